From an optimization exercise on the open Yosys and OpenROAD flow, aimed at small area; shortcuts taken in it are not production practice.
The RTL was checked by simulation tests, not by an equivalence proof against the original design.
Order is by start time. A run may have started before the one above it ended, and the first run may already hold edits.
Some runs may be left out. An edit can pass the tests and still lose a function that they never use.
Power and IR drop assume default switching activity.

## design.v

```verilog
package activation_pkg;
    localparam int unsigned DATA_WIDTH  = 8;
    localparam int unsigned MATRIX_SIZE = 196;
    localparam logic [1:0] FUNC_RELU    = 2'b00;
    localparam logic [1:0] FUNC_SIGMOID = 2'b01;
    localparam logic [1:0] FUNC_TANH    = 2'b10;
    localparam logic [1:0] FUNC_SOFTMAX = 2'b11;
    typedef enum logic [1:0] {
        ST_IDLE  = 2'd0,
        ST_FILL  = 2'd1,
        ST_ISSUE = 2'd2
    } packer_state_t;
endpackage
module packer_fsm #(
    parameter int unsigned SLOTS     = 196,
    parameter int unsigned CNT_WIDTH = 8
) (
    input  logic                 clk,
    input  logic                 rst,
    input  logic                 cfg_valid,
    input  logic [31:0]          cfg_size,
    input  logic                 s_valid,
    input  logic                 s_last,
    output logic                 cfg_ready,
    output logic                 s_ready,
    output logic                 cfg_take,
    output logic                 wr_en,
    output logic [CNT_WIDTH-1:0] count,
    output logic                 valid_out,
    output logic                 busy,
    output logic                 err_len,
    output logic                 err_cfg
);
    activation_pkg::packer_state_t state;
    activation_pkg::packer_state_t state_next;
    logic [CNT_WIDTH-1:0] size_q;
    logic                 cfg_ok;
    logic                 cfg_hs;
    logic                 s_hs;
    logic                 at_end;
    assign cfg_ok = (cfg_size != 32'd0) && (cfg_size <= 32'(SLOTS));
    assign cfg_hs = cfg_valid && cfg_ready;
    assign s_hs   = s_valid && s_ready;
    assign at_end = (count == size_q - CNT_WIDTH'(1));
    always_ff @(posedge clk or posedge rst) begin
        if (rst) state <= activation_pkg::ST_IDLE;
        else     state <= state_next;
    end
    always_comb begin
        state_next = state;
        case (state)
            activation_pkg::ST_IDLE:  if (cfg_hs && cfg_ok) state_next = activation_pkg::ST_FILL;
            activation_pkg::ST_FILL:  if (s_hs && (at_end || s_last)) state_next = activation_pkg::ST_ISSUE;
            activation_pkg::ST_ISSUE: state_next = activation_pkg::ST_IDLE;
            default:  state_next = activation_pkg::ST_IDLE;
        endcase
    end
    always_comb begin
        cfg_ready = 1'b0;
        s_ready   = 1'b0;
        valid_out = 1'b0;
        busy      = 1'b0;
        case (state)
            activation_pkg::ST_IDLE:  cfg_ready = !rst;
            activation_pkg::ST_FILL:  begin s_ready = !rst; busy = 1'b1; end
            activation_pkg::ST_ISSUE: begin valid_out = 1'b1; busy = 1'b1; end
            default:  busy = 1'b0;
        endcase
    end
    assign cfg_take = cfg_hs && cfg_ok;
    assign wr_en    = s_hs;
    always_ff @(posedge clk or posedge rst) begin
        if (rst) begin
            count   <= '0;
            size_q  <= '0;
            err_len <= 1'b0;
            err_cfg <= 1'b0;
        end else begin
            if (cfg_take) begin
                count  <= '0;
                size_q <= CNT_WIDTH'(cfg_size);
            end else if (s_hs) begin
                count <= count + CNT_WIDTH'(1);
            end
            if (cfg_hs && !cfg_ok)              err_cfg <= 1'b1;
            if (s_hs && (s_last != at_end))     err_len <= 1'b1;
        end
    end
endmodule
module activation_stream_packer #(
    parameter int unsigned DATA_WIDTH  = activation_pkg::DATA_WIDTH,
    parameter int unsigned MATRIX_SIZE = activation_pkg::MATRIX_SIZE,
    parameter int unsigned CNT_WIDTH   = 8
) (
    input  logic                                clk,
    input  logic                                rst,
    input  logic                                cfg_valid,
    output logic                                cfg_ready,
    input  logic [31:0]                         cfg_size,
    input  logic [1:0]                          cfg_func,
    input  logic                                s_valid,
    output logic                                s_ready,
    input  logic [DATA_WIDTH-1:0]               s_data,
    input  logic                                s_last,
    output logic [MATRIX_SIZE*DATA_WIDTH-1:0]   matrix_out,
    output logic [31:0]                         matrix_size_out,
    output logic [1:0]                          func_sel_out,
    output logic                                valid_out,
    output logic                                busy,
    output logic                                err_len,
    output logic                                err_cfg
);
    logic                 cfg_take;
    logic                 wr_en;
    logic [CNT_WIDTH-1:0] count;
    packer_fsm #(
        .SLOTS     (MATRIX_SIZE),
        .CNT_WIDTH (CNT_WIDTH)
    ) u_fsm (
        .clk       (clk),
        .rst       (rst),
        .cfg_valid (cfg_valid),
        .cfg_size  (cfg_size),
        .s_valid   (s_valid),
        .s_last    (s_last),
        .cfg_ready (cfg_ready),
        .s_ready   (s_ready),
        .cfg_take  (cfg_take),
        .wr_en     (wr_en),
        .count     (count),
        .valid_out (valid_out),
        .busy      (busy),
        .err_len   (err_len),
        .err_cfg   (err_cfg)
    );
    always_ff @(posedge clk or posedge rst) begin
        if (rst) begin
            matrix_out      <= '0;
            matrix_size_out <= '0;
            func_sel_out    <= '0;
        end else if (cfg_take) begin
            matrix_out      <= '0;
            matrix_size_out <= cfg_size;
            func_sel_out    <= cfg_func;
        end else if (wr_en) begin
            for (int unsigned i = 0; i < MATRIX_SIZE; i++) begin
                if (count == CNT_WIDTH'(i)) matrix_out[DATA_WIDTH*i +: DATA_WIDTH] <= s_data;
            end
        end
    end
endmodule
```

## run.sh

```bash
#!/bin/bash
# synth_recipe.tcl (not shown) runs the flow's synth.tcl, then flattens the netlist and writes it again
# the make line also repeats each setting of config.mk as NAME=value (left out here)
make -C /OpenROAD-flow-scripts/flow DESIGN_CONFIG=/design/flow/config.mk WORK_HOME=/design/flow/orfs CLKGATE_MAP_FILE= SYNTH_SCRIPT=/design/flow/synth_recipe.tcl finish
```

## config.mk

```make
export PLATFORM = sky130hd
export DESIGN_NAME = activation_stream_packer
export DESIGN_NICKNAME = activation_stream_packer
export VERILOG_FILES = /design/flow/design.v
export SDC_FILE = /design/flow/constraint.sdc
export NUM_CORES = 4
export LEC_CHECK = 0
export CAP_MARGIN = 20
export CORE_AREA = 10 10 570 570
export DIE_AREA = 0 0 580 580
export SLEW_MARGIN = 20
```

## constraint.sdc

```tcl
create_clock -name core_clock -period 5.0 [get_ports {clk}]
set_input_delay 1.0000 -clock core_clock [delete_from_list [all_inputs] [get_ports {clk}]]
set_output_delay 1.0000 -clock core_clock [all_outputs]
set_load 0.01 [all_outputs]
```

==> run summary, run 1 <==
Peak supply drop -> 0.000265 V
Total grt overflow -> 0
Post-route minimum period -> 3.57 ns
CP Capture Type -> output pin
Tot GR Track Use -> 0.195
Most frequent cells in the layout -> 1646 x clkdlybuf4s50_1, 1624 x nand2_1, 1614 x dfrtp_1
Clk network pwr share -> 0.508
Wire per inst -> 26.6 µm
Finished Cell Area -> 96100 µm²
Netlist cell types -> 52
Dpl hpwl -> 245000 µm
TritonCTS Sinks -> 1614
Via/cell ratio -> 4.84
Sequential area share after synthesis -> 0.593
Worst hold path depth -> 1
Layout Nets -> 8891
# IOs -> 1655
H-tree depth -> 4
CTS tree -> built
Pleak -> 39.0 nW
Worst Path Max Fanout -> 6
FILL cells -> 32565
Gpl congestion -> 0.846
Switching power -> 0.00663 W
Clk Latency, worst-skew pair -> 0.87 ns
Hold WC Path Type -> flop to flop
Vias in the first global route -> 61994
Initial antenna violation count -> 12
Clock Tree Root -> clkbuf_16
Pins Over Slew Limit -> 0
Worst hold start -> u_fsm.err_cfg
Non-filler cells, final -> 13123
Pre-CTS setup slack -> 0.664 ns
R2R setup slack -> 1.73 ns
CP arrival -> 2.57 ns
DP Cell Count -> 12787
Core area -> 312000 µm²
Status -> timing/DRC/antenna clean
Placed Area -> 89800 µm²
CTS buffer count -> 185
Avg Inst Size Synth -> 9.17 µm²
Clk buf depth -> 4
Synthesis-stage register bit count -> 1614
WS Path Type -> input pin to output pin
Drt pass-1 iters -> 7
Height of the die -> 580 µm
CP required -> 4.00 ns
Worst reg2reg endpoint -> matrix_out[1471]
Routed Antenna Nets -> 0
Cell Int Power -> 0.0215 W
Final hold vios -> 0
PortBufs -> 1654
Gate power share -> 0.028
Maxcap violations -> 0
Slew Limit Headroom -> 0.360
Cts hold-fix bufs -> 0
Post-synth EDFFs -> 0
Max Clk Rate -> 280 MHz
Worst-margin pin slew -> 0.961 ns
Worst-path clk slew -> 0.06 ns
Hold EP -> u_fsm.err_cfg
First-pass GRT wire length -> 490000 µm
Routed Wire Length -> 348000 µm
Via count -> 63482
Mapped Cells -> 7422
Post-CTS Repair Setup Buffers -> 0
Final core utilization -> 0.308
Setup_tns -> 0 ns
Area of the multi-input gates -> 24300 µm²
Setup ws final -> 1.43 ns
Seq. cell area -> 40400 µm²
Asr flop ratio synth -> 1.00
Worst r2r src -> u_fsm.count[7]
Final period utilization -> 0.714
Synth Flop Type -> dfrtp_1
Die width -> 580 µm
Worst Skew -> 0.0687 ns
Syn. warnings -> 2
R2R cell count -> 6
Switching power share of the total -> 0.236
Seq pwr share -> 0.464
# setup viols final -> 0
Placement row count -> 205
Synthesized area -> 68100 µm²
Cell Pwr Density -> 293 nW/µm²
First DRT Iteration DRCs -> 6696
RSZ-0062 raised after global routing -> no
Startpoint types -> input pin
Pin count of the biggest net entering global routing -> 132
Drt drc -> 0
Post-CTS Resized -> 0
Leading cell type in the layout, fill and taps excluded -> clkdlybuf4s50_1
Share of layout cells above drive strength 1 -> 0.0841
Area Growth Syn to Fin -> 41.1%
Die area -> 336000 µm²
Starting Density -> 0.218
[worst max-delay path by stage]
| stage | startpoint | end | cells after the start |
|---|---|---|---|
| floorplan | rst | func_sel_out[0] | 1 |
| global placement | rst | matrix_out[164] | 9 |
| detailed placement | rst | matrix_out[164] | 9 |
| CTS | u_fsm.state[1] | s_ready | 4 |
| global route | u_fsm.state[1] | s_ready | 4 |
| finish | rst | s_ready | 4 |
[cells in the mapped netlist, drive strengths merged, types with 2 or more instances]
library cell	instances	area share
nand2	1702	0.097
dfrtp	1614	0.59
a21oi	1542	0.11
nand3	999	0.074
o21ai	554	0.041
clkbuf	417	0.023
buf	309	0.029
nor2	125	0.012
and2	35	0.0033
mux2i	32	0.0047
inv	11	0.00061
nor3	11	0.0012
ha	10	0.0018
xor2	10	0.0013
nor4	9	0.00092
nor2b	6	0.00055
xnor2	6	0.00077
nand2b	5	0.00046
and3	4	0.00037
nand3b	3	0.00051
a21o	2	0.00022
a22oi	2	0.00022
nand4	2	0.00018
nor3b	2	0.00029
or3	2	0.00018
[final cells by class]
type                            count  share of cell area
Tap cell                         4140              0.0539
Timing Repair Buffer             1951               0.206
Multi-Input combinational cell   5071               0.253
Clock inverter                     62             0.00913
Antenna cell                        4            0.000104
Clock buffer                      270              0.0563
Inverter                           11            0.000469
Sequential cell                  1614               0.420
[state kept, by name, indices dropped and copies added, names as in the netlist]
signal and flops:
matrix_out 1568, matrix_size_out 32, u_fsm.count 8, func_sel_out 2, u_fsm.state 2, u_fsm.err_cfg 1, u_fsm.err_len 1
[critical path, stage by stage]
cell	delay [ns]
clkdlybuf4s50_1	0.46
buf_4	0.19
nor2b_1	0.26
clkdlybuf4s50_1	0.65
[power by group through the flow]
stage / clock network, W / registers [W] / logic [W]
after floorplan: 0 / 0.0133 / 0.000369
after global placement: 0 / 0.0133 / 0.000807
after detailed placement: 0 / 0.0133 / 0.000802
after CTS: 0.0145 / 0.0131 / 0.000803
after global routing: 0.0150 / 0.0131 / 0.000837
final: 0.0143 / 0.0131 / 0.000789
[per-stage QoR]
step,total power [W],hold WS (ns)
floorplan,0.0137,0.493
CTS,0.0284,0.465
global route,0.0289,0.480
detailed placement,0.0141,0.451
global placement,0.0141,0.442
finish,0.0281,0.467
[cell families after synthesis]
| group | count (synthesis) | share of synthesized area |
|---|---|---|
| buffers and inverters | 737 | 0.0524 |
| muxes | 33 | 0.00487 |
| and+or+nand+nor | 2907 | 0.191 |
| DFF | 1614 | 0.593 |
| AOI/OAI and AO/OA | 2105 | 0.155 |
| xor gates and xnor gates | 16 | 0.00206 |
| adders and majority gates | 10 | 0.00184 |
[routing by layer]
| metal | vias up | GRT usage | wire (µm) |
|---|---|---|---|
| li1 | 27943 | - | - |
| met1 | 31935 | 0.233 | 133000 |
| met2 | 2986 | 0.313 | 161000 |
| met3 | 618 | 0.0645 | 34400 |
| met4 | 0 | 0.0961 | 20600 |
| met5 | - | 0 | 0 |
==> inputs of run 2 (changes only) <==
==> design.v (replaced) <==
package activation_pkg;
    localparam int unsigned DATA_WIDTH  = 8;
    localparam int unsigned MATRIX_SIZE = 196;
    localparam logic [1:0] FUNC_RELU    = 2'b00;
    localparam logic [1:0] FUNC_SIGMOID = 2'b01;
    localparam logic [1:0] FUNC_TANH    = 2'b10;
    localparam logic [1:0] FUNC_SOFTMAX = 2'b11;
    typedef enum logic [1:0] {
        ST_IDLE  = 2'd0,
        ST_FILL  = 2'd1,
        ST_ISSUE = 2'd2
    } packer_state_t;
endpackage
module packer_fsm #(
    parameter int unsigned SLOTS     = 196,
    parameter int unsigned CNT_WIDTH = 8
) (
    input  logic                 clk,
    input  logic                 rst,
    input  logic                 cfg_valid,
    input  logic [31:0]          cfg_size,
    input  logic [1:0]           cfg_func,
    input  logic                 s_valid,
    input  logic                 s_last,
    output logic                 cfg_ready,
    output logic                 s_ready,
    output logic                 clr,        
    output logic                 wr_en,      
    output logic [CNT_WIDTH-1:0] count,
    output logic [CNT_WIDTH-1:0] size_q,
    output logic [1:0]           func_q,
    output logic                 valid_out,
    output logic                 busy,
    output logic                 err_len,
    output logic                 err_cfg
);
    logic st_fill;
    logic st_issue;
    logic idle;
    logic cfg_ok;
    logic cfg_hs;
    logic take;
    logic at_end;
    logic fin;
    logic [CNT_WIDTH-1:0] count_inc;
    assign idle      = !(st_fill || st_issue);
    assign cfg_ok    = (cfg_size[31:CNT_WIDTH] == '0) && (cfg_size[CNT_WIDTH-1:0] != '0) &&
                       (cfg_size[CNT_WIDTH-1:0] <= CNT_WIDTH'(SLOTS));
    assign cfg_hs    = cfg_valid && idle;
    assign take      = cfg_hs && cfg_ok;
    assign wr_en     = s_valid && st_fill;
    assign count_inc = count + CNT_WIDTH'(1);
    assign at_end    = (count_inc == size_q);
    assign fin       = wr_en && (at_end || s_last);
    assign clr       = rst || take;
    assign cfg_ready = idle;
    assign s_ready   = st_fill;
    assign valid_out = st_issue;
    assign busy      = !idle;
    always_ff @(posedge clk) begin
        if (rst) begin
            st_fill  <= 1'b0;
            st_issue <= 1'b0;
            size_q   <= '0;
            func_q   <= '0;
            err_len  <= 1'b0;
            err_cfg  <= 1'b0;
        end else begin
            st_fill  <= take || (st_fill && !fin);
            st_issue <= fin;
            if (take) begin
                size_q <= cfg_size[CNT_WIDTH-1:0];
                func_q <= cfg_func;
            end
            if (cfg_hs && !cfg_ok)             err_cfg <= 1'b1;
            if (wr_en && (s_last != at_end))   err_len <= 1'b1;
        end
    end
    always_ff @(posedge clk) begin
        if (!st_fill)   count <= '0;
        else if (s_valid) count <= count_inc;
    end
endmodule
module activation_stream_packer #(
    parameter int unsigned DATA_WIDTH  = activation_pkg::DATA_WIDTH,
    parameter int unsigned MATRIX_SIZE = activation_pkg::MATRIX_SIZE,
    parameter int unsigned CNT_WIDTH   = 8
) (
    input  logic                                clk,
    input  logic                                rst,
    input  logic                                cfg_valid,
    output logic                                cfg_ready,
    input  logic [31:0]                         cfg_size,
    input  logic [1:0]                          cfg_func,
    input  logic                                s_valid,
    output logic                                s_ready,
    input  logic [DATA_WIDTH-1:0]               s_data,
    input  logic                                s_last,
    output logic [MATRIX_SIZE*DATA_WIDTH-1:0]   matrix_out,
    output logic [31:0]                         matrix_size_out,
    output logic [1:0]                          func_sel_out,
    output logic                                valid_out,
    output logic                                busy,
    output logic                                err_len,
    output logic                                err_cfg
);
    logic                  clr;
    logic                  wr_en;
    logic [CNT_WIDTH-1:0]  count;
    logic [CNT_WIDTH-1:0]  size_q;
    logic                  keep;
    logic [DATA_WIDTH-1:0] din;
    logic [MATRIX_SIZE-1:0] sel;
    logic [MATRIX_SIZE*DATA_WIDTH-1:0] m_next;
    packer_fsm #(
        .SLOTS     (MATRIX_SIZE),
        .CNT_WIDTH (CNT_WIDTH)
    ) u_fsm (
        .clk       (clk),
        .rst       (rst),
        .cfg_valid (cfg_valid),
        .cfg_size  (cfg_size),
        .cfg_func  (cfg_func),
        .s_valid   (s_valid),
        .s_last    (s_last),
        .cfg_ready (cfg_ready),
        .s_ready   (s_ready),
        .clr       (clr),
        .wr_en     (wr_en),
        .count     (count),
        .size_q    (size_q),
        .func_q    (func_sel_out),
        .valid_out (valid_out),
        .busy      (busy),
        .err_len   (err_len),
        .err_cfg   (err_cfg)
    );
    assign matrix_size_out = {{(32-CNT_WIDTH){1'b0}}, size_q};
    assign keep = !clr;
    assign din  = rst ? '0 : s_data;
    always_comb begin
        for (int unsigned i = 0; i < MATRIX_SIZE; i++)
            sel[i] = wr_en && (count == CNT_WIDTH'(i));
    end
    always_comb begin
        for (int unsigned i = 0; i < MATRIX_SIZE; i++)
            for (int unsigned j = 0; j < DATA_WIDTH; j++)
                m_next[DATA_WIDTH*i+j] = (matrix_out[DATA_WIDTH*i+j] && keep) || (sel[i] && din[j]);
    end
    always_ff @(posedge clk) matrix_out <= m_next;
endmodule
==> flow/run.sh (new file) <==
#!/bin/bash
# Standard layout, with the port buffers made of the smallest buffer cell and clock tree
# synthesis without dummy loads. Each tool's full output stays in orfs/logs; make's own
# output goes to flow_make.log.
set -euo pipefail
cd "$(dirname "$0")/.."
bash standard.sh \
  BUFFER_PORTS_ARGS="-buffer_cell sky130_fd_sc_hd__buf_1" \
  CTS_ARGS="-sink_clustering_enable -repair_clock_nets -dont_use_dummy_load -buf_list sky130_fd_sc_hd__clkbuf_8" \
  finish > flow_make.log 2>&1
==> standard.sh (new file) <==
#!/bin/bash
# synth_recipe.tcl (not shown) runs the flow's synth.tcl, then flattens the netlist and writes it again
# the make line also repeats each setting of config.mk as NAME=value (left out here)
make -C /OpenROAD-flow-scripts/flow DESIGN_CONFIG=/design/flow/config.mk WORK_HOME=/design/flow/orfs CLKGATE_MAP_FILE= SYNTH_SCRIPT=/design/flow/synth_recipe.tcl "${@:-finish}"
--- a/config.mk
+++ b/config.mk
@@ -6,6 +6,7 @@
 export NUM_CORES = 4
 export LEC_CHECK = 0
 export CAP_MARGIN = 20
-export CORE_AREA = 10 10 570 570
-export DIE_AREA = 0 0 580 580
+export CORE_AREA = 5 5 295 295
+export CTS_BUF_LIST = sky130_fd_sc_hd__clkbuf_8
+export DIE_AREA = 0 0 300 300
 export SLEW_MARGIN = 20
removed: run.sh
==> run summary, run 2 <==
Status -> aborted with a tool error
Fail Step -> 3_2_place_iop
Stop Error -> [ERROR PPL-0024] Number of IO pins (1655) exceeds maximum number of available positions (1082). Increase the die perimeter from 1200.00um to 2250.80um.
Height of the die -> 300 µm (-48%)
Asr flop ratio synth -> 0 (-1.00)
Syn. warnings -> 2 (unchanged)
Avg Inst Size Synth -> 12.5 µm² (+37%)
Starting Density -> 0.592 (+0.374)
Synthesized area -> 49400 µm² (-27%)
Synthesis-stage register bit count -> 1590 (-1.5%)
Top-count cell post-synth -> dfxtp_1
Netlist cell types -> 42 (-19%)
Area share of the largest cell type after synthesis -> 0.644 (+0.0508)
Mapped Cells -> 3944 (-47%)
Placement row count -> 106 (-48%)
Die width -> 300 µm (-48%)
Sequential area share after synthesis -> 0.644 (+0.0508)
Leading cell types by count after synthesis -> 1590 x dfxtp_1, 1312 x o2bb2ai_1, 276 x clkbuf_1
Post-synth EDFFs -> 0 (unchanged)
Largest cells by area after synthesis -> dfxtp_1 64%, o2bb2ai_1 23%, a22o_1 4.5%
Synth Flop Type -> dfxtp_1
Dominant cell type by area after synthesis -> dfxtp_1
run 2: changes by cell type after synthesis, moves of 545 or more:
| cell | delta |
|---|---|
| dfrtp_1 | -1614 |
| a21oi_1 | -1540 |
| o2bb2ai_1 | +1312 |
| dfxtp_1 | +1590 |
| nand3_1 | -926 |
| o21ai_0 | -545 |
| nand2_1 | -1567 |
run 2: cells by family after synthesis:
logic type | synth area share
xor+xnor | 0.00230
flops | 0.644
compound gates | 0.280
fa+ha+maj | 0.00127
other cells | 0.0000759
simple gates | 0.0261
mux | 0.00246
buf+inv | 0.0440
==> inputs of run 3 (changes only) <==
--- a/flow/run.sh
+++ b/flow/run.sh
@@ -7,4 +7,5 @@
 bash standard.sh \
   BUFFER_PORTS_ARGS="-buffer_cell sky130_fd_sc_hd__buf_1" \
   CTS_ARGS="-sink_clustering_enable -repair_clock_nets -dont_use_dummy_load -buf_list sky130_fd_sc_hd__clkbuf_8" \
+  PLACE_PINS_ARGS="-min_distance 1 -min_distance_in_tracks" \
   finish > flow_make.log 2>&1
==> run summary, run 3 <==
# IOs -> 1655
Hold Worst Slack -> 0.422 ns
Pin count of the biggest net entering global routing -> 123
Largest registers -> matrix_out x1568, u_fsm.count x8, u_fsm.size_q x8
Gpl congestion -> 1.01
Drt drc -> 0
Placement row count -> 106 (unchanged)
Routed Wire Length -> 226000 µm
Crit-path slowest cell -> dfxtp_1
Final period utilization -> 0.679
Slowest stage delay, CP -> 0.73 ns
Setup_tns -> 0 ns
Synthesized area -> 49400 µm² (unchanged)
Synth Flop Type -> dfxtp_1
# setup viols final -> 0
Core area -> 83600 µm²
Syn. warnings -> 2 (unchanged)
Pleak -> 19.5 nW
CP required -> 5.78 ns
Tot GR Track Use -> 0.472
Family with the most delay on the worst path -> simple AND/OR/NAND/NOR gates
Worst Path Max Fanout -> 18
Clock Tree Root -> clkbuf_8
First DRT Iteration DRCs -> 5213
Sequential area share after synthesis -> 0.644 (unchanged)
Synthesis-stage register bit count -> 1590 (unchanged)
CP Capture Type -> flop
Initial antenna violation count -> 11
Cell Pwr Density -> 364 nW/µm²
WS Path Type -> flop to flop
CTS buffer count -> 233
TritonCTS Sinks -> 1590
Clk network pwr share -> 0.394
Worst-margin pin slew -> 1.20 ns
Dominant cell type by area after synthesis -> dfxtp_1
Mapped Cells -> 3944 (unchanged)
Most frequent cells in the layout -> 1629 x buf_1, 1590 x dfxtp_1, 1312 x o2bb2ai_1
Worst-path clk slew -> 0.06 ns
Via/cell ratio -> 6.63
Via count -> 43061
Vias in the first global route -> 39625
First-pass GRT wire length -> 311000 µm
Leading cell type in the layout, fill and taps excluded -> buf_1
Hold WC Path Type -> input pin to flop
Area share of the largest cell type after synthesis -> 0.644 (unchanged)
Pins Over Slew Limit -> 0
Avg Inst Size Synth -> 12.5 µm² (unchanged)
Total grt overflow -> 0
Worst Skew -> 0.0765 ns
RSZ-0062 raised after global routing -> no
Slew Limit Headroom -> 0.200
Post-CTS Repair Setup Buffers -> 0
Layout Nets -> 5462
Switching power -> 0.00471 W
Leading cell types by count after synthesis -> 1590 x dfxtp_1, 1312 x o2bb2ai_1, 276 x clkbuf_1
Area Growth Syn to Fin -> 19.8%
Dpl hpwl -> 152000 µm
Maxcap violations -> 0
Seq pwr share -> 0.588
CTS tree -> built
Post-synth EDFFs -> 0 (unchanged)
Starting Density -> 0.592 (unchanged)
Cts hold-fix bufs -> 0
Netlist cell types -> 42 (unchanged)
H-tree depth -> 4
Gate power share -> 0.017
Largest cells by area after synthesis -> dfxtp_1 64%, o2bb2ai_1 23%, a22o_1 4.5%
Clk Latency, worst-skew pair -> 0.90 ns
Post-CTS Resized -> 0
Most flops, register -> matrix_out
Startpoint types -> flop
Cell Int Power -> 0.0168 W
Finished Cell Area -> 59200 µm²
Switching power share of the total -> 0.219
Asr flop ratio synth -> 0 (unchanged)
Placed Area -> 56000 µm²
Drt pass-1 iters -> 6
Height of the die -> 300 µm (unchanged)
Top-count cell post-synth -> dfxtp_1
Crit path buf inv count -> 1
Tot Pwr -> 0.0215 W
Wire per inst -> 34.7 µm
Routed Antenna Nets -> 0
Final core utilization -> 0.709
Max FFs per register -> 1568
CP arrival -> 4.18 ns
PortBufs -> 1630
Max Clk Rate -> 295 MHz
Post-route minimum period -> 3.40 ns
Die width -> 300 µm (unchanged)
Status -> timing/DRC/antenna clean
Peak supply drop -> 0.000244 V
CP Cell Sequence -> nor2b_2 > buf_4 > nor2b_1 > nand2_1 > o2bb2ai_1
Share of layout cells above drive strength 1 -> 0.0647
Clk buf depth -> 3
Final hold vios -> 0
Die area -> 90000 µm²
-- run 3: cell counts after synthesis --
Identical to the previous run, type by type.
-- run 3: logic make-up (layout without fill, tap and decap cells) --
family | Yosys count | count (layout) | synth area share
AND/OR/NAND/NOR | 241 | 241 | 0.0261
buffers and inverters | 498 | 1939 | 0.0440
AO/OA/AOI/OAI | 1584 | 1584 | 0.280
other | 1 | 34 | 0.0000759
adder cells (fa/ha/maj) | 5 | 5 | 0.00127
flip-flops | 1590 | 1590 | 0.644
XOR/XNOR | 13 | 13 | 0.00230
multiplexers | 12 | 12 | 0.00246
-- run 3: path summary, 6_finish.rpt --
kind | startpoint | end | slack [ns] | cells after the start
setup reg to reg | u_fsm.count[4] | matrix_out[394] | 1.60 | 5
hold / removal | cfg_func[0] | u_fsm.func_q[0] | 0.42 | 3
setup / recovery | u_fsm.count[4] | matrix_out[394] | 1.60 | 5
hold reg to reg | matrix_out[64] | matrix_out[64] | 0.46 | 1
-- run 3: layer usage --
layer | global-route usage | up-vias | part of all wire
met5 | 0.0622 | - | 0.0035
met4 | 0.395 | 20 | 0.10
met3 | 0.273 | 858 | 0.16
met2 | 0.617 | 3338 | 0.39
met1 | 0.544 | 20978 | 0.35
li1 | - | 17867 | -
-- run 3: layout make-up --
| cell class | count | area, µm² |
|---|---|---|
| Antenna cell | 10 | 25.0 |
| Multi-Input combinational cell | 1879 | 15800 |
| Fill cell | 6463 | 24300 |
| Timing Repair Buffer | 1702 | 7010 |
| Tap cell | 1080 | 1350 |
| Sequential cell | 1590 | 31800 |
| Inverter | 4 | 15.0 |
| Clock buffer | 233 | 3210 |
-- run 3: per-stage QoR --
stage / setup WS (ns) / cells
3_5_place_dp: 1.16 / 6255
4_1_cts: 1.69 / 6488
2_1_floorplan: 2.39 / 3967
5_1_grt: 1.39 / 6497
6_report: 1.60 / 6498
3_3_place_gp: 1.22 / 6254
-- run 3: power groups by stage --
stage	Combinational (W)	Clock, W	Sequential [W]
2_1_floorplan	0.000256	0	0.0129
4_1_cts	0.000358	0.00849	0.0127
6_report	0.000372	0.00849	0.0127
5_1_grt	0.000387	0.00908	0.0127
3_3_place_gp	0.000359	0	0.0129
3_5_place_dp	0.000358	0	0.0129
-- run 3: worst register-to-register path, stage by stage (launching register included) --
cell and delay [ns]:
dfxtp_1 0.73, nor2b_2 0.59, buf_4 0.27, nor2b_1 0.62, nand2_1 0.73, o2bb2ai_1 0.40
==> inputs of run 4 (changes only) <==
--- a/design.v
+++ b/design.v
@@ -48,10 +48,10 @@
                        (cfg_size[CNT_WIDTH-1:0] <= CNT_WIDTH'(SLOTS));
     assign cfg_hs    = cfg_valid && idle;
     assign take      = cfg_hs && cfg_ok;
-    assign wr_en     = s_valid && st_fill;
+    assign wr_en     = s_valid && st_fill && !rst;
     assign count_inc = count + CNT_WIDTH'(1);
     assign at_end    = (count_inc == size_q);
-    assign fin       = wr_en && (at_end || s_last);
+    assign fin       = s_valid && st_fill && (at_end || s_last);
     assign clr       = rst || take;
     assign cfg_ready = idle;
     assign s_ready   = st_fill;
@@ -73,7 +73,7 @@
                 func_q <= cfg_func;
             end
             if (cfg_hs && !cfg_ok)             err_cfg <= 1'b1;
-            if (wr_en && (s_last != at_end))   err_len <= 1'b1;
+            if (s_valid && st_fill && (s_last != at_end)) err_len <= 1'b1;
         end
     end
     always_ff @(posedge clk) begin
@@ -109,7 +109,6 @@
     logic [CNT_WIDTH-1:0]  count;
     logic [CNT_WIDTH-1:0]  size_q;
     logic                  keep;
-    logic [DATA_WIDTH-1:0] din;
     logic [MATRIX_SIZE-1:0] sel;
     logic [MATRIX_SIZE*DATA_WIDTH-1:0] m_next;
     packer_fsm #(
@@ -137,7 +136,6 @@
     );
     assign matrix_size_out = {{(32-CNT_WIDTH){1'b0}}, size_q};
     assign keep = !clr;
-    assign din  = rst ? '0 : s_data;
     always_comb begin
         for (int unsigned i = 0; i < MATRIX_SIZE; i++)
             sel[i] = wr_en && (count == CNT_WIDTH'(i));
@@ -145,7 +143,7 @@
     always_comb begin
         for (int unsigned i = 0; i < MATRIX_SIZE; i++)
             for (int unsigned j = 0; j < DATA_WIDTH; j++)
-                m_next[DATA_WIDTH*i+j] = (matrix_out[DATA_WIDTH*i+j] && keep) || (sel[i] && din[j]);
+                m_next[DATA_WIDTH*i+j] = (matrix_out[DATA_WIDTH*i+j] && keep) || (sel[i] && s_data[j]);
     end
     always_ff @(posedge clk) matrix_out <= m_next;
 endmodule
--- a/flow/run.sh
+++ b/flow/run.sh
@@ -6,6 +6,7 @@
 cd "$(dirname "$0")/.."
 bash standard.sh \
   BUFFER_PORTS_ARGS="-buffer_cell sky130_fd_sc_hd__buf_1" \
-  CTS_ARGS="-sink_clustering_enable -repair_clock_nets -dont_use_dummy_load -buf_list sky130_fd_sc_hd__clkbuf_8" \
-  PLACE_PINS_ARGS="-min_distance 1 -min_distance_in_tracks" \
+  CTS_ARGS="-sink_clustering_enable -repair_clock_nets -dont_use_dummy_load -buf_list sky130_fd_sc_hd__clkbuf_8 -sink_clustering_size 18 -sink_clustering_max_diameter 60" \
+  PLACE_PINS_ARGS="-min_distance 1 -min_distance_in_tracks -exclude left:144-156" \
+  PRE_IO_PLACEMENT_TCL="$PWD/flow/io_pre.tcl" \
   finish > flow_make.log 2>&1
==> flow/io_pre.tcl (new file) <==
# Put the clock pin in the middle of the left edge, with no other pin within 6 um of it
# (place_pins below is given -exclude left:144-156), so its wiring has room.
place_pin -pin_name clk -layer met3 -location {0 150} -pin_size {0.8 0.3} -force_to_die_boundary
--- a/config.mk
+++ b/config.mk
@@ -5,8 +5,7 @@
 export SDC_FILE = /design/flow/constraint.sdc
 export NUM_CORES = 4
 export LEC_CHECK = 0
-export CAP_MARGIN = 20
+export CAP_MARGIN = 10
 export CORE_AREA = 5 5 295 295
-export CTS_BUF_LIST = sky130_fd_sc_hd__clkbuf_8
 export DIE_AREA = 0 0 300 300
-export SLEW_MARGIN = 20
+export SLEW_MARGIN = 10
==> run summary, run 4 <==
Die width -> 300 µm (unchanged)
Leading cell type in the layout, fill and taps excluded -> buf_1
Via count -> 42353 (-1.6%)
Hold WC Path Type -> flop to flop
CTS buffer count -> 103 (-56%)
Synthesis-stage register bit count -> 1590 (unchanged)
Mapped Cells -> 3960 (+0.41%)
Worst hold path depth -> 1 (-2)
Drt drc -> 0 (unchanged)
RSZ-0062 raised after global routing -> no
Status -> timing/DRC/antenna clean
CP arrival -> 3.92 ns (-0.26 ns)
Final core utilization -> 0.689 (-0.0192)
Max Clk Rate -> 304 MHz (+3.1%)
Peak supply drop -> 0.000251 V (+3.1%)
Avg Inst Size Synth -> 12.7 µm² (+0.99%)
Synth Flop Type -> dfxtp_1
CP Cell Sequence -> nand2b_1 > nor2_1 > nand2_1 > o2bb2ai_1
Slowest stage delay, CP -> 0.80 ns (+0.07 ns)
Clk buf depth -> 3 (unchanged)
Worst Skew -> 0.0780 ns (+0.00152 ns)
Synthesized area -> 50100 µm² (+1.4%)
Share of layout cells above drive strength 1 -> 0.0572 (-0.00754)
Via/cell ratio -> 6.59 (-0.48%)
# IOs -> 1655 (unchanged)
# setup viols final -> 0 (unchanged)
CTS tree -> built
Slew Limit Headroom -> 0.157 (-0.0428)
Gpl congestion -> 0.993 (-1.5%)
Drt pass-1 iters -> 6 (unchanged)
Post-route minimum period -> 3.29 ns (-0.103 ns)
H-tree depth -> 3 (-1)
Area Growth Syn to Fin -> 14.9%
Leading cell types by count after synthesis -> 1590 x dfxtp_1, 800 x a22o_1, 727 x o2bb2ai_1
Die area -> 90000 µm² (unchanged)
Worst Path Max Fanout -> 17 (-1)
Area share of the largest cell type after synthesis -> 0.635 (-0.00887)
Pin count of the biggest net entering global routing -> 173 (+41%)
Post-CTS Repair Setup Buffers -> 0 (unchanged)
Top-count cell post-synth -> dfxtp_1
TritonCTS Sinks -> 1590 (unchanged)
Setup ws final -> 1.71 ns (+0.103 ns)
Core area -> 83600 µm² (unchanged)
Sequential area share after synthesis -> 0.635 (-0.00887)
Non-filler cells, final -> 6422 (-1.2%)
Routed Wire Length -> 224000 µm (-0.68%)
Seq. cell area -> 31800 µm² (unchanged)
Startpoint types -> flop
Cell Pwr Density -> 325 nW/µm² (-11%)
Wire per inst -> 34.9 µm (+0.50%)
Post-CTS Resized -> 0 (unchanged)
Total grt overflow -> 0 (unchanged)
DP Cell Count -> 6311 (+0.90%)
Clock Tree Root -> clkbuf_8
Asr flop ratio synth -> 0 (unchanged)
Setup_tns -> 0 ns (unchanged)
First DRT Iteration DRCs -> 5619 (+7.8%)
Largest cells by area after synthesis -> dfxtp_1 64%, a22o_1 14%, o2bb2ai_1 13%
Layout Nets -> 5388 (-1.4%)
Post-synth EDFFs -> 0 (unchanged)
CP Capture Type -> flop
Most flops, register -> matrix_out
Worst-path clk slew -> 0.11 ns (+0.05 ns)
Crit-path slowest cell -> nand2_1
Pins Over Slew Limit -> 0 (unchanged)
Netlist cell types -> 38 (-9.5%)
Starting Density -> 0.600 (+0.00827)
Placement row count -> 106 (unchanged)
Final hold vios -> 0 (unchanged)
R2R cell count -> 4 (-1)
Maxcap violations -> 0 (unchanged)
Max FFs per register -> 1568 (unchanged)
Area of the multi-input gates -> 15800 µm² (about the same)
Tot Pwr -> 0.0187 W (-13%)
Height of the die -> 300 µm (unchanged)
Vias in the first global route -> 38059 (-4.0%)
Cts hold-fix bufs -> 0 (unchanged)
FILL cells -> 6592 (+2.0%)
Dpl hpwl -> 156000 µm (+2.4%)
WS Path Type -> flop to flop
Dominant cell type by area after synthesis -> dfxtp_1
PortBufs -> 1630 (unchanged)
CP required -> 5.63 ns (-0.15 ns)
Initial antenna violation count -> 7 (-4)
Most frequent cells in the layout -> 1630 x buf_1, 1590 x dfxtp_1, 800 x a22o_1
Largest registers -> matrix_out x1568, u_fsm.count x8, u_fsm.size_q x8
Tot GR Track Use -> 0.464 (-0.00821)
Pre-CTS setup slack -> 1.37 ns (+0.218 ns)
Clk Latency, worst-skew pair -> 0.77 ns (-0.13 ns)
First-pass GRT wire length -> 306000 µm (-1.6%)
Syn. warnings -> 2 (unchanged)
Final period utilization -> 0.659 (-0.0205)
Worst-margin pin slew -> 1.26 ns (+0.0629 ns)
Pleak -> 20.0 nW (+2.2%)
Routed Antenna Nets -> 0 (unchanged)
==> run 4: final timing paths <==
check | startpoint | endpoint | slack [ns]
setup / recovery | u_fsm.count[4] | matrix_out[915] | 1.71
hold / removal | matrix_out[95] | matrix_out[95] | 0.47
setup reg to reg | u_fsm.count[4] | matrix_out[915] | 1.71
hold reg to reg | matrix_out[95] | matrix_out[95] | 0.47
==> run 4: logic make-up after synthesis <==
logic type,synth area share
AO/OA/AOI/OAI,0.282
XOR/XNOR,0.00315
adder cells (fa/ha/maj),0.00125
buffers and inverters,0.0552
flip-flops,0.635
multiplexers,0.000200
other,0.0000748
AND/OR/NAND/NOR,0.0227
==> run 4: critical path: cells and delay by family, from the launching register on <==
family / cells / cell delay, ns
AOI/OAI and AO/OA: 1 / 0.39
and+or+nand+nor: 3 / 2.11
DFF: 1 / 0.65
==> run 4: layer usage <==
layer  track usage  vias up  share of wire
met5        0.0281        -         0.0017
met4         0.346       14          0.096
met3         0.244      727           0.15
met2         0.640     3234           0.40
met1         0.542    20757           0.35
li1              -    17621              -
==> run 4: stage by stage <==
stage | hold WS (ns) | instance area (µm²)
floorplan | 0.491 | 50200
global placement | 0.443 | 56200
detailed placement | 0.444 | 56200
CTS | 0.439 | 57600
global route | 0.476 | 57600
finish | 0.468 | 57600
==> run 4: cell type report <==
class,count,area share
sequential,1590,0.553
multi-input combinational,1891,0.274
timing repair buffer,1745,0.125
clock buffer,103,0.0246
tap,1080,0.0235
antenna,8,0.000348
inverter,5,0.000326
==> run 4: power breakdown <==
part	switching, W	internal, W	total (W)
sequential	0.000000366	0.0127	0.0127
combinational	0.000289	0.0000574	0.000347
clock	0.00385	0.00185	0.00570
==> inputs of run 5 (changes only) <==
==> flow/run.sh (replaced) <==
#!/bin/bash
# Standard layout, with the port buffers made of the smallest buffer cell and clock tree
# synthesis without dummy loads, the clock pin
# placed with room around it, and synthesis's larger gates swapped for drive-1 ones before
# global placement. Each tool's full output stays in orfs/logs; make's own
# output goes to flow_make.log.
set -euo pipefail
cd "$(dirname "$0")/.."
bash standard.sh \
  BUFFER_PORTS_ARGS="-buffer_cell sky130_fd_sc_hd__buf_1" \
  CTS_ARGS="-sink_clustering_enable -repair_clock_nets -dont_use_dummy_load -buf_list sky130_fd_sc_hd__clkbuf_8 -sink_clustering_size 18 -sink_clustering_max_diameter 60" \
  PLACE_PINS_ARGS="-min_distance 1 -min_distance_in_tracks -exclude left:144-156" \
  PRE_IO_PLACEMENT_TCL="$PWD/flow/io_pre.tcl" \
  PRE_GLOBAL_PLACE_TCL="$PWD/flow/downsize.tcl" \
  finish > flow_make.log 2>&1
==> flow/downsize.tcl (new file) <==
# Synthesis sizes some gates for speed the design does not need at this period. Swap every
# combinational gate for the drive-1 version of the same function; the repair steps that
# follow size up whatever then needs it.
set n_swapped 0
foreach inst [[ord::get_db_block] getInsts] {
  set name [[$inst getMaster] getName]
  if {![regexp {^(sky130_fd_sc_hd__([a-z0-9]+))_([0-9]+)$} $name -> base func drive]} { continue }
  if {$drive <= 1} { continue }
  if {[regexp {^(df|edf|sdf|dl|buf|clk|tap|conb|diode|fill|decap)} $func]} { continue }
  set small [[ord::get_db] findMaster ${base}_1]
  if {$small eq "NULL"} { continue }
  $inst swapMaster $small
  incr n_swapped
}
puts "downsize: swapped $n_swapped gates to drive 1"
==> run summary, run 5 <==
Status -> timing/DRC/antenna clean
Cell Int Power -> 0.0146 W (+0.22%)
Leading cell types by count after synthesis -> 1590 x dfxtp_1, 800 x a22o_1, 727 x o2bb2ai_1
Tot Pwr -> 0.0187 W (+0.13%)
CP arrival -> 3.78 ns (-0.14 ns)
RSZ-0062 raised after global routing -> no
Largest cells by area after synthesis -> dfxtp_1 64%, a22o_1 14%, o2bb2ai_1 13%
Family with the most delay on the worst path -> buffers and inverters
Clock Tree Root -> clkbuf_8
Sequential area share after synthesis -> 0.635 (unchanged)
Via count -> 42412 (+0.14%)
Routed Wire Length -> 226000 µm (+0.95%)
Gate power share -> 0.017 (-0.002)
Crit path buf inv count -> 3 (+3)
Placement row count -> 106 (unchanged)
R2R setup slack -> 1.95 ns (+0.24 ns)
Die width -> 300 µm (unchanged)
FILL cells -> 6674 (+1.2%)
Switching power share of the total -> 0.221 (-0.000683)
Final hold vios -> 0 (unchanged)
Post-synth EDFFs -> 0 (unchanged)
Netlist cell types -> 38 (unchanged)
CP Cell Sequence -> buf_1 > nor3_1 > nand3_1 > and4_1 > a21oi_4 > buf_4 > buf_12 > a22o_1
Post-CTS Repair Setup Buffers -> 0 (unchanged)
Area share of the largest cell type after synthesis -> 0.635 (unchanged)
CP required -> 5.69 ns (+0.06 ns)
Synthesis-stage register bit count -> 1590 (unchanged)
Via/cell ratio -> 6.61 (+0.25%)
Seq pwr share -> 0.676 (about the same)
Routed Antenna Nets -> 0 (unchanged)
CTS buffer count -> 106 (+2.9%)
Top-count cell post-synth -> dfxtp_1
Slowest stage delay, CP -> 0.71 ns (-0.09 ns)
Area Growth Syn to Fin -> 14.1%
Dpl hpwl -> 156000 µm (about the same)
First-pass GRT wire length -> 309000 µm (+1.1%)
Worst-margin pin slew -> 1.21 ns (-0.0473 ns)
Switching power -> 0.00413 W (-0.18%)
Clk network pwr share -> 0.307 (+0.002)
Syn. warnings -> 2 (unchanged)
Post-CTS Resized -> 0 (unchanged)
Hold WC Path Type -> flop to flop
Largest registers -> matrix_out x1568, u_fsm.count x8, u_fsm.size_q x8
Most flops, register -> matrix_out
Drt pass-1 iters -> 7 (+1)
WS Path Type -> input pin to flop
# IOs -> 1655 (unchanged)
TritonCTS Sinks -> 1590 (unchanged)
Clk buf depth -> 3 (unchanged)
Final period utilization -> 0.619 (-0.0396)
Post-route minimum period -> 3.09 ns (-0.198 ns)
Peak supply drop -> 0.000277 V (+10%)
Total grt overflow -> 0 (unchanged)
Tot GR Track Use -> 0.470 (+0.00695)
Synthesized area -> 50100 µm² (unchanged)
# setup viols final -> 0 (unchanged)
Dominant cell type by area after synthesis -> dfxtp_1
Most frequent cells in the layout -> 1630 x buf_1, 1590 x dfxtp_1, 800 x a22o_1
CTS tree -> built
Gpl congestion -> 1.03 (+3.4%)
Asr flop ratio synth -> 0 (unchanged)
Mapped Cells -> 3960 (unchanged)
Worst-path clk slew -> 0.10 ns (about the same)
Starting Density -> 0.600 (unchanged)
Wire per inst -> 35.3 µm (+1.1%)
Pleak -> 19.8 nW (-0.78%)
Crit-path slowest cell -> buf_12
Layout Nets -> 5377 (-0.20%)
Height of the die -> 300 µm (unchanged)
DR top layer -> met5
Vias in the first global route -> 38133 (+0.19%)
Pins Over Slew Limit -> 0 (unchanged)
Cell Pwr Density -> 327 nW/µm² (+0.86%)
Synth Flop Type -> dfxtp_1
Max Clk Rate -> 323 MHz (+6.4%)
H-tree depth -> 3 (unchanged)
Leading cell type in the layout, fill and taps excluded -> buf_1
CP Capture Type -> flop
Worst Path Max Fanout -> 221 (+204)
Setup_tns -> 0 ns (unchanged)
Worst Skew -> 0.0703 ns (-0.00775 ns)
Pin count of the biggest net entering global routing -> 222 (+28%)
PortBufs -> 1630 (unchanged)
Clk Latency, worst-skew pair -> 0.77 ns (about the same)
First DRT Iteration DRCs -> 5665 (+0.82%)
Avg Inst Size Synth -> 12.7 µm² (unchanged)
Metal3 WL -> 35800 µm (+3.3%)
Initial antenna violation count -> 8 (+1)
Maxcap violations -> 0 (unchanged)
Startpoint types -> input pin
Slew Limit Headroom -> 0.192 (+0.0346)
Met2 WL post-DR -> 90000 µm (+0.25%)
Die area -> 90000 µm² (unchanged)
Drt drc -> 0 (unchanged)
Max FFs per register -> 1568 (unchanged)
Met1 WL -> 77000 µm (-0.81%)
Core area -> 83600 µm² (unchanged)
Cts hold-fix bufs -> 0 (unchanged)
Share of layout cells above drive strength 1 -> 0.0458 (-0.0113)
[run 5: cell types whose count changed in the layout (fill, tap and decap cells not counted)]
cell | previous run | this run
buf_4 | 98 | 91
o2bb2ai_2 | 41 | 0
or2_2 | 3 | 2
nand2_2 | 14 | 6
nand2_1 | 40 | 48
clkbuf_8 | 103 | 106
or2_1 | 0 | 1
buf_12 | 17 | 10
o2bb2ai_1 | 727 | 768
diode_2 | 8 | 12
[run 5: kinds of logic (layout without fill, tap and decap cells)]
logic type / after synthesis / count (layout) / share of synthesized area
AO/OA/AOI/OAI: 1600 / 1600 / 0.282
flip-flops: 1590 / 1590 / 0.635
buffers and inverters: 502 / 1842 / 0.0552
AND/OR/NAND/NOR: 243 / 243 / 0.0227
XOR/XNOR: 18 / 18 / 0.00315
adder cells (fa/ha/maj): 5 / 5 / 0.00125
other: 1 / 36 / 0.0000748
multiplexers: 1 / 1 / 0.000200
[run 5: path summary, 6_finish.rpt]
| path | start | end | depth (start not counted) |
|---|---|---|---|
| setup / recovery | cfg_size[3] | matrix_out[1334] | 8 |
| hold / removal | matrix_out[83] | matrix_out[83] | 1 |
| setup reg to reg | u_fsm.st_issue | matrix_out[1038] | 6 |
| hold reg to reg | matrix_out[83] | matrix_out[83] | 1 |
[run 5: stage by stage]
step                      worst slack (ns)  area, µm²  utilization  instances  hold slack (ns)
after floorplan                       2.27      50200            -       3983            0.491
after global placement                1.30      55700        0.667       6297            0.442
after detailed placement              1.27      55700        0.667       6297            0.444
after CTS                             2.05      57200        0.684       6403            0.455
after global routing                  1.78      57200        0.684       6409            0.483
final                                 1.91      57200        0.684       6415            0.466
[run 5: cell type report]
class,count,area [µm²],area share
antenna,12,30.0,0.000525
clock buffer,106,1460,0.0255
inverter,5,18.8,0.000328
multi-input combinational,1891,15500,0.271
sequential,1590,31800,0.557
tap,1080,1350,0.0236
timing repair buffer,1731,7000,0.122
[run 5: layer usage]
metal  GRT usage  vias to the layer above
li1            -                    17597
met1       0.538                    20694
met2       0.646                     3309
met3       0.258                      798
met4       0.369                       14
met5      0.0433                        -
[run 5: worst reg2reg max path, delay by kind of cell (launching register included)]
kind	cells	cell delay, ns
buffers and inverters	2	0.54
AOI/OAI and AO/OA	2	0.91
and+or+nand+nor	2	1.16
DFF	1	0.34
[run 5: power by group through the flow]
| stage | logic [W] | registers (W) | clock network (W) |
|---|---|---|---|
| 2_1_floorplan | 0.000304 | 0.0129 | 0 |
| 3_5_place_dp | 0.000303 | 0.0129 | 0 |
| 5_1_grt | 0.000332 | 0.0127 | 0.00620 |
| 4_1_cts | 0.000304 | 0.0127 | 0.00573 |
| 3_3_place_gp | 0.000306 | 0.0129 | 0 |
| 6_report | 0.000319 | 0.0127 | 0.00575 |
==> inputs of run 6 (changes only) <==
--- a/design.v
+++ b/design.v
@@ -104,13 +104,12 @@
     output logic                                err_len,
     output logic                                err_cfg
 );
-    logic                  clr;
-    logic                  wr_en;
-    logic [CNT_WIDTH-1:0]  count;
-    logic [CNT_WIDTH-1:0]  size_q;
-    logic                  keep;
+    logic                   clr;
+    logic                   wr_en;
+    logic [CNT_WIDTH-1:0]   count;
+    logic [CNT_WIDTH-1:0]   size_q;
+    logic                   keep;
     logic [MATRIX_SIZE-1:0] sel;
-    logic [MATRIX_SIZE*DATA_WIDTH-1:0] m_next;
     packer_fsm #(
         .SLOTS     (MATRIX_SIZE),
         .CNT_WIDTH (CNT_WIDTH)
@@ -136,14 +135,61 @@
     );
     assign matrix_size_out = {{(32-CNT_WIDTH){1'b0}}, size_q};
     assign keep = !clr;
+    localparam int unsigned NLO = 16;
+    localparam int unsigned NHI = (MATRIX_SIZE + NLO - 1) / NLO;
+    logic [NLO-1:0] lo_n;
+    logic [NHI-1:0] hi_n;
+    packer_slot_predecoder #(
+        .NLO       (NLO),
+        .NHI       (NHI),
+        .CNT_WIDTH (CNT_WIDTH)
+    ) u_dec (
+        .wr_en (wr_en),
+        .count (count),
+        .lo_n  (lo_n),
+        .hi_n  (hi_n)
+    );
+    for (genvar i = 0; i < MATRIX_SIZE; i++) begin : g_slot
+        packer_slot #(
+            .DATA_WIDTH (DATA_WIDTH)
+        ) u_slot (
+            .clk  (clk),
+            .keep (keep),
+            .lo_n (lo_n[i % NLO]),
+            .hi_n (hi_n[i / NLO]),
+            .din  (s_data),
+            .q    (matrix_out[DATA_WIDTH*i +: DATA_WIDTH])
+        );
+    end
+endmodule
+module packer_slot_predecoder #(
+    parameter int unsigned NLO       = 16,
+    parameter int unsigned NHI       = 13,
+    parameter int unsigned CNT_WIDTH = 8
+) (
+    input  logic                 wr_en,
+    input  logic [CNT_WIDTH-1:0] count,
+    output logic [NLO-1:0]       lo_n,
+    output logic [NHI-1:0]       hi_n
+);
     always_comb begin
-        for (int unsigned i = 0; i < MATRIX_SIZE; i++)
-            sel[i] = wr_en && (count == CNT_WIDTH'(i));
+        for (int unsigned l = 0; l < NLO; l++)
+            lo_n[l] = !(count[3:0] == 4'(l));
+        for (int unsigned h = 0; h < NHI; h++)
+            hi_n[h] = !(wr_en && (count[CNT_WIDTH-1:4] == (CNT_WIDTH-4)'(h)));
     end
-    always_comb begin
-        for (int unsigned i = 0; i < MATRIX_SIZE; i++)
-            for (int unsigned j = 0; j < DATA_WIDTH; j++)
-                m_next[DATA_WIDTH*i+j] = (matrix_out[DATA_WIDTH*i+j] && keep) || (sel[i] && s_data[j]);
-    end
-    always_ff @(posedge clk) matrix_out <= m_next;
 endmodule
+module packer_slot #(
+    parameter int unsigned DATA_WIDTH = 8
+) (
+    input  logic                  clk,
+    input  logic                  keep,
+    input  logic                  lo_n,
+    input  logic                  hi_n,
+    input  logic [DATA_WIDTH-1:0] din,
+    output logic [DATA_WIDTH-1:0] q
+);
+    logic sel;
+    assign sel = !(lo_n || hi_n);
+    always_ff @(posedge clk) q <= (q & {DATA_WIDTH{keep}}) | (din & {DATA_WIDTH{sel}});
+endmodule
--- a/flow/run.sh
+++ b/flow/run.sh
@@ -2,7 +2,7 @@
 # Standard layout, with the port buffers made of the smallest buffer cell and clock tree
 # synthesis without dummy loads, the clock pin
 # placed with room around it, and synthesis's larger gates swapped for drive-1 ones before
-# global placement. Each tool's full output stays in orfs/logs; make's own
+# global placement, and gates with slack to spare sized down after global routing. Each tool's full output stays in orfs/logs; make's own
 # output goes to flow_make.log.
 set -euo pipefail
 cd "$(dirname "$0")/.."
@@ -12,4 +12,5 @@
   PLACE_PINS_ARGS="-min_distance 1 -min_distance_in_tracks -exclude left:144-156" \
   PRE_IO_PLACEMENT_TCL="$PWD/flow/io_pre.tcl" \
   PRE_GLOBAL_PLACE_TCL="$PWD/flow/downsize.tcl" \
+  RECOVER_POWER=100 \
   finish > flow_make.log 2>&1
--- a/config.mk
+++ b/config.mk
@@ -9,3 +9,5 @@
 export CORE_AREA = 5 5 295 295
 export DIE_AREA = 0 0 300 300
 export SLEW_MARGIN = 10
+export SYNTH_HIERARCHICAL = 1
+export SYNTH_MINIMUM_KEEP_SIZE = 0
==> run summary, run 6 <==
R2R cell count -> 8 (+2)
Startpoint types -> flop
Most flops, register -> g_slot.u_slot.q
Syn. warnings -> 9 (+7)
Routed Wire Length -> 220000 µm (-2.7%)
Pins Over Slew Limit -> 829 (+829)
Cell Pwr Density -> 334 nW/µm² (+2.1%)
Pin count of the biggest net entering global routing -> 265 (+19%)
Largest registers -> g_slot.u_slot.q x1568, u_fsm.count x8, u_fsm.size_q x8
Peak supply drop -> 0.000235 V (-15%)
Drt pass-1 iters -> 9 (+2)
Dominant cell type by area after synthesis -> dfxtp_1
R2R setup slack -> 0.90 ns (-1.05 ns)
Hold WC Path Type -> flop to flop
Worst Skew -> 0.0635 ns (-0.00678 ns)
Crit-path slowest cell -> buf_6
Height of the die -> 300 µm (unchanged)
Clk Latency, worst-skew pair -> 0.77 ns (about the same)
Largest cells by area after synthesis -> dfxtp_1 62%, a22o_1 27%, buf_6 4.4%
CTS tree -> built
Worst hold start -> u_fsm.err_cfg
Synthesis-stage register bit count -> 1590 (unchanged)
TritonCTS Sinks -> 1590 (unchanged)
Mapped Cells -> 3742 (-5.5%)
Initial antenna violation count -> 12 (+4)
Clk buf depth -> 3 (unchanged)
Slew Limit Headroom -> -0.270 (-0.461)
CTS buffer count -> 104 (-1.9%)
Synth Flop Type -> dfxtp_1
Die area -> 90000 µm² (unchanged)
Gpl congestion -> 1.01 (-1.3%)
First-pass GRT wire length -> 301000 µm (-2.5%)
Tot GR Track Use -> 0.457 (-0.0132)
Via/cell ratio -> 6.52 (-1.4%)
Worst reg2reg endpoint -> g_slot[176].u_slot.q[3]
Maxcap violations -> 6 (+6)
Worst-path clk slew -> 0.11 ns (about the same)
Slowest stage delay, CP -> 1.28 ns (+0.57 ns)
H-tree depth -> 3 (unchanged)
Cts hold-fix bufs -> 0 (unchanged)
Area Growth Syn to Fin -> 10.9%
Post-synth EDFFs -> 0 (unchanged)
Most frequent cells in the layout -> 1590 x dfxtp_1, 1568 x a22o_1, 1280 x buf_1
Vias in the first global route -> 37651 (-1.3%)
Final hold vios -> 0 (unchanged)
Wire per inst -> 34.4 µm (-2.5%)
Synthesized area -> 51200 µm² (+2.1%)
CP Cell Sequence -> nor2_1 > and2_1 > nand2_1 > nand2b_1 > clkinvlp_2 > buf_4 > buf_6 > a22o_1
WS Path Type -> flop to flop
SO Viols -> max-capacitance violations, max-slew violations
Post-CTS Repair Setup Buffers -> 0 (unchanged)
Max Clk Rate -> 244 MHz (-24%)
Total grt overflow -> 0 (unchanged)
Drt drc -> 0 (unchanged)
Asr flop ratio synth -> 0 (unchanged)
CP arrival -> 4.78 ns (+1.00 ns)
# setup viols final -> 0 (unchanged)
Pleak -> 21.2 nW (+7.0%)
Sequential area share after synthesis -> 0.622 (-0.0133)
CP Capture Type -> flop
Post-CTS Resized -> 0 (unchanged)
Layout Nets -> 5363 (-0.26%)
Status -> complete, but fails checks
Area share of the largest cell type after synthesis -> 0.622 (-0.0133)
Setup_tns -> 0 ns (unchanged)
Worst-margin pin slew -> 1.90 ns (+0.692 ns)
Tot Pwr -> 0.0190 W (+1.3%)
Final period utilization -> 0.820 (+0.201)
Netlist cell types -> 40 (+5.3%)
Leading cell types by count after synthesis -> 1590 x dfxtp_1, 1568 x a22o_1, 199 x buf_6
CP required -> 5.68 ns (about the same)
# IOs -> 1655 (unchanged)
Die width -> 300 µm (unchanged)
Worst hold path depth -> 2 (+1)
Clock Tree Root -> clkbuf_8
Post-route minimum period -> 4.10 ns (+1.00 ns)
Placement row count -> 106 (unchanged)
Via count -> 41761 (-1.5%)
Hold EP -> u_fsm.err_cfg
Avg Inst Size Synth -> 13.7 µm² (+8.1%)
Crit path buf inv count -> 3 (unchanged)
Leading cell type in the layout, fill and taps excluded -> dfxtp_1
Worst Path Max Fanout -> 264 (+19%)
Max FFs per register -> 1568 (unchanged)
PortBufs -> 1630 (unchanged)
Dpl hpwl -> 149000 µm (-4.1%)
Share of layout cells above drive strength 1 -> 0.0288 (-0.0170)
Core area -> 83600 µm² (unchanged)
Worst r2r src -> u_fsm.st_fill
Starting Density -> 0.613 (+0.0128)
RSZ-0062 raised after global routing -> no
First DRT Iteration DRCs -> 5312 (-6.2%)
Top-count cell post-synth -> dfxtp_1
Routed Antenna Nets -> 0 (unchanged)
Family with the most delay on the worst path -> buffers and inverters
## run 6: changes by cell type in the layout (fill, tap and decap cells not counted), moves of 9 or more
cell	before	now
a22o_1	800	1568
buf_1	1630	1280
buf_4	91	20
clkbuf_1	0	345
clkbuf_4	0	9
nand2_1	48	28
nand3_1	47	20
nor2_1	69	205
nor3_2	12	0
o2bb2ai_1	768	0
## run 6: how the worst max path moves through the flow
| stage | from | to | slack (ns) | depth (start not counted) |
|---|---|---|---|---|
| final | u_fsm.st_fill | g_slot[176].u_slot.q[3] | 0.90 | 8 |
| after global routing | u_fsm.st_fill | g_slot[93].u_slot.q[2] | 0.75 | 8 |
| after CTS | u_fsm.st_fill | g_slot[5].u_slot.q[7] | 1.59 | 8 |
| after detailed placement | s_valid | g_slot[116].u_slot.q[2] | 0.95 | 7 |
| after global placement | cfg_size[29] | g_slot[12].u_slot.q[5] | 1.05 | 11 |
| after floorplan | cfg_size[15] | g_slot[10].u_slot.q[5] | -1.30 | 8 |
## run 6: logic make-up (layout without fill, tap and decap cells)
| group | after synthesis | count (layout) | synth area share |
|---|---|---|---|
| AO/OA/AOI/OAI | 1599 | 1599 | 0.271 |
| other | 1 | 35 | 0.0000733 |
| multiplexers | 3 | 3 | 0.000611 |
| flip-flops | 1590 | 1590 | 0.622 |
| AND/OR/NAND/NOR | 298 | 298 | 0.0545 |
| buffers and inverters | 232 | 1779 | 0.0482 |
| XOR/XNOR | 17 | 17 | 0.00291 |
| adder cells (fa/ha/maj) | 2 | 2 | 0.000489 |
## run 6: worst min-delay path: cells and delay by family, from the launching register on
family,cells,cell delay [ns]
flops,1,0.34
simple gates,1,0.07
compound gates,1,0.04
## run 6: metrics by stage
stage | hold slack (ns) | setup WS (ns) | util | cell area [µm²] | std cells
6_report | 0.481 | 0.902 | 0.679 | 56800 | 6403
4_1_cts | 0.468 | 1.59 | 0.680 | 56800 | 6392
5_1_grt | 0.489 | 0.750 | 0.679 | 56800 | 6402
3_3_place_gp | 0.453 | 1.05 | 0.663 | 55400 | 6288
2_1_floorplan | 0.488 | -1.30 | - | 51300 | 3765
3_5_place_dp | 0.458 | 0.949 | 0.663 | 55400 | 6288
## run 6: layer usage
layer | vias up | part of all wire | GRT usage
met3 | 758 | 0.16 | 0.245
met2 | 3136 | 0.40 | 0.632
met1 | 20373 | 0.34 | 0.529
met4 | 10 | 0.096 | 0.350
li1 | 17484 | - | -
met5 | - | 0.0015 | 0.0152
## run 6: where the power goes
group / total (W) / internal, W / switching (W)
logic: 0.000601 / 0.0000738 / 0.000527
registers: 0.0127 / 0.0127 / 0.000000261
clock network: 0.00571 / 0.00187 / 0.00384
total: 0.0190 / 0.0146 / 0.00437
## run 6: area by class of cell
class                   count  area, µm²
inverters                   4       16.3
flip-flops and latches   1590      31800
fillers                  6751      26800
clock buffers             104       1430
multi-input cells        1943      15500
repair buffers           1671       6630
well taps                1080       1350
diodes                     11       27.5
==> inputs of run 7 (changes only) <==
--- a/flow/run.sh
+++ b/flow/run.sh
@@ -2,7 +2,7 @@
 # Standard layout, with the port buffers made of the smallest buffer cell and clock tree
 # synthesis without dummy loads, the clock pin
 # placed with room around it, and synthesis's larger gates swapped for drive-1 ones before
-# global placement, and gates with slack to spare sized down after global routing. Each tool's full output stays in orfs/logs; make's own
+# global placement. Each tool's full output stays in orfs/logs; make's own
 # output goes to flow_make.log.
 set -euo pipefail
 cd "$(dirname "$0")/.."
@@ -12,5 +12,4 @@
   PLACE_PINS_ARGS="-min_distance 1 -min_distance_in_tracks -exclude left:144-156" \
   PRE_IO_PLACEMENT_TCL="$PWD/flow/io_pre.tcl" \
   PRE_GLOBAL_PLACE_TCL="$PWD/flow/downsize.tcl" \
-  RECOVER_POWER=100 \
   finish > flow_make.log 2>&1
==> run summary, run 7 <==
Share of layout cells above drive strength 1 -> 0.0301 (+0.00132)
Setup ws final -> 1.46 ns (+0.558 ns)
Top-count cell post-synth -> dfxtp_1
Leading cell type in the layout, fill and taps excluded -> buf_1
Worst r2r src -> u_fsm.st_fill
Peak supply drop -> 0.000238 V (+1.1%)
Starting Density -> 0.613 (unchanged)
Mapped Cells -> 3742 (unchanged)
Pre-CTS setup slack -> 0.949 ns (unchanged)
Drt drc -> 0 (unchanged)
Routed Antenna Nets -> 0 (unchanged)
# IOs -> 1655 (unchanged)
Placed Area -> 55400 µm² (unchanged)
Clock Tree Root -> clkbuf_8
Die area -> 90000 µm² (unchanged)
Worst Path Max Fanout -> 251 (-4.9%)
Post-route minimum period -> 3.54 ns (-0.558 ns)
Total grt overflow -> 0 (unchanged)
Asr flop ratio synth -> 0 (unchanged)
Largest registers -> g_slot.u_slot.q x1568, u_fsm.count x8, u_fsm.size_q x8
Max Clk Rate -> 283 MHz (+16%)
Worst Skew -> 0.0626 ns (-0.000870 ns)
RSZ-0062 raised after global routing -> no
Dpl hpwl -> 149000 µm (unchanged)
CP Capture Type -> flop
Status -> timing/DRC/antenna clean
Height of the die -> 300 µm (unchanged)
Leading cell types by count after synthesis -> 1590 x dfxtp_1, 1568 x a22o_1, 199 x buf_6
Seq. cell area -> 31800 µm² (unchanged)
Most flops, register -> g_slot.u_slot.q
Dominant cell type by area after synthesis -> dfxtp_1
Syn. warnings -> 9 (unchanged)
Non-filler cells, final -> 6403 (unchanged)
Area share of the largest cell type after synthesis -> 0.622 (unchanged)
Tot Pwr -> 0.0190 W (about the same)
Finished Cell Area -> 56800 µm² (+0.11%)
Synthesized area -> 51200 µm² (unchanged)
Setup crit end -> g_slot[175].u_slot.q[5]
PortBufs -> 1630 (unchanged)
Startpoint types -> input pin
Core area -> 83600 µm² (unchanged)
Placement row count -> 106 (unchanged)
Slowest stage delay, CP -> 0.47 ns (-0.81 ns)
CTS buffer count -> 104 (unchanged)
Area Growth Syn to Fin -> 11.0%
Pin count of the biggest net entering global routing -> 265 (unchanged)
Cts hold-fix bufs -> 0 (unchanged)
Sequential area share after synthesis -> 0.622 (unchanged)
Netlist cell types -> 40 (unchanged)
Hold Worst Slack -> 0.484 ns (+0.00245 ns)
CP startpoint -> cfg_size[9]
First-pass GRT wire length -> 301000 µm (unchanged)
Max FFs per register -> 1568 (unchanged)
Pleak -> 21.2 nW (+0.14%)
R2R setup slack -> 1.48 ns (+0.58 ns)
Wire per inst -> 34.5 µm (+0.36%)
Final hold vios -> 0 (unchanged)
Initial antenna violation count -> 12 (unchanged)
# setup viols final -> 0 (unchanged)
CP Cell Sequence -> buf_1 > nor4_1 > nand4_1 > nor4_2 > buf_4 > nand2_1 > nand2b_1 > clkinvlp_4 > buf_4 > buf_12 > a22o_1
CP required -> 5.65 ns (-0.03 ns)
Pins Over Slew Limit -> 0 (-100%)
Clk Latency, worst-skew pair -> 0.77 ns (about the same)
Worst-margin pin slew -> 1.35 ns (-0.554 ns)
Area of the multi-input gates -> 15500 µm² (about the same)
Avg Inst Size Synth -> 13.7 µm² (unchanged)
DP Cell Count -> 6288 (unchanged)
Die width -> 300 µm (unchanged)
Synth Flop Type -> dfxtp_1
Final period utilization -> 0.708 (-0.112)
Layout Nets -> 5363 (unchanged)
FILL cells -> 6743 (-0.12%)
R2R cell count -> 8 (unchanged)
Worst reg2reg endpoint -> g_slot[80].u_slot.q[1]
Gpl congestion -> 1.01 (unchanged)
Maxcap violations -> 0 (-6)
Hold WC Path Type -> flop to flop
Slew Limit Headroom -> 0.0996 (+0.369)
Vias in the first global route -> 37651 (unchanged)
CP arrival -> 4.19 ns (-0.59 ns)
Clk buf depth -> 3 (unchanged)
Post-CTS Resized -> 0 (unchanged)
Via count -> 42112 (+0.84%)
First DRT Iteration DRCs -> 5381 (+1.3%)
Via/cell ratio -> 6.58 (+0.84%)
Drt pass-1 iters -> 6 (-3)
Worst-path clk slew -> 0.11 ns (about the same)
Synthesis-stage register bit count -> 1590 (unchanged)
Cell Pwr Density -> 334 nW/µm² (about the same)
Post-synth EDFFs -> 0 (unchanged)
Post-CTS Repair Setup Buffers -> 0 (unchanged)
Tot GR Track Use -> 0.457 (unchanged)
H-tree depth -> 3 (unchanged)
TritonCTS Sinks -> 1590 (unchanged)
Crit-path slowest cell -> a22o_1
Most used cell, CP -> buf_4
WS Path Type -> input pin to flop
Most frequent cells in the layout -> 1622 x buf_1, 1590 x dfxtp_1, 1568 x a22o_1
Largest cells by area after synthesis -> dfxtp_1 62%, a22o_1 27%, buf_6 4.4%
CTS tree -> built
Routed Wire Length -> 221000 µm (+0.36%)
==> run 7: cell counts after synthesis <==
Identical to the previous run, type by type.
==> run 7: through the flow <==
step | TNS, ns | utilization
6_report | 0 | 0.680
5_1_grt | 0 | 0.680
4_1_cts | 0 | 0.680
3_5_place_dp | 0 | 0.663
3_3_place_gp | 0 | 0.663
2_1_floorplan | -2002.14 | -
==> run 7: how the worst min path moves through the flow <==
| stage | startpoint | end | slack [ns] | cells past startpoint |
|---|---|---|---|---|
| 3_3_place_gp | u_fsm.err_len | u_fsm.err_len | 0.45 | 2 |
| 2_1_floorplan | u_fsm.func_q[1] | u_fsm.func_q[1] | 0.49 | 2 |
| 6_report | g_slot[74].u_slot.q[5] | g_slot[74].u_slot.q[5] | 0.48 | 1 |
| 3_5_place_dp | u_fsm.err_cfg | u_fsm.err_cfg | 0.46 | 2 |
| 5_1_grt | cfg_func[0] | u_fsm.func_q[0] | 0.49 | 3 |
| 4_1_cts | cfg_func[0] | u_fsm.func_q[0] | 0.47 | 3 |
==> run 7: area by class of cell <==
cell class / count / area share
Inverter: 4 / 0.000330
Clock buffer: 104 / 0.0252
Sequential cell: 1590 / 0.560
Tap cell: 1080 / 0.0238
Antenna cell: 11 / 0.000484
Timing Repair Buffer: 1671 / 0.118
Multi-Input combinational cell: 1943 / 0.272
==> run 7: layer usage <==
metal | track usage | part of all wire | up-vias
li1 | - | - | 17489
met1 | 0.529 | 0.35 | 20625
met2 | 0.632 | 0.40 | 3219
met3 | 0.245 | 0.16 | 773
met4 | 0.350 | 0.097 | 6
met5 | 0.0152 | 0.00086 | -
==> run 7: critical path, delay by kind of cell <==
kind            cells  cell delay [ns]
buf+inv             5             1.09
simple gates        5             1.27
compound gates      1             0.47
==> run 7: cell families after synthesis <==
kind of cell | share of synthesized area
AOI/OAI and AO/OA | 0.271
xor gates and xnor gates | 0.00291
adders and majority gates | 0.000489
buffers and inverters | 0.0482
DFF | 0.622
muxes | 0.000611
other | 0.0000733
and+or+nand+nor | 0.0545
==> run 7: power by group <==
| group | switching (W) | leakage (nW) | internal (W) | total, W |
|---|---|---|---|---|
| logic | 0.000530 | 7.68 | 0.0000771 | 0.000607 |
| clock network | 0.00385 | 0.748 | 0.00187 | 0.00571 |
| registers | 0.000000265 | 12.8 | 0.0127 | 0.0127 |
==> inputs of run 8 (changes only) <==
--- a/config.mk
+++ b/config.mk
@@ -5,9 +5,9 @@
 export SDC_FILE = /design/flow/constraint.sdc
 export NUM_CORES = 4
 export LEC_CHECK = 0
-export CAP_MARGIN = 10
+export CAP_MARGIN = 0
 export CORE_AREA = 5 5 295 295
 export DIE_AREA = 0 0 300 300
-export SLEW_MARGIN = 10
+export SLEW_MARGIN = 0
 export SYNTH_HIERARCHICAL = 1
 export SYNTH_MINIMUM_KEEP_SIZE = 0
==> run summary, run 8 <==
Status -> timing/DRC/antenna clean
Largest family of logic cells by synthesized area -> compound AO/OA/AOI/OAI gates
Final hold vios -> 0 (unchanged)
Dominant cell type by area after synthesis -> dfxtp_1
Layout Nets -> 5363 (unchanged)
Avg Inst Size Synth -> 13.7 µm² (unchanged)
Cts hold-fix bufs -> 0 (unchanged)
Asr flop ratio synth -> 0 (unchanged)
Leading cell type in the layout, fill and taps excluded -> buf_1
Post-CTS Repair Setup Buffers -> 0 (unchanged)
XOR/XNOR Fraction of Synth Area -> 0.00291 (unchanged)
R2R cell count -> 8 (unchanged)
Mux contribution to synthesized area -> 0.000611 (unchanged)
Largest cells by area after synthesis -> dfxtp_1 62%, a22o_1 27%, buf_6 4.4%
Synthesis-stage register bit count -> 1590 (unchanged)
Placement row count -> 106 (unchanged)
Slew Limit Headroom -> 0.0996 (unchanged)
Hold EP -> g_slot[74].u_slot.q[5]
Via/cell ratio -> 6.58 (unchanged)
Startpoint types -> input pin
R2R setup slack -> 1.48 ns (about the same)
Post-CTS Resized -> 0 (unchanged)
Metal3 WL -> 34600 µm (unchanged)
Final core utilization -> 0.680 (unchanged)
Crit path buf inv count -> 5 (unchanged)
Die area -> 90000 µm² (unchanged)
Family with the most delay on the worst path -> simple AND/OR/NAND/NOR gates
Adder-cell share of the synthesized area -> 0.000489 (unchanged)
Netlist cell types -> 40 (unchanged)
Syn. warnings -> 9 (unchanged)
Maxcap violations -> 0 (unchanged)
RSZ-0062 raised after global routing -> no
Total grt overflow -> 0 (unchanged)
Worst Skew -> 0.0626 ns (unchanged)
Pins Over Slew Limit -> 0 (unchanged)
Area share of the largest cell type after synthesis -> 0.622 (unchanged)
Leading cell types by count after synthesis -> 1590 x dfxtp_1, 1568 x a22o_1, 199 x buf_6
PortBufs -> 1630 (unchanged)
Post-synthesis compound-gate area fraction -> 0.271 (unchanged)
Most used cell, CP -> buf_4
WS Path Type -> input pin to flop
Worst r2r src -> u_fsm.st_fill
Gpl congestion -> 1.01 (unchanged)
CTS tree -> built
Share of layout cells above drive strength 1 -> 0.0301 (unchanged)
Most flops, register -> g_slot.u_slot.q
# IOs -> 1655 (unchanged)
CP arrival -> 4.19 ns (about the same)
Mapped Cells -> 3742 (unchanged)
Dpl hpwl -> 149000 µm (unchanged)
Height of the die -> 300 µm (unchanged)
Initial antenna violation count -> 12 (unchanged)
Via count -> 42112 (unchanged)
Crit-path slowest cell -> a22o_1
TritonCTS Sinks -> 1590 (unchanged)
Routed Antenna Nets -> 0 (unchanged)
Worst-margin pin slew -> 1.35 ns (unchanged)
Routed Wire Length -> 221000 µm (unchanged)
Worst hold path depth -> 1 (unchanged)
Clk buf depth -> 3 (unchanged)
Clock Tree Root -> clkbuf_8
Pin count of the biggest net entering global routing -> 265 (unchanged)
Tot GR Track Use -> 0.457 (unchanged)
Worst reg2reg endpoint -> g_slot[80].u_slot.q[1]
Pleak -> 21.2 nW (unchanged)
Post-route minimum period -> 3.54 ns (unchanged)
Worst hold start -> g_slot[74].u_slot.q[5]
FILL cells -> 6743 (unchanged)
Starting Density -> 0.613 (unchanged)
First DRT Iteration DRCs -> 5381 (unchanged)
CP required -> 5.65 ns (about the same)
Worst-path clk slew -> 0.11 ns (about the same)
DR top layer -> met5
Clk Latency, worst-skew pair -> 0.77 ns (about the same)
Drt drc -> 0 (unchanged)
First-pass GRT wire length -> 301000 µm (unchanged)
Simple logic cell fraction of the synthesized area -> 0.0545 (unchanged)
CTS buffer count -> 104 (unchanged)
Final period utilization -> 0.708 (unchanged)
Met1 WL -> 76300 µm (unchanged)
H-tree depth -> 3 (unchanged)
Post-synth EDFFs -> 0 (unchanged)
Sequential area share after synthesis -> 0.622 (unchanged)
Worst Path Max Fanout -> 251 (unchanged)
Hold Worst Slack -> 0.484 ns (unchanged)
Die width -> 300 µm (unchanged)
Wire per inst -> 34.5 µm (unchanged)
Tot Pwr -> 0.0190 W (unchanged)
Core area -> 83600 µm² (unchanged)
Synth Flop Type -> dfxtp_1
Peak supply drop -> 0.000238 V (unchanged)
Max Clk Rate -> 283 MHz (unchanged)
Synthesized area -> 51200 µm² (unchanged)
Most frequent cells in the layout -> 1622 x buf_1, 1590 x dfxtp_1, 1568 x a22o_1
CP Cell Sequence -> buf_1 > nor4_1 > nand4_1 > nor4_2 > buf_4 > nand2_1 > nand2b_1 > clkinvlp_4 > buf_4 > buf_12 > a22o_1
Met2 WL post-DR -> 88400 µm (unchanged)
Top-count cell post-synth -> dfxtp_1
Hold WC Path Type -> flop to flop
Area Growth Syn to Fin -> 11.0% (unchanged)
Largest registers -> g_slot.u_slot.q x1568, u_fsm.count x8, u_fsm.size_q x8
Slowest stage delay, CP -> 0.47 ns (about the same)
Drt pass-1 iters -> 6 (unchanged)
# setup viols final -> 0 (unchanged)
CP Capture Type -> flop
Vias in the first global route -> 37651 (unchanged)
Max FFs per register -> 1568 (unchanged)
Cell Pwr Density -> 334 nW/µm² (unchanged)
run 8: cell counts in the layout (fill, tap and decap cells not counted):
Identical to the previous run, type by type.
run 8: logic make-up (layout without fill, tap and decap cells):
kind of cell,count (synthesis),in the layout
adder cells (fa/ha/maj),2,2
multiplexers,3,3
other,1,35
XOR/XNOR,17,17
buffers and inverters,232,1779
AND/OR/NAND/NOR,298,298
flip-flops,1590,1590
AO/OA/AOI/OAI,1599,1599
run 8: through the flow:
stage	instances	setup TNS, ns	worst slack (ns)	area, µm²
after floorplan	3765	-2002.14	-1.30	51300
after global placement	6288	0	1.05	55400
after detailed placement	6288	0	0.949	55400
after CTS	6392	0	1.59	56800
after global routing	6402	0	1.35	56800
final	6403	0	1.46	56800
run 8: power by group:
| group | total, W | internal [W] | switching, W |
|---|---|---|---|
| Combinational | 0.000607 | 0.0000771 | 0.000530 |
| Clock | 0.00571 | 0.00187 | 0.00385 |
| Sequential | 0.0127 | 0.0127 | 0.000000265 |
run 8: worst max-delay path by stage:
stage,startpoint,end,cells past startpoint
final,cfg_size[9],g_slot[175].u_slot.q[5],11
after floorplan,cfg_size[15],g_slot[10].u_slot.q[5],8
after detailed placement,s_valid,g_slot[116].u_slot.q[2],7
after global routing,u_fsm.st_fill,g_slot[5].u_slot.q[7],8
after global placement,cfg_size[29],g_slot[12].u_slot.q[5],11
after CTS,u_fsm.st_fill,g_slot[5].u_slot.q[7],8
run 8: area by class of cell:
type                    count  area [µm²]  share of cell area
diodes                     11        27.5            0.000484
multi-input cells        1943       15500               0.272
inverters                   4        18.8            0.000330
well taps                1080        1350              0.0238
flip-flops and latches   1590       31800               0.560
clock buffers             104        1430              0.0252
repair buffers           1671        6680               0.118
run 8: layer usage:
layer  vias to the layer above  GRT usage
met3                       773      0.245
met1                     20625      0.529
met5                         -     0.0152
met2                      3219      0.632
met4                         6      0.350
li1                      17489          -
run 8: worst reg2reg max path, cell delays in order, from the launching register on:
cell	delay [ns]
dfxtp_1	0.66
nor2_1	0.24
and2_1	0.35
nand2_1	0.15
nand2b_1	0.10
clkinvlp_4	0.11
buf_4	0.53
buf_12	0.80
a22o_1	0.54
==> inputs of run 9 (changes only) <==
--- a/flow/downsize.tcl
+++ b/flow/downsize.tcl
@@ -13,3 +13,7 @@
   incr n_swapped
 }
 puts "downsize: swapped $n_swapped gates to drive 1"
+
+# Global placement is not timing driven here, so it does not remove synthesis's buffers
+# itself; remove them before the port buffers go in, and let repair_design buffer afterwards.
+remove_buffers
--- a/config.mk
+++ b/config.mk
@@ -5,9 +5,10 @@
 export SDC_FILE = /design/flow/constraint.sdc
 export NUM_CORES = 4
 export LEC_CHECK = 0
-export CAP_MARGIN = 0
+export CAP_MARGIN = 10
 export CORE_AREA = 5 5 295 295
 export DIE_AREA = 0 0 300 300
-export SLEW_MARGIN = 0
+export GPL_TIMING_DRIVEN = 0
+export SLEW_MARGIN = 10
 export SYNTH_HIERARCHICAL = 1
 export SYNTH_MINIMUM_KEEP_SIZE = 0
==> run summary, run 9 <==
Drt drc -> 0 (unchanged)
Worst Path Max Fanout -> 51 (-80%)
R2R cell count -> 6 (-2)
Avg Inst Size Synth -> 13.7 µm² (unchanged)
Max Clk Rate -> 219 MHz (-23%)
Gpl congestion -> 0.959 (-5.4%)
Area Growth Syn to Fin -> 14.0%
Final hold vios -> 0 (unchanged)
Max FFs per register -> 1568 (unchanged)
Startpoint types -> input pin
Syn. warnings -> 9 (unchanged)
Placement row count -> 106 (unchanged)
Synth Flop Type -> dfxtp_1
Netlist cell types -> 40 (unchanged)
Clk network pwr share -> 0.300 (about the same)
Height of the die -> 300 µm (unchanged)
Gate power share -> 0.039 (+0.007)
# setup viols final -> 0 (unchanged)
Worst hold path depth -> 2 (+1)
R2R setup slack -> 0.81 ns (-0.67 ns)
Worst Skew -> 0.0649 ns (+0.00228 ns)
Top-count cell post-synth -> dfxtp_1
Maxcap violations -> 0 (unchanged)
Cts hold-fix bufs -> 0 (unchanged)
Final core utilization -> 0.698 (+0.0183)
Worst r2r src -> u_fsm.st_fill
DP Cell Count -> 6348 (+0.95%)
Worst-path clk slew -> 0.08 ns (-0.03 ns)
Worst reg2reg endpoint -> g_slot[16].u_slot.q[6]
Dominant cell type by area after synthesis -> dfxtp_1
Pre-CTS setup slack -> -0.258 ns (-1.21 ns)
Switching power share of the total -> 0.230 (-0.000236)
Via count -> 42333 (+0.52%)
TritonCTS Sinks -> 1590 (unchanged)
Leading cell type in the layout, fill and taps excluded -> buf_1
Area share of the largest cell type after synthesis -> 0.622 (unchanged)
Pleak -> 21.9 nW (+3.3%)
Cell Int Power -> 0.0147 W (+0.88%)
Clk Latency, worst-skew pair -> 0.75 ns (-0.02 ns)
Status -> timing/DRC/antenna clean
Most flops, register -> g_slot.u_slot.q
Tot GR Track Use -> 0.461 (+0.00359)
Hold WC Path Type -> flop to flop
Die area -> 90000 µm² (unchanged)
H-tree depth -> 3 (unchanged)
Leading cell types by count after synthesis -> 1590 x dfxtp_1, 1568 x a22o_1, 199 x buf_6
# IOs -> 1655 (unchanged)
Sequential area share after synthesis -> 0.622 (unchanged)
Mapped Cells -> 3742 (unchanged)
Asr flop ratio synth -> 0 (unchanged)
Drt pass-1 iters -> 6 (unchanged)
Die width -> 300 µm (unchanged)
Slew Limit Headroom -> 0.119 (+0.0191)
Total grt overflow -> 0 (unchanged)
Share of layout cells above drive strength 1 -> 0.0417 (+0.0116)
Routed Antenna Nets -> 0 (unchanged)
Vias in the first global route -> 38450 (+2.1%)
CP arrival -> 5.18 ns (+0.99 ns)
Dpl hpwl -> 159000 µm (+6.4%)
PortBufs -> 1630 (unchanged)
Peak supply drop -> 0.000262 V (+10%)
CTS buffer count -> 105 (+0.96%)
Pins Over Slew Limit -> 0 (unchanged)
Tot Pwr -> 0.0191 W (+0.85%)
Clock Tree Root -> clkbuf_8
Synthesis-stage register bit count -> 1590 (unchanged)
Non-filler cells, final -> 6463 (+0.94%)
Via/cell ratio -> 6.55 (-0.41%)
Switching power -> 0.00441 W (+0.74%)
Routed Wire Length -> 222000 µm (+0.66%)
Seq pwr share -> 0.661 (-0.006)
Finished Cell Area -> 58300 µm² (+2.7%)
Post-CTS Repair Setup Buffers -> 0 (unchanged)
Hold EP -> u_fsm.err_len
Final period utilization -> 0.915 (+0.207)
CP Capture Type -> flop
RSZ-0062 raised after global routing -> no
CP required -> 5.61 ns (-0.04 ns)
Post-synth EDFFs -> 0 (unchanged)
Initial antenna violation count -> 11 (-1)
Largest registers -> g_slot.u_slot.q x1568, u_fsm.count x8, u_fsm.size_q x8
WS Path Type -> input pin to flop
CTS tree -> built
Largest cells by area after synthesis -> dfxtp_1 62%, a22o_1 27%, buf_6 4.4%
Layout Nets -> 5424 (+1.1%)
First DRT Iteration DRCs -> 5024 (-6.6%)
Core area -> 83600 µm² (unchanged)
Clk buf depth -> 3 (unchanged)
Pin count of the biggest net entering global routing -> 55 (-79%)
Post-CTS Resized -> 0 (unchanged)
Synthesized area -> 51200 µm² (unchanged)
Most frequent cells in the layout -> 1622 x buf_1, 1590 x dfxtp_1, 1568 x a22o_1
Placed Area -> 56900 µm² (+2.7%)
Post-route minimum period -> 4.57 ns (+1.03 ns)
Setup ws final -> 0.426 ns (-1.03 ns)
Wire per inst -> 34.4 µm (-0.27%)
Worst-margin pin slew -> 1.32 ns (-0.0318 ns)
Cell Pwr Density -> 328 nW/µm² (-1.8%)
Worst hold start -> u_fsm.err_len
Starting Density -> 0.613 (unchanged)
First-pass GRT wire length -> 305000 µm (+1.1%)
[run 9: worst max path at each step]
stage	startpoint	to	slack [ns]
floorplan	cfg_size[15]	g_slot[10].u_slot.q[5]	-1.30
global placement	cfg_size[8]	g_slot[74].u_slot.q[5]	-23.03
detailed placement	cfg_size[8]	g_slot[41].u_slot.q[5]	-0.26
CTS	cfg_size[8]	g_slot[9].u_slot.q[5]	0.52
global route	cfg_size[8]	g_slot[9].u_slot.q[2]	0.11
finish	cfg_size[8]	g_slot[9].u_slot.q[5]	0.43
[run 9: final cells by class]
cell class | instances | area, µm²
tap | 1080 | 1350
clock buffer | 105 | 1450
antenna | 10 | 25.0
sequential | 1590 | 31800
fill | 6478 | 25200
timing repair buffer | 1731 | 8190
inverter | 4 | 18.8
multi-input combinational | 1943 | 15500
[run 9: logic make-up after synthesis]
kind of cell    count (synthesis)  share of synthesized area
compound gates               1599                      0.271
other cells                     1                  0.0000733
mux                             3                   0.000611
xor+xnor                       17                    0.00291
fa+ha+maj                       2                   0.000489
simple gates                  298                     0.0545
buf+inv                       232                     0.0482
flops                        1590                      0.622
[run 9: worst max-delay path, stage by stage]
cell and delay, ns:
buf_1 0.09, nor4_1 0.32, nand4_1 0.40, nor4_2 0.81
nand2_1 0.17, nand2b_1 0.17, clkinvlp_4 0.65, buf_12 0.44
buf_12 0.20, buf_12 0.20, buf_12 0.20, buf_12 0.20
a22o_1 0.25
[run 9: power groups by stage]
stage / Combinational [W] / Clock, W / Sequential, W
6_report: 0.000742 / 0.00574 / 0.0127
5_1_grt: 0.000755 / 0.00622 / 0.0127
4_1_cts: 0.000714 / 0.00571 / 0.0127
3_5_place_dp: 0.000713 / 0 / 0.0129
3_3_place_gp: 0.000575 / 0 / 0.0129
2_1_floorplan: 0.000416 / 0 / 0.0129
[run 9: per-stage QoR]
stage                      TNS, ns  hold WS [ns]
after floorplan           -2002.14         0.488
after global placement           -         0.455
after detailed placement    -27.76         0.458
after CTS                        0         0.464
after global routing             0         0.496
final                            0         0.473
[run 9: layer usage]
metal / track usage / vias up / wire (µm)
met1: 0.533 / 20804 / 77600
met2: 0.633 / 3083 / 88700
met5: 0.0249 / - / 307
met3: 0.248 / 785 / 34000
met4: 0.357 / 10 / 21800
li1: - / 17651 / -
==> inputs of run 10 (changes only) <==
--- a/flow/run.sh
+++ b/flow/run.sh
@@ -9,7 +9,7 @@
 bash standard.sh \
   BUFFER_PORTS_ARGS="-buffer_cell sky130_fd_sc_hd__buf_1" \
   CTS_ARGS="-sink_clustering_enable -repair_clock_nets -dont_use_dummy_load -buf_list sky130_fd_sc_hd__clkbuf_8 -sink_clustering_size 18 -sink_clustering_max_diameter 60" \
-  PLACE_PINS_ARGS="-min_distance 1 -min_distance_in_tracks -exclude left:144-156" \
+  PLACE_PINS_ARGS="-min_distance 1 -min_distance_in_tracks -exclude left:126.5-138.5" \
   PRE_IO_PLACEMENT_TCL="$PWD/flow/io_pre.tcl" \
   PRE_GLOBAL_PLACE_TCL="$PWD/flow/downsize.tcl" \
   finish > flow_make.log 2>&1
--- a/flow/downsize.tcl
+++ b/flow/downsize.tcl
@@ -13,7 +13,3 @@
   incr n_swapped
 }
 puts "downsize: swapped $n_swapped gates to drive 1"
-
-# Global placement is not timing driven here, so it does not remove synthesis's buffers
-# itself; remove them before the port buffers go in, and let repair_design buffer afterwards.
-remove_buffers
==> flow/io_pre.tcl (replaced) <==
# Put the clock pin in the middle of the left edge, with no other pin within 6 um of it
# (place_pins below is given -exclude left:126.5-138.5), so its wiring has room.
place_pin -pin_name clk -layer met3 -location {0 132.5} -pin_size {0.8 0.3} -force_to_die_boundary
--- a/config.mk
+++ b/config.mk
@@ -6,9 +6,9 @@
 export NUM_CORES = 4
 export LEC_CHECK = 0
 export CAP_MARGIN = 10
-export CORE_AREA = 5 5 295 295
-export DIE_AREA = 0 0 300 300
-export GPL_TIMING_DRIVEN = 0
+export CORE_AREA = 5 5 260 260
+export DIE_AREA = 0 0 265 265
+export PLACE_DENSITY_LB_ADDON = 0.05
 export SLEW_MARGIN = 10
 export SYNTH_HIERARCHICAL = 1
 export SYNTH_MINIMUM_KEEP_SIZE = 0
==> run summary, run 10 <==
Avg Inst Size Synth -> 13.7 µm² (unchanged)
Clk buf depth -> 3 (unchanged)
Synth Flop Type -> dfxtp_1
Height of the die -> 265 µm (-12%)
Adder-cell share of the synthesized area -> 0.000489 (unchanged)
Post-CTS Repair Setup Buffers -> 0 (unchanged)
Mapped Cells -> 3742 (unchanged)
Pin count of the biggest net entering global routing -> 300
CTS buffer count -> 98 (-6.7%)
Status -> aborted with a tool error
Synthesized area -> 51200 µm² (unchanged)
Tot GR Track Use -> 0.626
Syn. warnings -> 9 (unchanged)
Simple logic cell fraction of the synthesized area -> 0.0545 (unchanged)
Post-synthesis compound-gate area fraction -> 0.271 (unchanged)
PortBufs -> 1630 (unchanged)
Clock Tree Root -> clkbuf_8
Mux contribution to synthesized area -> 0.000611 (unchanged)
Placement row count -> 93 (-12%)
Die width -> 265 µm (-12%)
Netlist cell types -> 40 (unchanged)
Top-count cell post-synth -> dfxtp_1
Post-synth EDFFs -> 0 (unchanged)
Area share of the largest cell type after synthesis -> 0.622 (unchanged)
Fail Step -> 5_1_grt
# IOs -> 1655 (unchanged)
Sequential area share after synthesis -> 0.622 (unchanged)
Vias in the first global route -> 43418
First-pass GRT wire length -> 325000 µm
Starting Density -> 0.794 (+0.181)
Asr flop ratio synth -> 0 (unchanged)
Largest cells by area after synthesis -> dfxtp_1 62%, a22o_1 27%, buf_6 4.4%
Stop Error -> [ERROR GRT-0116] Global routing finished with congestion. Check the congestion regions in the DRC Viewer.
Post-CTS Resized -> 0 (unchanged)
Leading cell types by count after synthesis -> 1590 x dfxtp_1, 1568 x a22o_1, 199 x buf_6
XOR/XNOR Fraction of Synth Area -> 0.00291 (unchanged)
Dpl hpwl -> 151000 µm (-4.9%)
Largest family of logic cells by synthesized area -> compound AO/OA/AOI/OAI gates
Cts hold-fix bufs -> 0 (unchanged)
Synthesis-stage register bit count -> 1590 (unchanged)
H-tree depth -> 3 (unchanged)
Total grt overflow -> 10
Dominant cell type by area after synthesis -> dfxtp_1
Gpl congestion -> 1.20 (+25%)
TritonCTS Sinks -> 1590 (unchanged)
-- run 10: cell counts after synthesis --
No cell type changed its count.
-- run 10: worst max path at each step --
stage                     cells after the start                       to  slack, ns     startpoint
after CTS                                     6   g_slot[18].u_slot.q[0]       1.53  u_fsm.st_fill
after global placement                        7   g_slot[18].u_slot.q[0]       1.03        s_valid
after detailed placement                      7  g_slot[132].u_slot.q[4]       0.85        s_valid
after floorplan                               8   g_slot[10].u_slot.q[5]      -1.30   cfg_size[15]
-- run 10: cell families after synthesis --
logic type,after synthesis
AOI/OAI and AO/OA,1599
DFF,1590
and+or+nand+nor,298
buffers and inverters,232
xor gates and xnor gates,17
muxes,3
adders and majority gates,2
other,1
-- run 10: power by group through the flow --
stage | registers (W) | logic [W] | clock network (W)
2_1_floorplan | 0.0129 | 0.000416 | 0
3_3_place_gp | 0.0129 | 0.000562 | 0
3_5_place_dp | 0.0129 | 0.000563 | 0
4_1_cts | 0.0127 | 0.000564 | 0.00539
-- run 10: per-stage QoR --
| step | instance area (µm²) | worst slack, ns | setup TNS (ns) | cells | util |
|---|---|---|---|---|---|
| global placement | 55100 | 1.03 | 0 | 6065 | 0.855 |
| floorplan | 51300 | -1.30 | -2002.14 | 3765 | - |
| CTS | 56400 | 1.53 | 0 | 6163 | 0.876 |
| detailed placement | 55100 | 0.854 | 0 | 6065 | 0.855 |
-- run 10: layer usage --
metal,track usage,overflow
met3,0.412,0
met4,0.560,2
met2,0.831,8
met1,0.664,0
met5,0.105,0
==> inputs of run 11 (changes only) <==
==> flow/run.sh (replaced) <==
#!/bin/bash
# Standard layout, except: the port buffers are the smallest buffer cell; clock tree synthesis
# makes larger leaf clusters and no dummy loads; the clock pin sits mid-edge with room around
# it; synthesis's larger gates are swapped for drive-1 ones before global placement (repair
# sizes up what needs it); and the constant-zero outputs share one tie cell. Each tool's full
# output stays in orfs/logs; make's own output goes to flow_make.log.
set -euo pipefail
cd "$(dirname "$0")/.."
bash standard.sh \
  BUFFER_PORTS_ARGS="-buffer_cell sky130_fd_sc_hd__buf_1" \
  CTS_ARGS="-sink_clustering_enable -repair_clock_nets -dont_use_dummy_load -buf_list sky130_fd_sc_hd__clkbuf_8 -sink_clustering_size 18 -sink_clustering_max_diameter 60" \
  PLACE_PINS_ARGS="-min_distance 1 -min_distance_in_tracks -exclude left:144-156" \
  PRE_IO_PLACEMENT_TCL="$PWD/flow/io_pre.tcl" \
  PRE_GLOBAL_PLACE_TCL="$PWD/flow/downsize.tcl" \
  SKIP_REPAIR_TIE_FANOUT=1 \
  finish > flow_make.log 2>&1
==> flow/io_pre.tcl (replaced) <==
# Put the clock pin in the middle of the left edge, with no other pin within 6 um of it
# (place_pins below is given -exclude left:144-156), so its wiring has room.
place_pin -pin_name clk -layer met3 -location {0 150} -pin_size {0.8 0.3} -force_to_die_boundary
--- a/config.mk
+++ b/config.mk
@@ -6,9 +6,8 @@
 export NUM_CORES = 4
 export LEC_CHECK = 0
 export CAP_MARGIN = 10
-export CORE_AREA = 5 5 260 260
-export DIE_AREA = 0 0 265 265
-export PLACE_DENSITY_LB_ADDON = 0.05
+export CORE_AREA = 5 5 295 295
+export DIE_AREA = 0 0 300 300
 export SLEW_MARGIN = 10
 export SYNTH_HIERARCHICAL = 1
 export SYNTH_MINIMUM_KEEP_SIZE = 0
==> run summary, run 11 <==
Status -> timing/DRC/antenna clean
Total grt overflow -> 0
Max Clk Rate -> 273 MHz
Worst Path Max Fanout -> 254
Non-filler cells, final -> 6378
Post-CTS Repair Setup Buffers -> 0 (unchanged)
Avg Inst Size Synth -> 13.7 µm² (unchanged)
Synthesized area -> 51200 µm² (unchanged)
# IOs -> 1655 (unchanged)
Pleak -> 21.2 nW
Peak supply drop -> 0.000253 V
Clk buf depth -> 3 (unchanged)
Leading cell type in the layout, fill and taps excluded -> buf_1
Worst-path clk slew -> 0.11 ns
Share of layout cells above drive strength 1 -> 0.0299
CP required -> 5.65 ns
Routed Wire Length -> 220000 µm
Most flops, register -> g_slot.u_slot.q
Vias in the first global route -> 37656
Sequential area share after synthesis -> 0.622 (unchanged)
M1 GR Usage -> 0.525
Grt peak-use layer -> met2
Largest registers -> g_slot.u_slot.q x1568, u_fsm.count x8, u_fsm.size_q x8
Most frequent cells in the layout -> 1622 x buf_1, 1590 x dfxtp_1, 1568 x a22o_1
CTS tree -> built
Worst Skew -> 0.0807 ns
Worst hold path depth -> 1
Synth Flop Type -> dfxtp_1
WP depth -> 8
Hold WC Path Type -> flop to flop
Clock Tree Root -> clkbuf_8
Area share of the largest cell type after synthesis -> 0.622 (unchanged)
Final period utilization -> 0.732
Netlist cell types -> 40 (unchanged)
Family with the most delay on the worst path -> buffers and inverters
CP startpoint -> u_fsm.st_fill
GR Layer Usage met2 -> 0.615
PortBufs -> 1630 (unchanged)
CP arrival -> 4.31 ns
Gate power share -> 0.032
Via count -> 41844
Cell Pwr Density -> 335 nW/µm²
First-pass GRT wire length -> 301000 µm
Height of the die -> 300 µm (+13%)
Startpoint types -> flop
CP Capture Type -> flop
Worst r2r src -> u_fsm.st_fill
Tot GR Track Use -> 0.455
Drt drc -> 0
GR Layer Usage met3 -> 0.248
Dominant cell type by area after synthesis -> dfxtp_1
Initial antenna violation count -> 6
TritonCTS Sinks -> 1590 (unchanged)
Pins Over Slew Limit -> 0
Core area -> 83600 µm²
Dpl hpwl -> 149000 µm (-1.5%)
H-tree depth -> 3 (unchanged)
Area Growth Syn to Fin -> 10.9%
R2R cell count -> 8
Pin count of the biggest net entering global routing -> 293
Worst-margin pin slew -> 1.41 ns
Clk network pwr share -> 0.302
Syn. warnings -> 9 (unchanged)
Maxcap violations -> 0
Hold Worst Slack -> 0.485 ns
Final hold vios -> 0
Crit path buf inv count -> 3
Slowest stage delay, CP -> 0.73 ns
Cell Int Power -> 0.0146 W
Post-CTS Resized -> 0 (unchanged)
RSZ-0062 raised after global routing -> no
Layout Nets -> 5342
Asr flop ratio synth -> 0 (unchanged)
First DRT Iteration DRCs -> 5465
Via/cell ratio -> 6.56
Drt pass-1 iters -> 9
Routed Antenna Nets -> 0
Area of the multi-input gates -> 15400 µm²
Die area -> 90000 µm²
Placement row count -> 106 (+14%)
Mapped Cells -> 3742 (unchanged)
Switching power -> 0.00440 W
Post-synth EDFFs -> 0 (unchanged)
Crit-path slowest cell -> dfxtp_1
DP Cell Count -> 6267 (+3.3%)
WS Path Type -> flop to flop
# setup viols final -> 0
Largest cells by area after synthesis -> dfxtp_1 62%, a22o_1 27%, buf_6 4.4%
Max FFs per register -> 1568
Switching power share of the total -> 0.231
FILL cells -> 6717
Gpl congestion -> 1.01 (-16%)
Die width -> 300 µm (+13%)
Starting Density -> 0.613 (-0.181)
Clk Latency, worst-skew pair -> 0.77 ns
CTS buffer count -> 104 (+6.1%)
Worst hold start -> g_slot[131].u_slot.q[5]
Leading cell types by count after synthesis -> 1590 x dfxtp_1, 1568 x a22o_1, 199 x buf_6
Top-count cell post-synth -> dfxtp_1
Slew Limit Headroom -> 0.0567
Seq. cell area -> 31800 µm²
Seq pwr share -> 0.666
Wire per inst -> 34.6 µm
Synthesis-stage register bit count -> 1590 (unchanged)
Post-route minimum period -> 3.66 ns
CP Cell Sequence -> nor2_1 > and2_1 > nand2_1 > nand2b_1 > clkinvlp_4 > buf_12 > buf_12 > a22o_1
Cts hold-fix bufs -> 0 (unchanged)
Most used cell, CP -> buf_12
## run 11: cell counts after synthesis
Identical to the previous run, type by type.
## run 11: stage by stage
stage | area, µm² | utilization | setup TNS, ns | setup WS, ns | total power (W)
final | 56700 | 0.679 | 0 | 1.34 | 0.0190
after global routing | 56700 | 0.679 | 0 | 1.23 | 0.0195
after CTS | 56700 | 0.679 | 0 | 1.48 | 0.0190
after detailed placement | 55300 | 0.662 | 0 | 0.983 | 0.0135
after global placement | 55300 | 0.662 | 0 | 1.01 | 0.0135
after floorplan | 51200 | - | -2002.14 | -1.30 | 0.0134
## run 11: path summary, 6_finish.rpt
check | endpoint | slack [ns]
setup / recovery | g_slot[65].u_slot.q[5] | 1.34
hold / removal | g_slot[131].u_slot.q[5] | 0.49
setup reg to reg | g_slot[65].u_slot.q[5] | 1.34
hold reg to reg | g_slot[131].u_slot.q[5] | 0.49
## run 11: worst reg2reg max path, delay by kind of cell, from the launching register on
| family | cells | cell delay (ns) |
|---|---|---|
| flip-flops | 1 | 0.73 |
| buffers and inverters | 3 | 1.22 |
| AND/OR/NAND/NOR | 4 | 0.93 |
| AO/OA/AOI/OAI | 1 | 0.72 |
## run 11: power by group through the flow
stage | Clock (W) | Combinational [W] | Sequential (W)
floorplan | 0 | 0.000416 | 0.0129
global placement | 0 | 0.000586 | 0.0129
detailed placement | 0 | 0.000585 | 0.0129
CTS | 0.00571 | 0.000584 | 0.0127
global route | 0.00619 | 0.000616 | 0.0127
finish | 0.00574 | 0.000606 | 0.0127
## run 11: final cells by class
class / count / share of cell area
antenna: 7 / 0.000309
timing repair buffer: 1673 / 0.118
multi-input combinational: 1920 / 0.271
inverter: 4 / 0.000331
tap: 1080 / 0.0238
clock buffer: 104 / 0.0252
sequential: 1590 / 0.561
## run 11: routing by layer
| metal | routed length (µm) | up-vias |
|---|---|---|
| met2 | 87100 | 3115 |
| met5 | 286 | - |
| met3 | 33100 | 779 |
| met1 | 77400 | 20459 |
| met4 | 22400 | 8 |
| li1 | - | 17483 |
## run 11: cell families (layout without fill, tap and decap cells)
family                   Yosys count  count (layout)  share of synthesized area
flip-flops                      1590            1590                      0.622
buffers and inverters            232            1781                     0.0482
adder cells (fa/ha/maj)            2               2                   0.000489
AND/OR/NAND/NOR                  298             298                     0.0545
multiplexers                       3               3                   0.000611
AO/OA/AOI/OAI                   1599            1599                      0.271
other                              1               8                  0.0000733
XOR/XNOR                          17              17                    0.00291

[separate check: timing with driven ports]
Ports are ideal in the flow. The routed layouts listed here were re-timed in OpenROAD. Step 1: set_driving_cell puts a clkbuf_16 on clk and a buf_2 on each other input, an assumption about the parent block. Step 2 also shifts input and output timing later by t, the mid clock arrival at the registers, as if the neighbouring blocks saw the same clock. a / b / c = no drivers / after step 1 / after step 2; a / b = the first two.
run | t (ns) | slack for setup (ns) | worst hold slack (ns) | worst data-port slew with drivers (ns) | pins driven straight from the clock port
run 1 | 0.912 | 1.432 / 1.379 / 0.740 | 0.467 / 0.467 / 0.467 | 0.08 | 1
run 3 | 0.935 | 1.605 / 1.605 / 1.003 | 0.422 / 0.390 / 0.459 | 0.14 | 1
run 4 | 0.774 | 1.707 / 1.707 / 1.150 | 0.468 / 0.468 / 0.468 | 0.16 | 1
run 5 | 0.769 | 1.905 / 1.931 / 1.161 | 0.466 / 0.466 / 0.466 | 0.18 | 1
run 6 | 0.774 | 0.902 / 0.902 / 0.203 | 0.481 / 0.481 / 0.481 | 0.14 | 1
run 7 | 0.776 | 1.461 / 1.423 / 0.647 | 0.484 / 0.484 / 0.484 | 0.14 | 1
run 8 | 0.776 | 1.461 / 1.423 / 0.647 | 0.484 / 0.484 / 0.484 | 0.14 | 1
run 9 | 0.775 | 0.426 / 0.451 / -0.325 | 0.473 / 0.473 / 0.473 | 0.25 | 1
run 11 | 0.768 | 1.342 / 1.342 / 0.712 | 0.485 / 0.485 / 0.485 | 0.15 | 1
With both steps, setup timing fails in run 9, where it was met with ideal ports.
